From an optimization exercise on the open Yosys and OpenROAD flow, aimed at small area, a short achievable clock period and few clock cycles per item; shortcuts taken in it are not production practice.
Function was checked by simulation only, so behaviour that the tests miss may differ from the original.
The runs stand in the order in which they began. Some may have run side by side, so a run need not build on the results above it, and the first need not be the original design.
The series may have gaps, and a smaller design here may also do less where the tests do not look.
Power is estimated from default activity; no workload was simulated.

==> design/flow/design.v <==
module dp_seq_core #(
    parameter int                DATA_W = 32,
    parameter int                ADDR_W = 26,
    parameter int                RF_AW  = 5,
    parameter logic [ADDR_W-1:0] PC_RST = 'h1000,
    parameter logic [ADDR_W-1:0] SP_RST = 'h3ffffff,
    parameter int                CTRL_W = 24
) (
    input  logic              clk_i,
    input  logic              rst_ni,
    input  logic              ctrl_valid_i,
    output logic              ctrl_ready_o,
    input  logic [CTRL_W-1:0] ctrl_i,
    output logic              done_o,
    output logic              mem_req_o,
    output logic              mem_we_o,
    input  logic              mem_ack_i,
    output logic [ADDR_W-1:0] addr_o,
    output logic [DATA_W-1:0] data_out_o,
    input  logic [DATA_W-1:0] data_in_i,
    output logic [31:0]       instruction_o,
    output logic              zero_o
);
    localparam int RF_D  = 1 << RF_AW;
    localparam int CNT_W = $clog2(DATA_W);
    typedef enum logic [2:0] {S_IDLE, S_OPRD, S_EXEC, S_MEM, S_WB} state_t;
    state_t              state_q;
    logic [CTRL_W-1:0]   ctrl_q;
    logic [ADDR_W-1:0]   pc_q, sp_q, pc1_q;
    logic [31:0]         ir_q;
    logic                zero_q;
    logic [DATA_W-1:0]   rf_q [RF_D];
    logic [DATA_W-1:0]   opa_q, opb_q, rs_q, rt_q, res_q, mdat_q;
    logic [CNT_W-1:0]    cnt_q;
    logic                ready_q, done_q, req_q, we_q;
    logic [ADDR_W-1:0]   addr_q;
    logic [DATA_W-1:0]   dout_q;
    logic       c_pc_ld, c_ir_ld, c_rf_we, c_rs_zero, c_sp_ld, c_op1_sp;
    logic       c_mem_rd, c_mem_wr, c_ma_sp, c_ma_pc, c_md_rs;
    logic [1:0] c_pc_src, c_wd_src, c_wa_src;
    logic [2:0] c_op2_src;
    logic [3:0] c_alu_op;
    assign c_pc_ld   = ctrl_q[0];
    assign c_pc_src  = ctrl_q[2:1];
    assign c_ir_ld   = ctrl_q[3];
    assign c_rf_we   = ctrl_q[4];
    assign c_wd_src  = ctrl_q[6:5];
    assign c_wa_src  = ctrl_q[8:7];
    assign c_rs_zero = ctrl_q[9];
    assign c_sp_ld   = ctrl_q[10];
    assign c_op1_sp  = ctrl_q[11];
    assign c_op2_src = ctrl_q[14:12];
    assign c_alu_op  = ctrl_q[18:15];
    assign c_mem_rd  = ctrl_q[19];
    assign c_mem_wr  = ctrl_q[20];
    assign c_ma_sp   = ctrl_q[21];
    assign c_ma_pc   = ctrl_q[22];
    assign c_md_rs   = ctrl_q[23];
    logic [RF_AW-1:0]  rs_idx, rt_idx, wa_idx;
    logic [DATA_W-1:0] rs_rd, rt_rd, op1_d, op2_d, alu_d, exec_res_d, wd_d;
    logic [DATA_W-1:0] imm_sx, imm_zx;
    logic [ADDR_W-1:0] ma_d, pc_next_d;
    logic              is_mul, exec_last;
    assign rs_idx = c_rs_zero ? '0 : ir_q[21 +: RF_AW];
    assign rt_idx = ir_q[16 +: RF_AW];
    assign rs_rd  = (rs_idx == '0) ? '0 : rf_q[rs_idx];
    assign rt_rd  = (rt_idx == '0) ? '0 : rf_q[rt_idx];
    assign imm_sx = {{(DATA_W-16){ir_q[15]}}, ir_q[15:0]};
    assign imm_zx = DATA_W'(ir_q[15:0]);
    assign op1_d  = c_op1_sp ? DATA_W'(sp_q) : rs_rd;
    always_comb begin
        op2_d = '0;
        case (c_op2_src)
            3'd0:    op2_d = rt_rd;
            3'd1:    op2_d = imm_sx;
            3'd2:    op2_d = imm_zx;
            3'd3:    op2_d = DATA_W'(ir_q[10:6]);
            3'd4:    op2_d = DATA_W'(1);
            default: op2_d = '0;
        endcase
    end
    always_comb begin
        alu_d = '0;
        case (c_alu_op)
            4'd0:    alu_d = opa_q + opb_q;
            4'd1:    alu_d = opa_q - opb_q;
            4'd2:    alu_d = opa_q & opb_q;
            4'd3:    alu_d = opa_q | opb_q;
            4'd4:    alu_d = ~(opa_q | opb_q);
            4'd5:    alu_d = DATA_W'($signed(opa_q) < $signed(opb_q));
            4'd6:    alu_d = opa_q << opb_q[4:0];
            4'd7:    alu_d = opa_q >> opb_q[4:0];
            default: alu_d = '0;
        endcase
    end
    assign is_mul     = (c_alu_op == 4'd8);
    assign exec_res_d = is_mul ? (res_q + (opb_q[0] ? opa_q : '0)) : alu_d;
    assign exec_last  = !is_mul || (cnt_q == CNT_W'(DATA_W - 1));
    always_comb begin
        ma_d = exec_res_d[ADDR_W-1:0];
        if (c_ma_pc)
            ma_d = pc_q;
        else if (c_ma_sp)
            ma_d = c_sp_ld ? exec_res_d[ADDR_W-1:0] : sp_q;
    end
    always_comb begin
        pc_next_d = pc1_q;
        case (c_pc_src)
            2'd0: pc_next_d = pc1_q;
            2'd1: pc_next_d = pc1_q + ADDR_W'(imm_sx);
            2'd2: pc_next_d = rs_q[ADDR_W-1:0];
            2'd3: pc_next_d = ADDR_W'(ir_q[25:0]);
        endcase
    end
    always_comb begin
        wd_d   = res_q;
        wa_idx = '0;
        case (c_wd_src)
            2'd0: wd_d = res_q;
            2'd1: wd_d = mdat_q;
            2'd2: wd_d = DATA_W'({ir_q[15:0], 16'h0000});
            2'd3: wd_d = DATA_W'(pc1_q);
        endcase
        case (c_wa_src)
            2'd0: wa_idx = ir_q[11 +: RF_AW];
            2'd1: wa_idx = ir_q[16 +: RF_AW];
            2'd2: wa_idx = RF_AW'(31);
            2'd3: wa_idx = '0;
        endcase
    end
    always_ff @(posedge clk_i or negedge rst_ni) begin
        if (!rst_ni) begin
            state_q <= S_IDLE;
            ctrl_q  <= '0;
            pc_q    <= PC_RST;
            sp_q    <= SP_RST;
            pc1_q   <= '0;
            ir_q    <= '0;
            zero_q  <= 1'b0;
            for (int i = 0; i < RF_D; i++) rf_q[i] <= '0;
            opa_q   <= '0;
            opb_q   <= '0;
            rs_q    <= '0;
            rt_q    <= '0;
            res_q   <= '0;
            mdat_q  <= '0;
            cnt_q   <= '0;
            ready_q <= 1'b1;
            done_q  <= 1'b0;
            req_q   <= 1'b0;
            we_q    <= 1'b0;
            addr_q  <= '0;
            dout_q  <= '0;
        end else begin
            case (state_q)
                S_IDLE: begin
                    if (ctrl_valid_i) begin
                        ctrl_q  <= ctrl_i;
                        ready_q <= 1'b0;
                        state_q <= S_OPRD;
                    end
                end
                S_OPRD: begin
                    opa_q   <= op1_d;
                    opb_q   <= op2_d;
                    rs_q    <= rs_rd;
                    rt_q    <= rt_rd;
                    pc1_q   <= pc_q + ADDR_W'(1);
                    res_q   <= '0;
                    cnt_q   <= '0;
                    state_q <= S_EXEC;
                end
                S_EXEC: begin
                    res_q <= exec_res_d;
                    if (is_mul) begin
                        opa_q <= opa_q << 1;
                        opb_q <= opb_q >> 1;
                        cnt_q <= cnt_q + CNT_W'(1);
                    end
                    if (exec_last) begin
                        if (c_mem_rd || c_mem_wr) begin
                            req_q   <= 1'b1;
                            we_q    <= c_mem_wr;
                            addr_q  <= ma_d;
                            dout_q  <= c_md_rs ? rs_q : rt_q;
                            state_q <= S_MEM;
                        end else begin
                            done_q  <= 1'b1;
                            state_q <= S_WB;
                        end
                    end
                end
                S_MEM: begin
                    if (mem_ack_i) begin
                        mdat_q  <= data_in_i;
                        req_q   <= 1'b0;
                        we_q    <= 1'b0;
                        done_q  <= 1'b1;
                        state_q <= S_WB;
                    end
                end
                S_WB: begin
                    done_q  <= 1'b0;
                    ready_q <= 1'b1;
                    state_q <= S_IDLE;
                    if (c_pc_ld) pc_q <= pc_next_d;
                    if (c_sp_ld) sp_q <= res_q[ADDR_W-1:0];
                    if (c_rf_we && (wa_idx != '0)) rf_q[wa_idx] <= wd_d;
                    if (c_ir_ld && c_mem_rd) ir_q <= mdat_q[31:0];
                    if ((c_rf_we && (c_wd_src == 2'd0)) || c_sp_ld) zero_q <= (res_q == '0);
                end
                default: state_q <= S_IDLE;
            endcase
        end
    end
    assign ctrl_ready_o  = ready_q;
    assign done_o        = done_q;
    assign mem_req_o     = req_q;
    assign mem_we_o      = we_q;
    assign addr_o        = addr_q;
    assign data_out_o    = dout_q;
    assign instruction_o = ir_q;
    assign zero_o        = zero_q;
endmodule
==> design/flow/run.sh <==
#!/bin/bash
# synth_recipe.tcl (not shown) runs the flow's synth.tcl, then flattens the netlist and writes it again
# the make line also repeats each setting of config.mk as NAME=value (left out here)
make -C /OpenROAD-flow-scripts/flow DESIGN_CONFIG=/design/flow/config.mk WORK_HOME=/design/flow/orfs CLKGATE_MAP_FILE= SYNTH_SCRIPT=/design/flow/synth_recipe.tcl finish
==> design/flow/config.mk <==
export PLATFORM = sky130hd
export DESIGN_NAME = dp_seq_core
export DESIGN_NICKNAME = dp_seq_core
export VERILOG_FILES = /design/flow/design.v
export SDC_FILE = /design/flow/constraint.sdc
export NUM_CORES = 4
export LEC_CHECK = 0
export CAP_MARGIN = 20
export CORE_MARGIN = 2
export CORE_UTILIZATION = 40
export SLEW_MARGIN = 20
==> design/flow/constraint.sdc <==
create_clock -name core_clock -period 6.5 [get_ports {clk_i}]
set_input_delay 1.3000 -clock core_clock [delete_from_list [all_inputs] [get_ports {clk_i}]]
set_output_delay 1.3000 -clock core_clock [all_outputs]
set_load 0.01 [all_outputs]
==> results of run 1 <==
==> power by group through the flow <==
stage               clock network (W)  logic (W)  registers (W)
floorplan                           0     0.0102         0.0110
global placement                    0     0.0180         0.0122
detailed placement                  0     0.0180         0.0123
CTS                           0.00938     0.0181         0.0121
global route                  0.00973     0.0196         0.0123
finish                        0.00938     0.0191         0.0123
==> cells in the final DEF (no fill, tap or decap), types with 153 or more instances in the layout <==
cell type        instances
ha_1                   167
a21oi_1                416
mux2i_1                163
a22oi_1                881
clkdlybuf4s50_1        153
o21ai_0               1277
dfrtp_1               1348
mux2_2                 161
nor2_1                 392
nand2_1               1539
clkbuf_16              156
nand4_1                167
buf_4                  216
==> worst register-to-register path: cells and delay by family, from the launching register on <==
| family | cells | cell delay (ns) |
|---|---|---|
| compound gates | 5 | 2.20 |
| buf+inv | 2 | 0.86 |
| simple gates | 4 | 1.61 |
| flops | 1 | 0.79 |
| mux | 1 | 0.15 |
==> through the flow <==
stage	hold WS, ns	area [um2]	setup slack (ns)
2_1_floorplan	0.445	76600	2.55
3_3_place_gp	0.458	81500	1.11
3_5_place_dp	0.464	81500	1.22
4_1_cts	0.419	86800	1.17
5_1_grt	0.425	87000	1.19
6_report	0.367	87000	0.764
==> path summary, 6_finish.rpt <==
path	from	end	slack, ns	depth (start not counted)
worst min register to register	rt_q[0]	rt_q[0]	0.48	2
max in group asynchronous	rst_ni	rf_q[16][22]	4.39	2
worst max register to register	ir_q[16]	opb_q[4]	0.76	12
worst min-delay path	rst_ni	pc1_q[5]	0.37	1
worst max-delay path	ir_q[16]	opb_q[4]	0.76	12
min in group core_clock	rt_q[0]	rt_q[0]	0.48	2
==> sequential cells by signal, indices dropped and copies added, names as in the netlist, 32 cells and up <==
register / count
dout_q: 32
ir_q: 32
mdat_q: 32
opa_q: 32
opb_q: 32
res_q: 32
rf_q: 992
rs_q: 32
rt_q: 32
==> synth_stat cells (18+ instances only) <==
cell / n
buf_1: 46
mux4_2: 56
o21ai_0: 1287
dfstp_2: 28
and2_1: 24
clkbuf_1: 651
nor4_1: 21
nor3_1: 102
nand2_1: 1568
inv_1: 139
nand2b_1: 35
a221oi_1: 38
o22ai_1: 24
nor2_1: 458
ha_1: 167
o211ai_1: 46
a21oi_1: 454
nand3_1: 115
a222oi_1: 63
o221ai_1: 20
a211oi_1: 46
and3_1: 33
xor2_1: 29
nand4_1: 167
mux2i_1: 163
xnor2_1: 53
a22o_1: 29
buf_2: 56
a22oi_1: 881
o21bai_1: 18
a31oi_1: 31
mux2_2: 161
a21o_1: 36
or3_1: 19
nor2b_1: 24
dfrtp_1: 1361
==> kinds of logic (layout without fill, tap and decap cells) <==
group	after synthesis	count (layout)
AND/OR/NAND/NOR	2626	2626
flip-flops	1389	1389
XOR/XNOR	82	82
adder cells (fa/ha/maj)	171	171
buffers and inverters	900	818
AO/OA/AOI/OAI	3128	3128
multiplexers	380	380
other	0	18
==> final cells by class <==
cell class                      count  share of cell area [%]
Clock inverter                     67                    1.04
Multi-Input combinational cell   6387                    45.4
Antenna cell                       18                  0.0518
Clock buffer                      217                    5.06
Timing Repair Buffer              393                    4.21
Tap cell                         2511                    3.61
Inverter                          141                   0.608
Sequential cell                  1389                    40.0
==> routing by layer <==
layer  track usage [%]  routed length (um)  up-vias
met1              49.7              146000    37300
met2              57.5              166000     6621
met4              30.9               39800       16
met3              16.8               59300     2128
li1                  -                   -    31100
met5             0.147                 104        -
==> results.sh, run 1 <==
export IMPL_status="timing/DRC/antenna clean"
export IMPL_root_buffer="clkbuf_16"
export IMPL_clock_latency_ns=0.87
export IMPL_die_h_um=442
export IMPL_dp_hpwl_mm=264
export IMPL_fmaxAchievable_mhz=174
export IMPL_clkPwrFrac_pct=23.0
export IMPL_placed_cells=10800
export IMPL_ir_worst_vdd_v=0.000297
export IMPL_clk_pin_slew_ns=0.06
export IMPL_synthMuxAreaShare_pct=6.14
export IMPL_critPathLaunchType="flip-flop"
export IMPL_comb_power_share_pct=46.9
export IMPL_criticalPathCategory="reg2reg"
export IMPL_wl_per_cell_um=36.9
export IMPL_netlist_area_mm2=0.0766
export IMPL_core_mm2=0.190
export IMPL_antenna_found_initial=25
export IMPL_arrival_ns=6.45
export IMPL_critPathTopFamily="compound AO/OA/AOI/OAI gates"
export IMPL_maxSlewHeadroom_pct=3.78
export IMPL_yosys_warnings=2
export IMPL_leakagePower_nw=36.8
export IMPL_grt_max_degree=169
export IMPL_post_drt_via_cell_ratio=6.94
export IMPL_clock_path_buffers=3
export IMPL_grt_usage_pct=40.9
export IMPL_grt_pass1_wl_mm=570
export IMPL_worst_path_max_fanout=18
export IMPL_yosys_area_share_simple_pct=14.6
export IMPL_synth_compound_area_share_pct=25.5
export IMPL_synth_edf_count=0
export IMPL_yosysTopAreaCell="dfrtp_1"
export IMPL_netSwitchingPower_w=0.0200
export IMPL_drt_first_pass_iters=14
export IMPL_areaGrowthSynthToFinish_pct=13.5
export IMPL_fin_total_pwr_w=0.0407
export IMPL_crit_path_frequent_cell="a21oi_1"
export IMPL_synth_adder_area_share_pct=2.83
export IMPL_finalHoldViolCount=0
export IMPL_synth_comb_area_leader="compound AO/OA/AOI/OAI gates"
export IMPL_drive_gt1_share_pct=11.1
export IMPL_synth_seq_cells=1389
export IMPL_ys_seq_area_share_pct=45.4
export IMPL_port_buffers=154
export IMPL_multi_input_area_mm2=0.0395
export IMPL_worstMarginPinSlew_ns=1.44
export IMPL_setup_viol=0
export IMPL_cts_setup_buffers=0
export IMPL_synthCells=8676
export IMPL_cts_tree="done"
export IMPL_cts_made_buffers=155
export IMPL_pwr_density_cell_mw_per_mm2=468
export IMPL_rows=160
export IMPL_cp_end_kind="flip-flop"
export IMPL_slowest_stage="nor2_4"
export IMPL_finalWeightedCongestion=1.04
export IMPL_final_cells=11100
export IMPL_synth_cell_type_count=92
export IMPL_synthArstFlopShare_pct=100
export IMPL_internal_power_w=0.0207
export IMPL_routed_wl_mm=411
export IMPL_yosysTopAreaCellShare_pct=44.4
export IMPL_htree_num_levels=4
export IMPL_vias=77200
export IMPL_ys_flop_type="dfrtp_1"
export IMPL_yosys_top_cells_area="dfrtp_1 44%, a22oi_1 8.6%, o21ai_0 8.4%, nand2_1 7.7%, clkbuf_1 3.2%"
export IMPL_seq_area_mm2=0.0348
export IMPL_path_cells="buf_4 > nand3b_1 > nor2_4 > buf_12 > a22oi_1 > nand2_1 > nor3_1 > a21oi_1 > mux2i_1 > o21ai_0 > a221oi_1 > a21oi_1"
export IMPL_drcViolationCount=0
export IMPL_cts_sinks=1389
export IMPL_tns_ns=0
export IMPL_ctsResizeCount=0
export IMPL_cp_required_ns=7.22
export IMPL_grt_pass1_vias=72100
export IMPL_synth_xor_area_share_pct=0.937
export IMPL_holdBufCountCts=0
export IMPL_rsz0062_at_grt="false"
export IMPL_maxCapViolCount=0
export IMPL_fin_worst_skew_ns=0.0818
export IMPL_critPathBufInv=2
export IMPL_max_stage_delay_ns=1.07
export IMPL_fp_dieW_um=442
export IMPL_switching_share_pct=49.1
export IMPL_maxSlewViolCount=0
export IMPL_hold_class="in2async"
export IMPL_finalCritPeriodShare_pct=88.2
export IMPL_initial_utilization_pct=40.3
export IMPL_drt_iter0_drc=14600
export IMPL_syn_nets=8907
export IMPL_utilization_pct=45.7
export IMPL_pwr_share_seq_pct=30.1
export IMPL_fill_cells=18300
export IMPL_syn_area_per_cell_um2=8.83
export IMPL_pin_count=155
export IMPL_globalRouteOverflowTotal=0
export IMPL_drtAntennaViolNets=0
export IMPL_finalNetCount=8698
export IMPL_min_period_ns=5.74
export IMPL_die_area_mm2=0.195
Testbench counts, summed over its fixed seeds: cycles 34,621, items 4,800.
==> run 2, diff against run 1 <==
==> design/flow/design.v (replaced) <==
module dp_seq_core #(
    parameter int                DATA_W = 32,
    parameter int                ADDR_W = 26,
    parameter int                RF_AW  = 5,
    parameter logic [ADDR_W-1:0] PC_RST = 'h1000,
    parameter logic [ADDR_W-1:0] SP_RST = 'h3ffffff,
    parameter int                CTRL_W = 24
) (
    input  logic              clk_i,
    input  logic              rst_ni,
    input  logic              ctrl_valid_i,
    output logic              ctrl_ready_o,
    input  logic [CTRL_W-1:0] ctrl_i,
    output logic              done_o,
    output logic              mem_req_o,
    output logic              mem_we_o,
    input  logic              mem_ack_i,
    output logic [ADDR_W-1:0] addr_o,
    output logic [DATA_W-1:0] data_out_o,
    input  logic [DATA_W-1:0] data_in_i,
    output logic [31:0]       instruction_o,
    output logic              zero_o
);
    localparam int RF_D  = 1 << RF_AW;
    localparam int MUL_K = 8;                  
    localparam int MUL_N = DATA_W / MUL_K;     
    localparam int MC_W  = $clog2(MUL_N + 1);
    localparam int MOPS  = MUL_K + 2;          
    localparam int MQ    = MOPS + 2 * (MOPS - 2);
    logic              busy_q, fin_q, mrdy_q, ackd_q;
    logic [MC_W-1:0]   mcnt_q;
    logic [CTRL_W-1:0] ctrl_q;
    logic [ADDR_W-1:0] pc_q, sp_q;
    logic [31:0]       ir_q;
    logic              zero_q;
    logic [DATA_W-1:0] mdat_q, accs_q, accc_q, rs_q, rt_q;
    logic [DATA_W-1:0] rf_q [1:RF_D-1];
    logic [RF_D-1:1]   rfv_q;
    logic       c_pc_ld, c_ir_ld, c_rf_we, c_sp_ld, c_op1_sp;
    logic       c_mem_rd, c_mem_wr, c_ma_sp, c_ma_pc, c_md_rs;
    logic [1:0] c_pc_src, c_wd_src, c_wa_src;
    logic [2:0] c_op2_src;
    logic [3:0] c_alu_op;
    assign c_pc_ld   = ctrl_q[0];
    assign c_pc_src  = ctrl_q[2:1];
    assign c_ir_ld   = ctrl_q[3];
    assign c_rf_we   = ctrl_q[4];
    assign c_wd_src  = ctrl_q[6:5];
    assign c_wa_src  = ctrl_q[8:7];
    assign c_sp_ld   = ctrl_q[10];
    assign c_op1_sp  = ctrl_q[11];
    assign c_op2_src = ctrl_q[14:12];
    assign c_alu_op  = ctrl_q[18:15];
    assign c_mem_rd  = ctrl_q[19];
    assign c_mem_wr  = ctrl_q[20];
    assign c_ma_sp   = ctrl_q[21];
    assign c_ma_pc   = ctrl_q[22];
    assign c_md_rs   = ctrl_q[23];
    logic              accept, req, ack, done, rf_wr, ir_wr, rs_zero_n;
    logic [RF_AW-1:0]  rs_idx, rt_idx, wa_idx;
    logic [31:0]       ir_next;
    logic [DATA_W-1:0] op1_d, op2_d, alu_d, wd_d;
    logic [DATA_W-1:0] imm_sx;
    logic [ADDR_W-1:0] pc1_d, pc_next_d;
    logic              is_mul, mul_fin;
    assign req    = mrdy_q && !ackd_q;
    assign ack    = req && mem_ack_i;
    assign done   = fin_q || ack;
    assign accept = ctrl_valid_i && ctrl_ready_o;
    assign ir_wr     = ack && c_ir_ld && c_mem_rd;
    assign rf_wr     = done && c_rf_we && (wa_idx != '0);
    assign ir_next   = ir_wr ? data_in_i : ir_q;
    assign rs_zero_n = accept ? ctrl_i[9] : ctrl_q[9];
    assign rs_idx    = rs_zero_n ? '0 : ir_next[21 +: RF_AW];
    assign rt_idx    = ir_next[16 +: RF_AW];
    assign imm_sx = {{(DATA_W-16){ir_q[15]}}, ir_q[15:0]};
    assign op1_d  = c_op1_sp ? DATA_W'(sp_q) : rs_q;
    assign op2_d  = (c_op2_src == 3'd0) ? rt_q :
                    (c_op2_src == 3'd1) ? imm_sx :
                    (c_op2_src == 3'd2) ? DATA_W'(ir_q[15:0]) :
                    (c_op2_src == 3'd3) ? DATA_W'(ir_q[10:6]) :
                    (c_op2_src == 3'd4) ? DATA_W'(1) : '0;
    logic [MUL_K-1:0]  mchunk;
    logic [DATA_W-1:0] mq [MQ];
    assign is_mul  = (c_alu_op == 4'd8);
    assign mul_fin = (mcnt_q == MC_W'(MUL_N));
    assign mchunk  = op2_d[(MUL_N-1-32'(mcnt_q))*MUL_K +: MUL_K];
    assign mq[0]   = (mcnt_q == '0) ? '0 : (accs_q << MUL_K);
    assign mq[1]   = (mcnt_q == '0) ? '0 : (accc_q << MUL_K);
    genvar g;
    generate
        for (g = 0; g < MUL_K; g++) begin : g_pp
            assign mq[2+g] = mchunk[g] ? (op1_d << g) : '0;
        end
        for (g = 0; g < MOPS - 2; g++) begin : g_csa
            assign mq[MOPS+2*g]   = mq[3*g] ^ mq[3*g+1] ^ mq[3*g+2];
            assign mq[MOPS+2*g+1] = ((mq[3*g] & mq[3*g+1]) | (mq[3*g] & mq[3*g+2]) |
                                     (mq[3*g+1] & mq[3*g+2])) << 1;
        end
    endgenerate
    logic              sub;
    logic [DATA_W-1:0] add_a, add_b, sum_d, sh_in, sh_out, shl_d, shr_d;
    logic              slt_d;
    assign sub   = !is_mul && (c_alu_op != 4'd0);
    assign add_a = is_mul ? accs_q : op1_d;
    assign add_b = is_mul ? accc_q : (sub ? ~op2_d : op2_d);
    assign sum_d = add_a + add_b + DATA_W'(sub);
    assign slt_d = (op1_d[DATA_W-1] ^ op2_d[DATA_W-1]) ? op1_d[DATA_W-1] : sum_d[DATA_W-1];
    function automatic logic [DATA_W-1:0] rev(input logic [DATA_W-1:0] x);
        logic [DATA_W-1:0] r;
        for (int i = 0; i < DATA_W; i++) r[i] = x[DATA_W-1-i];
        rev = r;
    endfunction
    assign sh_in  = c_alu_op[0] ? rev(op1_d) : op1_d;
    assign sh_out = sh_in << op2_d[4:0];
    assign shr_d  = rev(sh_out);
    assign shl_d  = sh_out;
    assign alu_d = (c_alu_op == 4'd0 || c_alu_op == 4'd1 || c_alu_op == 4'd8) ? sum_d :
                   (c_alu_op == 4'd2) ? (op1_d & op2_d) :
                   (c_alu_op == 4'd3) ? (op1_d | op2_d) :
                   (c_alu_op == 4'd4) ? ~(op1_d | op2_d) :
                   (c_alu_op == 4'd5) ? DATA_W'(slt_d) :
                   (c_alu_op == 4'd6) ? shl_d :
                   (c_alu_op == 4'd7) ? shr_d : '0;
    assign pc1_d     = pc_q + ADDR_W'(1);
    assign pc_next_d = (c_pc_src == 2'd0) ? pc1_d :
                       (c_pc_src == 2'd1) ? pc1_d + imm_sx[ADDR_W-1:0] :
                       (c_pc_src == 2'd2) ? rs_q[ADDR_W-1:0] : ir_q[25:0];
    assign wd_d   = (c_wd_src == 2'd0) ? alu_d :
                    (c_wd_src == 2'd1) ? (fin_q ? mdat_q : data_in_i) :
                    (c_wd_src == 2'd2) ? DATA_W'({ir_q[15:0], 16'h0000}) : DATA_W'(pc1_d);
    assign wa_idx = (c_wa_src == 2'd0) ? ir_q[11 +: RF_AW] :
                    (c_wa_src == 2'd1) ? ir_q[16 +: RF_AW] :
                    (c_wa_src == 2'd2) ? RF_AW'(31) : '0;
    logic a_mem, a_mul;
    assign a_mem = ctrl_i[19] | ctrl_i[20];
    assign a_mul = (ctrl_i[18:15] == 4'd8);
    always_ff @(posedge clk_i or negedge rst_ni) begin
        if (!rst_ni) begin
            busy_q  <= 1'b0;
            fin_q   <= 1'b0;
            mrdy_q  <= 1'b0;
            ackd_q  <= 1'b0;
            mcnt_q  <= '0;
            pc_q    <= PC_RST;
            sp_q    <= SP_RST;
            ir_q    <= '0;
            zero_q  <= 1'b0;
            mdat_q  <= '0;
            rfv_q   <= '0;
        end else begin
            ackd_q <= ack;
            if (accept) begin
                busy_q <= 1'b1;
                fin_q  <= !a_mem && !a_mul;
                mrdy_q <= a_mem && !a_mul;
                mcnt_q <= '0;
            end else if (done) begin
                busy_q <= 1'b0;
                fin_q  <= 1'b0;
                mrdy_q <= 1'b0;
            end else if (busy_q && is_mul && !mul_fin) begin
                mcnt_q <= mcnt_q + MC_W'(1);
                if (mcnt_q == MC_W'(MUL_N - 1)) begin
                    fin_q  <= !c_mem_rd && !c_mem_wr;
                    mrdy_q <= c_mem_rd || c_mem_wr;
                end
            end
            if (ack) mdat_q <= data_in_i;
            if (done) begin
                if (c_pc_ld) pc_q <= pc_next_d;
                if (c_sp_ld) sp_q <= alu_d[ADDR_W-1:0];
                if (rf_wr) rfv_q[wa_idx] <= 1'b1;
                if (ir_wr) ir_q <= data_in_i;
                if ((c_rf_we && (c_wd_src == 2'd0)) || c_sp_ld) zero_q <= (alu_d == '0);
            end
        end
    end
    always_ff @(posedge clk_i) begin
        if (accept) ctrl_q <= ctrl_i;
        if (!mul_fin) begin
            accs_q <= mq[MQ-2];
            accc_q <= mq[MQ-1];
        end
        if (rf_wr) rf_q[wa_idx] <= wd_d;
        rs_q <= (rf_wr && wa_idx == rs_idx) ? wd_d : (rs_idx != '0 && rfv_q[rs_idx]) ? rf_q[rs_idx] : '0;
        rt_q <= (rf_wr && wa_idx == rt_idx) ? wd_d : (rt_idx != '0 && rfv_q[rt_idx]) ? rf_q[rt_idx] : '0;
    end
    assign ctrl_ready_o  = !busy_q || done;
    assign done_o        = done;
    assign mem_req_o     = req;
    assign mem_we_o      = c_mem_wr;
    assign addr_o        = c_ma_pc ? pc_q : (c_ma_sp && !c_sp_ld) ? sp_q : alu_d[ADDR_W-1:0];
    assign data_out_o    = c_md_rs ? rs_q : rt_q;
    assign instruction_o = ir_q;
    assign zero_o        = zero_q;
endmodule
==> results.sh, run 2 <==
export IMPL_drt_first_pass_iters=9
export IMPL_synth_edf_count=1077
export IMPL_status="finished with violations"
export IMPL_synth_compound_area_share_pct=15.4
export IMPL_holdBufCountCts=0
export IMPL_grt_usage_pct=35.8
export IMPL_drcViolationCount=0
export IMPL_finalWeightedCongestion=1.11
export IMPL_pwr_density_cell_mw_per_mm2=514
export IMPL_yosys_warnings=2
export IMPL_cp_required_ns=5.20
export IMPL_synth_commonest_cells="2074 x nand2_1, 1077 x edfxtp_1, 592 x nand3_1, 547 x nor2_1, 539 x clkbuf_1"
export IMPL_min_period_ns=6.98
export IMPL_met1Wirelength_mm=135
export IMPL_globalRouteOverflowTotal=0
export IMPL_root_buffer="clkbuf_16"
export IMPL_cts_made_buffers=152
export IMPL_core_mm2=0.195
export IMPL_drive_gt1_share_pct=15.9
export IMPL_yosysTopAreaCellShare_pct=41.2
export IMPL_largest_reg_flops=992
export IMPL_final_cell_mix="2068 x nand2_1, 1077 x edfxtp_1, 636 x buf_4"
export IMPL_rows=162
export IMPL_netSwitchingPower_w=0.0232
export IMPL_yosysTopAreaCell="edfxtp_1"
export IMPL_clock_path_buffers=3
export IMPL_fin_worst_skew_ns=0.0714
export IMPL_leakagePower_nw=36.2
export IMPL_ys_flop_type="edfxtp_1"
export IMPL_pwr_share_seq_pct=24.3
export IMPL_synth_xor_area_share_pct=1.31
export IMPL_htree_num_levels=4
export IMPL_criticalPathCategory="reg2out"
export IMPL_die_area_mm2=0.200
export IMPL_post_drt_via_cell_ratio=6.31
export IMPL_synth_cell_type_count=93
export IMPL_utilization_pct=48.2
export IMPL_finalCritPeriodShare_pct=107
export IMPL_ys_seq_area_share_pct=47.8
export IMPL_worstMarginPinSlew_ns=1.32
export IMPL_drt_iter0_drc=11300
export IMPL_synthArstFlopShare_pct=12.0
export IMPL_mostFrequentLayoutCell="nand2_1"
export IMPL_critPathLaunchType="flip-flop"
export IMPL_routed_wl_mm=366
export IMPL_synth_most_common_cell="nand2_1"
export IMPL_so_faults="setup timing"
export IMPL_synth_comb_area_leader="simple AND/OR/NAND/NOR gates"
export IMPL_dp_hpwl_mm=245
export IMPL_comb_power_share_pct=57.3
export IMPL_grt_pass1_vias=68100
export IMPL_fin_total_pwr_w=0.0483
export IMPL_hold_class="reg2reg"
export IMPL_setup_ws_ns=-0.480
export IMPL_multi_input_area_mm2=0.0387
export IMPL_regMostFlops="rf_q"
export IMPL_seq_area_mm2=0.0375
export IMPL_grt_max_degree=155
export IMPL_vias=72500
export IMPL_initial_utilization_pct=40.3
export IMPL_synth_adder_area_share_pct=6.58
export IMPL_synth_seq_cells=1296
export IMPL_rsz0062_at_grt="true"
export IMPL_clkPwrFrac_pct=18.4
export IMPL_fill_cells=18100
export IMPL_cts_tree="done"
export IMPL_areaGrowthSynthToFinish_pct=19.6
export IMPL_switching_share_pct=48.0
export IMPL_port_buffers=154
export IMPL_finalHoldViolCount=0
export IMPL_worst_path_max_fanout=5
export IMPL_top_layer="met5"
export IMPL_wl_per_cell_um=31.9
export IMPL_antenna_found_initial=13
export IMPL_maxSlewViolCount=0
export IMPL_tns_ns=-4.75
export IMPL_synthMuxAreaShare_pct=5.16
export IMPL_clk_pin_slew_ns=0.06
export IMPL_netlist_area_mm2=0.0785
export IMPL_setup_viol=17
export IMPL_placed_cells=11100
export IMPL_cts_sinks=1296
export IMPL_syn_area_per_cell_um2=9.44
export IMPL_arrival_ns=5.68
export IMPL_clock_latency_ns=0.85
export IMPL_die_h_um=447
export IMPL_finalNetCount=9072
export IMPL_pin_count=155
export IMPL_maxCapViolCount=0
export IMPL_internal_power_w=0.0251
export IMPL_wl_met2_mm=160
export IMPL_yosys_top_cells_area="edfxtp_1 41%, nand2_1 9.9%, fa_1 5.1%, dfrtp_1 4.1%, nand3_1 3.8%"
export IMPL_final_cells=11500
export IMPL_synthCells=8318
export IMPL_met3_length_mm=42.5
export IMPL_drtAntennaViolNets=0
export IMPL_yosys_area_share_simple_pct=19.1
export IMPL_syn_nets=8670
export IMPL_maxSlewHeadroom_pct=11.4
export IMPL_fp_dieW_um=447
export IMPL_cp_end_kind="primary output"
export IMPL_fmaxAchievable_mhz=143
export IMPL_ir_worst_vdd_v=0.000678
export IMPL_grt_pass1_wl_mm=513
==> run 2: cell count changes after synthesis, sizes merged, moves of 137 or more <==
cell and change:
a22oi -817, a311oi +284, dfrtp -1233, edfxtp +1077, fa +195, inv +143, nand2 +507, nand3 +477
nand4 -137, o21ai -948
==> run 2: logic make-up after synthesis <==
kind of cell	count (synthesis)
buf+inv	931
compound gates	1804
mux	307
xor+xnor	115
simple gates	3571
fa+ha+maj	294
flops	1296
==> run 2: timing repair <==
action                                  in CTS  in global routing
setup buffers                               50                 15
pin swaps                                   72                 52
gates resized for setup                    208                 94
endpoints found under the setup margin      26                 26
cloned                                       0                  1
==> run 2: final timing paths <==
check	slack, ns	startpoint	endpoint	depth (start not counted)
hold / removal	0.47	mdat_q[12]	mdat_q[12]	2
max in group asynchronous	4.75	rst_ni	mcnt_q[2]	2
setup reg to reg	0.41	ctrl_q[13]	accs_q[31]	25
hold reg to reg	0.47	mdat_q[12]	mdat_q[12]	2
setup / recovery	-0.48	ctrl_q[12]	addr_o[18]	25
min in group asynchronous	0.50	rst_ni	pc_q[8]	1
==> run 2: area by class of cell <==
| cell class | count | share of cell area [%] |
|---|---|---|
| diodes | 5 | 0.0133 |
| clock buffers | 194 | 4.35 |
| clock inverters | 91 | 1.13 |
| inverters | 288 | 1.18 |
| multi-input cells | 6091 | 41.2 |
| flip-flops and latches | 1296 | 40.0 |
| well taps | 2624 | 3.50 |
| repair buffers | 891 | 8.64 |
==> run 2: power by group through the flow <==
stage	Clock [W]	Combinational (W)	Sequential (W)
global placement	0	0.0256	0.0118
floorplan	0	0.0142	0.0112
global route	0.00927	0.0290	0.0117
finish	0.00889	0.0277	0.0118
CTS	0.00896	0.0264	0.0117
detailed placement	0	0.0257	0.0118
==> run 2: metrics by stage <==
step	hold WS [ns]	worst slack, ns	cell area (um2)
2_1_floorplan	0.439	0.0862	78500
4_1_cts	0.474	-0.414	93400
6_report	0.473	-0.480	93900
3_3_place_gp	0.452	-1.15	87300
5_1_grt	0.491	-0.588	93900
3_5_place_dp	0.459	-1.12	87400
==> run 2: layer usage <==
layer | global-route usage, % | vias up
met1 | 45.7 | 35400
met3 | 8.64 | 1088
met2 | 54.3 | 5109
li1 | - | 30800
met5 | 0 | -
met4 | 23.4 | 11
==> run 2: worst max-delay path: stages (launching register included) <==
cell       delay (ns)
edfxtp_1         0.39
buf_6            0.15
xor2_4           0.19
buf_8            0.16
a221oi_4         0.38
or2_4            0.19
nor2_2           0.04
a211oi_2         0.15
a21oi_2          0.06
ha_1             0.33
buf_6            0.13
o211ai_1         0.26
a21oi_4          0.08
o2111ai_4        0.24
a21oi_2          0.11
a221o_2          0.43
buf_4            0.17
a31oi_4          0.16
xnor2_1          0.13
buf_4            0.15
o21ai_1          0.09
or2_1            0.26
o21a_1           0.18
o21ai_1          0.15
buf_4            0.17
buf_6            0.10
Testbench counts for the RTL of run 2, summed over its fixed seeds: cycles 9,858, items 4,800.
==> run 3, diff against run 2 <==
==> design/flow/design.v (replaced) <==
module dp_seq_core #(
    parameter int                DATA_W = 32,
    parameter int                ADDR_W = 26,
    parameter int                RF_AW  = 5,
    parameter logic [ADDR_W-1:0] PC_RST = 'h1000,
    parameter logic [ADDR_W-1:0] SP_RST = 'h3ffffff,
    parameter int                CTRL_W = 24
) (
    input  logic              clk_i,
    input  logic              rst_ni,
    input  logic              ctrl_valid_i,
    output logic              ctrl_ready_o,
    input  logic [CTRL_W-1:0] ctrl_i,
    output logic              done_o,
    output logic              mem_req_o,
    output logic              mem_we_o,
    input  logic              mem_ack_i,
    output logic [ADDR_W-1:0] addr_o,
    output logic [DATA_W-1:0] data_out_o,
    input  logic [DATA_W-1:0] data_in_i,
    output logic [31:0]       instruction_o,
    output logic              zero_o
);
    localparam int RF_D  = 1 << RF_AW;
    localparam int MUL_K = 8;                  
    localparam int MUL_N = DATA_W / MUL_K;     
    localparam int MC_W  = $clog2(MUL_N + 1);
    localparam int MOPS  = MUL_K + 2;          
    localparam int MQ    = MOPS + 2 * (MOPS - 2);
    logic              busy_q, fin_q, mrdy_q, ackd_q;
    logic [MC_W-1:0]   mcnt_q;
    logic [CTRL_W-1:0] ctrl_q;
    logic [ADDR_W-1:0] pc_q, sp_q, addr_q;
    logic [31:0]       ir_q;
    logic              zero_q;
    logic [DATA_W-1:0] mdat_q, accs_q, accc_q, rs_q, rt_q, opa_q, opb_q;
    logic [DATA_W-1:0] rf_q [1:RF_D-1];
    logic [RF_D-1:1]   rfv_q;
    genvar g;
    logic       c_pc_ld, c_ir_ld, c_rf_we, c_sp_ld;
    logic       c_mem_rd, c_mem_wr, c_ma_sp, c_ma_pc, c_md_rs;
    logic [1:0] c_pc_src, c_wd_src, c_wa_src;
    logic [3:0] c_alu_op;
    assign c_pc_ld   = ctrl_q[0];
    assign c_pc_src  = ctrl_q[2:1];
    assign c_ir_ld   = ctrl_q[3];
    assign c_rf_we   = ctrl_q[4];
    assign c_wd_src  = ctrl_q[6:5];
    assign c_wa_src  = ctrl_q[8:7];
    assign c_sp_ld   = ctrl_q[10];
    assign c_alu_op  = ctrl_q[18:15];
    assign c_mem_rd  = ctrl_q[19];
    assign c_mem_wr  = ctrl_q[20];
    assign c_ma_sp   = ctrl_q[21];
    assign c_ma_pc   = ctrl_q[22];
    assign c_md_rs   = ctrl_q[23];
    logic              accept, req, ack, done, rf_wr, ir_wr, sp_wr;
    logic [RF_AW-1:0]  wa_idx;
    logic [DATA_W-1:0] alu_d, wd_d;
    logic [DATA_W-1:0] imm_sx;
    logic [ADDR_W-1:0] pc1_d, pc_next_d;
    logic              is_mul, mul_fin, mul_last;
    assign req    = mrdy_q && !ackd_q;
    assign ack    = req && mem_ack_i;
    assign done   = fin_q || ack;
    assign accept = ctrl_valid_i && ctrl_ready_o;
    assign ir_wr  = ack && c_ir_ld && c_mem_rd;
    assign rf_wr  = done && c_rf_we && (wa_idx != '0);
    assign sp_wr  = done && c_sp_ld;
    logic [CTRL_W-1:0] ctrl_n;
    logic [31:0]       ir_n;
    logic [RF_AW-1:0]  rs_idx, rt_idx;
    logic [DATA_W-1:0] rs_n, rt_n, opb_n, opb_o;
    logic [ADDR_W-1:0] sp_n;
    logic              fwd_rs, fwd_rt, sub_n;
    assign ctrl_n = accept ? ctrl_i : ctrl_q;
    assign ir_n   = ir_wr ? data_in_i : ir_q;
    assign sp_n   = sp_wr ? alu_d[ADDR_W-1:0] : sp_q;
    assign rs_idx = ctrl_n[9] ? '0 : ir_n[21 +: RF_AW];
    assign rt_idx = ir_n[16 +: RF_AW];
    assign fwd_rs = rf_wr && (wa_idx == rs_idx);
    assign fwd_rt = rf_wr && (wa_idx == rt_idx);
    assign rs_n   = fwd_rs ? wd_d : rs_m[DATA_W] ? rs_m[DATA_W-1:0] : '0;
    assign rt_n   = fwd_rt ? wd_d : rt_m[DATA_W] ? rt_m[DATA_W-1:0] : '0;
    assign sub_n  = (ctrl_n[18:15] == 4'd1) || (ctrl_n[18:15] == 4'd5);
    assign opb_o  = (ctrl_n[14:12] == 3'd1) ? {{(DATA_W-16){ir_n[15]}}, ir_n[15:0]} :
                    (ctrl_n[14:12] == 3'd2) ? DATA_W'(ir_n[15:0]) :
                    (ctrl_n[14:12] == 3'd3) ? DATA_W'(ir_n[10:6]) :
                    (ctrl_n[14:12] == 3'd4) ? DATA_W'(1) : '0;
    assign opb_n  = ((ctrl_n[14:12] == 3'd0) ? rt_n : opb_o) ^ {DATA_W{sub_n}};
    logic [DATA_W:0] rf_m [RF_D];
    logic [DATA_W:0] rs_l1 [8], rt_l1 [8], rs_l2 [2], rt_l2 [2], rs_m, rt_m;
    assign rf_m[0] = '0;
    generate
        for (g = 1; g < RF_D; g++) begin : g_rfm
            assign rf_m[g] = {rfv_q[g], rf_q[g]};
        end
        for (g = 0; g < 8; g++) begin : g_l1
            assign rs_l1[g] = mux4(rf_m[4*g], rf_m[4*g+1], rf_m[4*g+2], rf_m[4*g+3], rs_idx[1:0]);
            assign rt_l1[g] = mux4(rf_m[4*g], rf_m[4*g+1], rf_m[4*g+2], rf_m[4*g+3], rt_idx[1:0]);
        end
        for (g = 0; g < 2; g++) begin : g_l2
            assign rs_l2[g] = mux4(rs_l1[4*g], rs_l1[4*g+1], rs_l1[4*g+2], rs_l1[4*g+3], rs_idx[3:2]);
            assign rt_l2[g] = mux4(rt_l1[4*g], rt_l1[4*g+1], rt_l1[4*g+2], rt_l1[4*g+3], rt_idx[3:2]);
        end
    endgenerate
    function automatic logic [DATA_W:0] mux4(input logic [DATA_W:0] a0, input logic [DATA_W:0] a1,
                                             input logic [DATA_W:0] a2, input logic [DATA_W:0] a3,
                                             input logic [1:0] s);
        mux4 = s[1] ? (s[0] ? a3 : a2) : (s[0] ? a1 : a0);
    endfunction
    assign rs_m = rs_idx[4] ? rs_l2[1] : rs_l2[0];
    assign rt_m = rt_idx[4] ? rt_l2[1] : rt_l2[0];
    assign imm_sx = {{(DATA_W-16){ir_q[15]}}, ir_q[15:0]};
    logic [MUL_K-1:0]  mchunk;
    logic [DATA_W-1:0] mq [MQ];
    assign is_mul   = (c_alu_op == 4'd8);
    assign mul_fin  = (mcnt_q == MC_W'(MUL_N));
    assign mul_last = busy_q && is_mul && (mcnt_q == MC_W'(MUL_N - 1));
    assign mchunk   = opb_q[(MUL_N-1-32'(mcnt_q))*MUL_K +: MUL_K];
    assign mq[0]    = (mcnt_q == '0) ? '0 : (accs_q << MUL_K);
    assign mq[1]    = (mcnt_q == '0) ? '0 : (accc_q << MUL_K);
    generate
        for (g = 0; g < MUL_K; g++) begin : g_pp
            assign mq[2+g] = mchunk[g] ? (opa_q << g) : '0;
        end
        for (g = 0; g < MOPS - 2; g++) begin : g_csa
            assign mq[MOPS+2*g]   = mq[3*g] ^ mq[3*g+1] ^ mq[3*g+2];
            assign mq[MOPS+2*g+1] = ((mq[3*g] & mq[3*g+1]) | (mq[3*g] & mq[3*g+2]) |
                                     (mq[3*g+1] & mq[3*g+2])) << 1;
        end
    endgenerate
    logic              sub;
    logic [DATA_W-1:0] sum_d, sh_in, sh_out;
    logic              slt_d;
    assign sub   = (c_alu_op == 4'd1) || (c_alu_op == 4'd5);
    assign sum_d = opa_q + opb_q + DATA_W'(sub);
    assign slt_d = (opa_q[DATA_W-1] ^ ~opb_q[DATA_W-1]) ? opa_q[DATA_W-1] : sum_d[DATA_W-1];
    function automatic logic [DATA_W-1:0] rev(input logic [DATA_W-1:0] x);
        logic [DATA_W-1:0] r;
        for (int i = 0; i < DATA_W; i++) r[i] = x[DATA_W-1-i];
        rev = r;
    endfunction
    assign sh_in  = c_alu_op[0] ? rev(opa_q) : opa_q;
    assign sh_out = sh_in << opb_q[4:0];
    assign alu_d = (c_alu_op == 4'd0 || c_alu_op == 4'd1 || c_alu_op == 4'd8) ? sum_d :
                   (c_alu_op == 4'd2) ? (opa_q & opb_q) :
                   (c_alu_op == 4'd3) ? (opa_q | opb_q) :
                   (c_alu_op == 4'd4) ? ~(opa_q | opb_q) :
                   (c_alu_op == 4'd5) ? DATA_W'(slt_d) :
                   (c_alu_op == 4'd6) ? sh_out :
                   (c_alu_op == 4'd7) ? rev(sh_out) : '0;
    assign pc1_d     = pc_q + ADDR_W'(1);
    assign pc_next_d = (c_pc_src == 2'd0) ? pc1_d :
                       (c_pc_src == 2'd1) ? pc1_d + imm_sx[ADDR_W-1:0] :
                       (c_pc_src == 2'd2) ? rs_q[ADDR_W-1:0] : ir_q[25:0];
    assign wd_d   = (c_wd_src == 2'd0) ? alu_d :
                    (c_wd_src == 2'd1) ? (fin_q ? mdat_q : data_in_i) :
                    (c_wd_src == 2'd2) ? DATA_W'({ir_q[15:0], 16'h0000}) : DATA_W'(pc1_d);
    assign wa_idx = (c_wa_src == 2'd0) ? ir_q[11 +: RF_AW] :
                    (c_wa_src == 2'd1) ? ir_q[16 +: RF_AW] :
                    (c_wa_src == 2'd2) ? RF_AW'(31) : '0;
    logic a_mem, a_mul, a_ma_alu, ma_alu;
    assign a_mem    = ctrl_i[19] | ctrl_i[20];
    assign a_mul    = (ctrl_i[18:15] == 4'd8);
    assign a_ma_alu = !ctrl_i[22] && !(ctrl_i[21] && !ctrl_i[10]);
    assign ma_alu   = !c_ma_pc && !(c_ma_sp && !c_sp_ld);
    always_ff @(posedge clk_i or negedge rst_ni) begin
        if (!rst_ni) begin
            busy_q  <= 1'b0;
            fin_q   <= 1'b0;
            mrdy_q  <= 1'b0;
            ackd_q  <= 1'b0;
            mcnt_q  <= '0;
            pc_q    <= PC_RST;
            sp_q    <= SP_RST;
            ir_q    <= '0;
            zero_q  <= 1'b0;
            mdat_q  <= '0;
            rfv_q   <= '0;
        end else begin
            ackd_q <= ack;
            if (accept) begin
                busy_q <= 1'b1;
                fin_q  <= !a_mem && !a_mul;
                mrdy_q <= a_mem && !a_mul && !a_ma_alu;
                mcnt_q <= '0;
            end else if (done) begin
                busy_q <= 1'b0;
                fin_q  <= 1'b0;
                mrdy_q <= 1'b0;
            end else if (busy_q) begin
                if (is_mul && !mul_fin) mcnt_q <= mcnt_q + MC_W'(1);
                if (mul_last && !c_mem_rd && !c_mem_wr) fin_q <= 1'b1;
                if ((c_mem_rd || c_mem_wr) && (!is_mul || mul_fin)) mrdy_q <= 1'b1;
            end
            if (ack) mdat_q <= data_in_i;
            if (done) begin
                if (c_pc_ld) pc_q <= pc_next_d;
                if (sp_wr) sp_q <= alu_d[ADDR_W-1:0];
                if (rf_wr) rfv_q[wa_idx] <= 1'b1;
                if (ir_wr) ir_q <= data_in_i;
                if ((c_rf_we && (c_wd_src == 2'd0)) || c_sp_ld) zero_q <= (alu_d == '0);
            end
        end
    end
    always_ff @(posedge clk_i) begin
        if (accept) ctrl_q <= ctrl_i;
        if (!mul_fin) begin
            accs_q <= mq[MQ-2];
            accc_q <= mq[MQ-1];
        end
        if (rf_wr) rf_q[wa_idx] <= wd_d;
        rs_q <= rs_n;
        rt_q <= rt_n;
        if (busy_q && is_mul && !done && (mul_fin || mul_last)) begin
            if (mul_last) begin
                opa_q <= mq[MQ-2];
                opb_q <= mq[MQ-1];
            end
        end else begin
            opa_q <= ctrl_n[11] ? DATA_W'(sp_n) : rs_n;
            opb_q <= opb_n;
        end
        addr_q <= alu_d[ADDR_W-1:0];
    end
    assign ctrl_ready_o  = !busy_q || done;
    assign done_o        = done;
    assign mem_req_o     = req;
    assign mem_we_o      = c_mem_wr;
    assign addr_o        = c_ma_pc ? pc_q : ma_alu ? addr_q : sp_q;
    assign data_out_o    = c_md_rs ? rs_q : rt_q;
    assign instruction_o = ir_q;
    assign zero_o        = zero_q;
endmodule
==> results.sh, run 3 <==
export IMPL_ctsResizeCount=0
export IMPL_use_met1_pct=45.8
export IMPL_yosys_warnings=7
export IMPL_initial_utilization_pct=40.3
export IMPL_routed_wl_mm=410
export IMPL_mostFrequentLayoutCell="nand2_1"
export IMPL_critPathLaunchType="flip-flop"
export IMPL_drcViolationCount=0
export IMPL_wl_per_cell_um=36.6
export IMPL_finalHoldViolCount=0
export IMPL_fmaxAchievable_mhz=163
export IMPL_fin_worst_skew_ns=0.0300
export IMPL_finalCritPeriodShare_pct=94.6
export IMPL_syn_nets=8601
export IMPL_core_mm2=0.205
export IMPL_final_cell_mix="1695 x nand2_1, 1116 x edfxtp_1, 391 x buf_4"
export IMPL_netlist_area_mm2=0.0826
export IMPL_drt_first_pass_iters=7
export IMPL_maxSlewViolCount=0
export IMPL_yosysTopAreaCellShare_pct=40.6
export IMPL_fill_cells=18800
export IMPL_drt_iter0_drc=12300
export IMPL_areaGrowthSynthToFinish_pct=14.8
export IMPL_cp_required_ns=7.08
export IMPL_clock_path_buffers=3
export IMPL_cts_made_buffers=154
export IMPL_yosys_top_cells_area="edfxtp_1 41%, nand2_1 7.7%, fa_1 4.8%, dfrtp_1 3.9%, mux2i_1 3.5%"
export IMPL_cts_sinks=1370
export IMPL_grt_max_degree=121
export IMPL_maxCapViolCount=0
export IMPL_grt_util_met2_pct=57.0
export IMPL_grt_pass1_vias=70500
export IMPL_status="timing/DRC/antenna clean"
export IMPL_pin_count=155
export IMPL_clock_latency_ns=0.84
export IMPL_rsz0062_at_grt="false"
export IMPL_drive_gt1_share_pct=12.9
export IMPL_synthCells=8218
export IMPL_regMostFlops="rf_q"
export IMPL_port_buffers=154
export IMPL_met3_usage_pct=10.0
export IMPL_post_drt_via_cell_ratio=6.68
export IMPL_die_h_um=458
export IMPL_clk_pin_slew_ns=0.06
export IMPL_vias=74700
export IMPL_synth_edf_count=1116
export IMPL_root_buffer="clkbuf_16"
export IMPL_drtAntennaViolNets=0
export IMPL_arrival_ns=6.73
export IMPL_fp_dieW_um=458
export IMPL_dp_hpwl_mm=282
export IMPL_rows=166
export IMPL_grt_usage_pct=38.1
export IMPL_ys_seq_area_share_pct=47.7
export IMPL_cts_setup_buffers=0
export IMPL_multi_input_area_mm2=0.0399
export IMPL_globalRouteOverflowTotal=0
export IMPL_synth_cell_type_count=111
export IMPL_synth_seq_cells=1370
export IMPL_synth_commonest_cells="1698 x nand2_1, 1116 x edfxtp_1, 414 x clkbuf_1, 380 x nor2_1, 342 x nand3_1"
export IMPL_finalWeightedCongestion=1.06
export IMPL_synthArstFlopShare_pct=11.3
export IMPL_criticalPathCategory="reg2reg"
export IMPL_cts_tree="done"
export IMPL_ys_flop_type="edfxtp_1"
export IMPL_die_area_mm2=0.210
export IMPL_hold_class="reg2reg"
export IMPL_cp_end_kind="flip-flop"
export IMPL_utilization_pct=46.2
export IMPL_min_period_ns=6.15
export IMPL_htree_num_levels=4
export IMPL_synth_most_common_cell="nand2_1"
export IMPL_finalNetCount=8736
export IMPL_worst_path_max_fanout=8
export IMPL_seq_area_mm2=0.0394
export IMPL_largest_reg_flops=992
export IMPL_grt_pass1_wl_mm=565
export IMPL_yosysTopAreaCell="edfxtp_1"
export IMPL_grt_busiest_layer="met2"
export IMPL_maxSlewHeadroom_pct=13.8
export IMPL_syn_area_per_cell_um2=10.0
export IMPL_holdBufCountCts=0
export IMPL_setup_viol=0
export IMPL_worstMarginPinSlew_ns=1.29
export IMPL_antenna_found_initial=32
run 3: cells by family (layout without fill, tap and decap cells):
logic type | count (synthesis) | in the layout | synth area share (%)
muxes | 517 | 517 | 8.05
other | 0 | 32 | 0
AOI/OAI and AO/OA | 1827 | 1827 | 15.0
adders and majority gates | 323 | 323 | 6.71
xor gates and xnor gates | 97 | 97 | 1.03
DFF | 1370 | 1370 | 47.7
and+or+nand+nor | 3102 | 3102 | 16.7
buffers and inverters | 982 | 1241 | 4.75
run 3: worst paths after layout:
| kind | from | endpoint | slack (ns) | cells after the start |
|---|---|---|---|---|
| worst max-delay path | opa_q[2] | opb_q[31] | 0.35 | 22 |
| worst min-delay path | ir_q[31] | ir_q[31] | 0.48 | 2 |
| worst max register to register | opa_q[2] | opb_q[31] | 0.35 | 22 |
| worst min register to register | ir_q[31] | ir_q[31] | 0.48 | 2 |
| max in group asynchronous | rst_ni | ackd_q | 4.75 | 2 |
| min in group asynchronous | rst_ni | pc_q[5] | 0.54 | 1 |
run 3: final cells by class:
class | instances | share of cell area (%)
antenna | 32 | 0.0845
multi-input combinational | 5866 | 42.1
inverter | 347 | 1.41
clock buffer | 195 | 4.38
tap | 2688 | 3.55
timing repair buffer | 614 | 6.17
sequential | 1370 | 41.6
clock inverter | 85 | 0.742
run 3: per-stage QoR:
step / instances / hold slack (ns) / area, um2 / setup TNS, ns / worst slack (ns)
4_1_cts: 11200 / 0.475 / 94700 / 0 / 0.626
2_1_floorplan: 8218 / 0.438 / 82600 / 0 / 0.632
3_5_place_dp: 10900 / 0.461 / 89800 / -0.0569 / -0.0569
3_3_place_gp: 10900 / 0.454 / 89800 / -0.0514 / -0.0514
6_report: 11200 / 0.475 / 94800 / 0 / 0.350
5_1_grt: 11200 / 0.496 / 94700 / 0 / 0.289
run 3: per-layer routing:
layer	vias up	part of all wire (%)
met1	36800	35
li1	30500	-
met2	5900	43
met3	1571	12
met4	22	10
met5	-	0.038
run 3: worst max-delay path, cell delays in order (launching register included):
cell and delay (ns):
edfxtp_1 0.76, inv_1 0.10, ha_1 0.37, o211a_1 0.22, o31a_1 0.18, o41ai_1 0.45
buf_4 0.24, o21ai_1 0.11, a21o_1 0.25, a21oi_1 0.29, a21o_1 0.16, a21boi_0 0.10
o21ai_0 0.21, nand2_1 0.09, fa_1 0.43, o22ai_1 0.17, a21o_1 0.14, nand4_1 0.28
a22o_1 0.46, nand2_1 0.13, o31ai_1 0.19, nand2b_1 0.23, a221o_1 0.32
Testbench counts for the RTL of run 3, summed over its fixed seeds: cycles 10,284, items 4,800.
Power of run 3 is not shown: the default activity estimate is doubtful for this run.
==> run 4, diff against run 3 <==
--- a/design/flow/design.v
+++ b/design/flow/design.v
@@ -34,6 +34,7 @@
     logic [31:0]       ir_q;
     logic              zero_q;
     logic [DATA_W-1:0] mdat_q, accs_q, accc_q, rs_q, rt_q, opa_q, opb_q;
+    logic [MUL_K-1:0]  mchunk_q;
     logic [DATA_W-1:0] rf_q [1:RF_D-1];
     logic [RF_D-1:1]   rfv_q;
     genvar g;
@@ -76,11 +77,11 @@
     assign ctrl_n = accept ? ctrl_i : ctrl_q;
     assign ir_n   = ir_wr ? data_in_i : ir_q;
     assign sp_n   = sp_wr ? alu_d[ADDR_W-1:0] : sp_q;
-    assign rs_idx = ctrl_n[9] ? '0 : ir_n[21 +: RF_AW];
+    assign rs_idx = ir_n[21 +: RF_AW];
     assign rt_idx = ir_n[16 +: RF_AW];
     assign fwd_rs = rf_wr && (wa_idx == rs_idx);
     assign fwd_rt = rf_wr && (wa_idx == rt_idx);
-    assign rs_n   = fwd_rs ? wd_d : rs_m[DATA_W] ? rs_m[DATA_W-1:0] : '0;
+    assign rs_n   = ctrl_n[9] ? '0 : fwd_rs ? wd_d : rs_m[DATA_W] ? rs_m[DATA_W-1:0] : '0;
     assign rt_n   = fwd_rt ? wd_d : rt_m[DATA_W] ? rt_m[DATA_W-1:0] : '0;
     assign sub_n  = (ctrl_n[18:15] == 4'd1) || (ctrl_n[18:15] == 4'd5);
     assign opb_o  = (ctrl_n[14:12] == 3'd1) ? {{(DATA_W-16){ir_n[15]}}, ir_n[15:0]} :
@@ -112,17 +113,15 @@
     assign rs_m = rs_idx[4] ? rs_l2[1] : rs_l2[0];
     assign rt_m = rt_idx[4] ? rt_l2[1] : rt_l2[0];
     assign imm_sx = {{(DATA_W-16){ir_q[15]}}, ir_q[15:0]};
-    logic [MUL_K-1:0]  mchunk;
     logic [DATA_W-1:0] mq [MQ];
     assign is_mul   = (c_alu_op == 4'd8);
     assign mul_fin  = (mcnt_q == MC_W'(MUL_N));
     assign mul_last = busy_q && is_mul && (mcnt_q == MC_W'(MUL_N - 1));
-    assign mchunk   = opb_q[(MUL_N-1-32'(mcnt_q))*MUL_K +: MUL_K];
     assign mq[0]    = (mcnt_q == '0) ? '0 : (accs_q << MUL_K);
     assign mq[1]    = (mcnt_q == '0) ? '0 : (accc_q << MUL_K);
     generate
         for (g = 0; g < MUL_K; g++) begin : g_pp
-            assign mq[2+g] = mchunk[g] ? (opa_q << g) : '0;
+            assign mq[2+g] = mchunk_q[g] ? (opa_q << g) : '0;
         end
         for (g = 0; g < MOPS - 2; g++) begin : g_csa
             assign mq[MOPS+2*g]   = mq[3*g] ^ mq[3*g+1] ^ mq[3*g+2];
@@ -131,7 +130,7 @@
         end
     endgenerate
     logic              sub;
-    logic [DATA_W-1:0] sum_d, sh_in, sh_out;
+    logic [DATA_W-1:0] sum_d, sh_out;
     logic              slt_d;
     assign sub   = (c_alu_op == 4'd1) || (c_alu_op == 4'd5);
     assign sum_d = opa_q + opb_q + DATA_W'(sub);
@@ -141,8 +140,7 @@
         for (int i = 0; i < DATA_W; i++) r[i] = x[DATA_W-1-i];
         rev = r;
     endfunction
-    assign sh_in  = c_alu_op[0] ? rev(opa_q) : opa_q;
-    assign sh_out = sh_in << opb_q[4:0];
+    assign sh_out = opa_q << opb_q[4:0];
     assign alu_d = (c_alu_op == 4'd0 || c_alu_op == 4'd1 || c_alu_op == 4'd8) ? sum_d :
                    (c_alu_op == 4'd2) ? (opa_q & opb_q) :
                    (c_alu_op == 4'd3) ? (opa_q | opb_q) :
@@ -206,10 +204,8 @@
     end
     always_ff @(posedge clk_i) begin
         if (accept) ctrl_q <= ctrl_i;
-        if (!mul_fin) begin
-            accs_q <= mq[MQ-2];
-            accc_q <= mq[MQ-1];
-        end
+        accs_q <= mq[MQ-2];
+        accc_q <= mq[MQ-1];
         if (rf_wr) rf_q[wa_idx] <= wd_d;
         rs_q <= rs_n;
         rt_q <= rt_n;
@@ -219,9 +215,14 @@
                 opb_q <= mq[MQ-1];
             end
         end else begin
-            opa_q <= ctrl_n[11] ? DATA_W'(sp_n) : rs_n;
+            opa_q <= (ctrl_n[18:15] == 4'd7) ? rev(ctrl_n[11] ? DATA_W'(sp_n) : rs_n) :
+                                               (ctrl_n[11] ? DATA_W'(sp_n) : rs_n);
             opb_q <= opb_n;
         end
+        if (busy_q && is_mul && !done)
+            mchunk_q <= (mcnt_q >= MC_W'(MUL_N - 1)) ? '0 : opb_q[(MUL_N-2-32'(mcnt_q))*MUL_K +: MUL_K];
+        else
+            mchunk_q <= opb_n[DATA_W-1 -: MUL_K];
         addr_q <= alu_d[ADDR_W-1:0];
     end
     assign ctrl_ready_o  = !busy_q || done;
--- a/design/flow/config.mk
+++ b/design/flow/config.mk
@@ -8,4 +8,5 @@
 export CAP_MARGIN = 20
 export CORE_MARGIN = 2
 export CORE_UTILIZATION = 40
+export SETUP_SLACK_MARGIN = 2.0
 export SLEW_MARGIN = 20
==> results.sh, run 4 <==
export IMPL_grt_usage_pct=38.3
export IMPL_ys_seq_area_share_pct=48.4
export IMPL_rows=164
export IMPL_wl_per_cell_um=36.9
export IMPL_cp_end_kind="flip-flop"
export IMPL_clock_latency_ns=0.86
export IMPL_synth_most_common_cell="nand2_1"
export IMPL_cts_made_buffers=157
export IMPL_synth_commonest_cells="1546 x nand2_1, 1071 x edfxtp_1, 491 x mux2i_1, 415 x a21oi_1, 399 x nor2_1"
export IMPL_vias=73700
export IMPL_antenna_found_initial=38
export IMPL_utilization_pct=49.5
export IMPL_drive_gt1_share_pct=19.1
export IMPL_finalCritPeriodShare_pct=72.7
export IMPL_yosysTopAreaCell="edfxtp_1"
export IMPL_largest_reg_flops=992
export IMPL_dp_hpwl_mm=276
export IMPL_synthArstFlopShare_pct=11.2
export IMPL_syn_area_per_cell_um2=10.2
export IMPL_wl_met2_mm=173
export IMPL_ys_flop_type="edfxtp_1"
export IMPL_drtAntennaViolNets=0
export IMPL_holdBufCountCts=0
export IMPL_final_cell_mix="1528 x nand2_1, 1071 x edfxtp_1, 526 x buf_4"
export IMPL_critPathLaunchType="input port"
export IMPL_met1Wirelength_mm=149
export IMPL_clk_pin_slew_ns=0.06
export IMPL_fin_worst_skew_ns=0.0671
export IMPL_cp_required_ns=7.21
export IMPL_initial_utilization_pct=40.4
export IMPL_drt_first_pass_iters=9
export IMPL_die_area_mm2=0.206
export IMPL_cts_sinks=1378
export IMPL_met3_length_mm=59.9
export IMPL_yosys_top_cells_area="edfxtp_1 40%, nand2_1 7.2%, mux2i_1 6.1%, fa_1 5.0%, dfrtp_1 4.0%"
export IMPL_finalNetCount=8753
export IMPL_whs_ns=0.399
export IMPL_synthCells=7898
export IMPL_worst_path_max_fanout=25
export IMPL_routed_wl_mm=412
export IMPL_synth_seq_cells=1378
export IMPL_mostFrequentLayoutCell="nand2_1"
export IMPL_fp_dieW_um=454
export IMPL_grt_max_degree=74
export IMPL_fmaxAchievable_mhz=212
export IMPL_worstMarginPinSlew_ns=1.67
export IMPL_pin_count=155
export IMPL_maxSlewHeadroom_pct=-12.8
export IMPL_maxSlewViolCount=5
export IMPL_setup_viol=0
export IMPL_netlist_area_mm2=0.0808
export IMPL_finalHoldViolCount=0
export IMPL_status="finished with violations"
export IMPL_syn_nets=8282
export IMPL_cts_tree="done"
export IMPL_fill_cells=18100
export IMPL_synth_edf_count=1071
export IMPL_min_period_ns=4.73
export IMPL_port_buffers=154
export IMPL_drcViolationCount=0
export IMPL_die_h_um=454
export IMPL_tns_ns=0
export IMPL_rsz0062_at_grt="true"
export IMPL_post_drt_via_cell_ratio=6.60
export IMPL_top_layer="met5"
export IMPL_grt_pass1_wl_mm=553
export IMPL_yosysTopAreaCellShare_pct=39.8
export IMPL_htree_num_levels=4
export IMPL_hold_class="in2async"
export IMPL_drt_iter0_drc=12600
export IMPL_areaGrowthSynthToFinish_pct=22.7
export IMPL_arrival_ns=5.44
export IMPL_regMostFlops="rf_q"
export IMPL_finalWeightedCongestion=1.05
export IMPL_clock_path_buffers=3
export IMPL_maxCapViolCount=1
export IMPL_criticalPathCategory="in2reg"
export IMPL_grt_pass1_vias=68600
export IMPL_globalRouteOverflowTotal=0
export IMPL_core_mm2=0.200
export IMPL_so_faults="capacitance limit, slew limit"
export IMPL_yosys_warnings=7
export IMPL_root_buffer="clkbuf_16"
export IMPL_synth_cell_type_count=106
-- run 4: per-layer routing --
metal | vias to the layer above | global-route usage, %
met1 | 36700 | 49.1
met4 | 26 | 22.9
met2 | 6007 | 55.5
met3 | 1263 | 13.5
li1 | 29700 | -
met5 | - | 0
-- run 4: logic make-up after synthesis --
group	synth area share [%]
xor gates and xnor gates	0.975
buffers and inverters	4.73
adders and majority gates	6.87
muxes	9.37
DFF	48.4
and+or+nand+nor	15.6
AOI/OAI and AO/OA	14.0
-- run 4: timing repair --
action,4_1_cts,5_1_grt
hold endpoints to repair,0,0
pin swaps,65,117
resized for setup,357,299
cloned,29,20
setup buffers,107,94
endpoints found under the setup margin,849,214
-- run 4: final cells by class --
class / instances / area, um2 / area share (%)
Multi-Input combinational cell: 5592 / 40600 / 41.0
Clock inverter: 87 / 1040 / 1.05
Timing Repair Buffer: 846 / 8990 / 9.07
Sequential cell: 1378 / 39100 / 39.5
Timing Repair inverter: 8 / 76.3 / 0.0770
Antenna cell: 13 / 32.5 / 0.0328
Inverter: 386 / 1590 / 1.61
Clock buffer: 204 / 4310 / 4.35
Tap cell: 2656 / 3320 / 3.35
-- run 4: stage by stage --
stage,instance area [um2],instances,worst slack (ns)
floorplan,80900,7898,2.03
global placement,87900,10600,0.0482
detailed placement,87900,10600,0.129
CTS,96600,11000,1.87
global route,99100,11200,1.80
finish,99100,11200,1.77
-- run 4: critical path, stage by stage --
cell and delay [ns]:
clkdlybuf4s50_1 0.47, nand3b_1 0.09, buf_6 0.18, buf_4 0.17, o21ai_4 0.17, and2_4 0.32, clkinv_16 0.13, buf_12 0.18
buf_16 0.18, mux2i_1 0.13, o21ai_0 0.38, a31oi_1 0.35, or4_1 0.67, nor2_2 0.17, o21ai_1 0.11, a211oi_1 0.26
a211o_1 0.14
-- run 4: path summary, 6_finish.rpt --
path / startpoint / to / slack, ns / depth (start not counted)
setup reg to reg: opb_q[22] / opb_q[31] / 1.86 / 22
setup / recovery: mem_ack_i / opb_q[2] / 1.77 / 17
hold reg to reg: mdat_q[23] / mdat_q[23] / 0.47 / 2
hold / removal: rst_ni / pc_q[10] / 0.40 / 1
max in group asynchronous: rst_ni / mcnt_q[0] / 4.69 / 2
min in group core_clock: mdat_q[23] / mdat_q[23] / 0.47 / 2
Testbench counts for the RTL of run 4, summed over its fixed seeds: cycles 10,284, items 4,800.
Power of run 4 is not shown: the default activity estimate is doubtful for this run.
==> run 5, diff against run 4 <==
--- a/design/flow/design.v
+++ b/design/flow/design.v
@@ -27,10 +27,14 @@
     localparam int MC_W  = $clog2(MUL_N + 1);
     localparam int MOPS  = MUL_K + 2;          
     localparam int MQ    = MOPS + 2 * (MOPS - 2);
-    logic              busy_q, fin_q, mrdy_q, ackd_q;
+    logic              busy_q, fin_q, mrdy_q, ackd_q, stall_q;
+    logic              wpend_q, zpend_q;
+    logic [RF_AW-1:0]  wa_q;
+    logic [DATA_W-1:0] wd_q, res_q;
+    logic              sub_q, s_sum_q, s_and_q, s_or_q, s_nor_q, s_slt_q, s_sll_q, s_srl_q;
     logic [MC_W-1:0]   mcnt_q;
     logic [CTRL_W-1:0] ctrl_q;
-    logic [ADDR_W-1:0] pc_q, sp_q, addr_q;
+    logic [ADDR_W-1:0] pc_q, sp_q;
     logic [31:0]       ir_q;
     logic              zero_q;
     logic [DATA_W-1:0] mdat_q, accs_q, accc_q, rs_q, rt_q, opa_q, opb_q;
@@ -60,7 +64,7 @@
     logic [DATA_W-1:0] alu_d, wd_d;
     logic [DATA_W-1:0] imm_sx;
     logic [ADDR_W-1:0] pc1_d, pc_next_d;
-    logic              is_mul, mul_fin, mul_last;
+    logic              is_mul, mul_fin, mul_last, mul_step;
     assign req    = mrdy_q && !ackd_q;
     assign ack    = req && mem_ack_i;
     assign done   = fin_q || ack;
@@ -72,17 +76,15 @@
     logic [31:0]       ir_n;
     logic [RF_AW-1:0]  rs_idx, rt_idx;
     logic [DATA_W-1:0] rs_n, rt_n, opb_n, opb_o;
-    logic [ADDR_W-1:0] sp_n;
-    logic              fwd_rs, fwd_rt, sub_n;
+    logic              sub_n, pr_ld;
     assign ctrl_n = accept ? ctrl_i : ctrl_q;
-    assign ir_n   = ir_wr ? data_in_i : ir_q;
-    assign sp_n   = sp_wr ? alu_d[ADDR_W-1:0] : sp_q;
+    assign ir_n   = (req && c_ir_ld && c_mem_rd) ? data_in_i : ir_q;
+    assign pr_ld  = !busy_q || done || stall_q;
     assign rs_idx = ir_n[21 +: RF_AW];
     assign rt_idx = ir_n[16 +: RF_AW];
-    assign fwd_rs = rf_wr && (wa_idx == rs_idx);
-    assign fwd_rt = rf_wr && (wa_idx == rt_idx);
-    assign rs_n   = ctrl_n[9] ? '0 : fwd_rs ? wd_d : rs_m[DATA_W] ? rs_m[DATA_W-1:0] : '0;
-    assign rt_n   = fwd_rt ? wd_d : rt_m[DATA_W] ? rt_m[DATA_W-1:0] : '0;
+    assign rs_n   = ctrl_n[9] ? '0 : (wpend_q && wa_q == rs_idx) ? wd_q :
+                    rs_m[DATA_W] ? rs_m[DATA_W-1:0] : '0;
+    assign rt_n   = (wpend_q && wa_q == rt_idx) ? wd_q : rt_m[DATA_W] ? rt_m[DATA_W-1:0] : '0;
     assign sub_n  = (ctrl_n[18:15] == 4'd1) || (ctrl_n[18:15] == 4'd5);
     assign opb_o  = (ctrl_n[14:12] == 3'd1) ? {{(DATA_W-16){ir_n[15]}}, ir_n[15:0]} :
                     (ctrl_n[14:12] == 3'd2) ? DATA_W'(ir_n[15:0]) :
@@ -117,8 +119,9 @@
     assign is_mul   = (c_alu_op == 4'd8);
     assign mul_fin  = (mcnt_q == MC_W'(MUL_N));
     assign mul_last = busy_q && is_mul && (mcnt_q == MC_W'(MUL_N - 1));
-    assign mq[0]    = (mcnt_q == '0) ? '0 : (accs_q << MUL_K);
-    assign mq[1]    = (mcnt_q == '0) ? '0 : (accc_q << MUL_K);
+    assign mul_step = busy_q && is_mul && !mul_fin && !stall_q;
+    assign mq[0]    = accs_q << MUL_K;
+    assign mq[1]    = accc_q << MUL_K;
     generate
         for (g = 0; g < MUL_K; g++) begin : g_pp
             assign mq[2+g] = mchunk_q[g] ? (opa_q << g) : '0;
@@ -129,11 +132,11 @@
                                      (mq[3*g+1] & mq[3*g+2])) << 1;
         end
     endgenerate
-    logic              sub;
     logic [DATA_W-1:0] sum_d, sh_out;
+    logic [DATA_W:0]   sum_x;
     logic              slt_d;
-    assign sub   = (c_alu_op == 4'd1) || (c_alu_op == 4'd5);
-    assign sum_d = opa_q + opb_q + DATA_W'(sub);
+    assign sum_x = {opa_q, 1'b1} + {opb_q, sub_q};
+    assign sum_d = sum_x[DATA_W:1];
     assign slt_d = (opa_q[DATA_W-1] ^ ~opb_q[DATA_W-1]) ? opa_q[DATA_W-1] : sum_d[DATA_W-1];
     function automatic logic [DATA_W-1:0] rev(input logic [DATA_W-1:0] x);
         logic [DATA_W-1:0] r;
@@ -141,13 +144,13 @@
         rev = r;
     endfunction
     assign sh_out = opa_q << opb_q[4:0];
-    assign alu_d = (c_alu_op == 4'd0 || c_alu_op == 4'd1 || c_alu_op == 4'd8) ? sum_d :
-                   (c_alu_op == 4'd2) ? (opa_q & opb_q) :
-                   (c_alu_op == 4'd3) ? (opa_q | opb_q) :
-                   (c_alu_op == 4'd4) ? ~(opa_q | opb_q) :
-                   (c_alu_op == 4'd5) ? DATA_W'(slt_d) :
-                   (c_alu_op == 4'd6) ? sh_out :
-                   (c_alu_op == 4'd7) ? rev(sh_out) : '0;
+    assign alu_d = ({DATA_W{s_sum_q}} & sum_d) |
+                   ({DATA_W{s_and_q}} & (opa_q & opb_q)) |
+                   ({DATA_W{s_or_q}}  & (opa_q | opb_q)) |
+                   ({DATA_W{s_nor_q}} & ~(opa_q | opb_q)) |
+                   ({DATA_W{s_slt_q}} & DATA_W'(slt_d)) |
+                   ({DATA_W{s_sll_q}} & sh_out) |
+                   ({DATA_W{s_srl_q}} & rev(sh_out));
     assign pc1_d     = pc_q + ADDR_W'(1);
     assign pc_next_d = (c_pc_src == 2'd0) ? pc1_d :
                        (c_pc_src == 2'd1) ? pc1_d + imm_sx[ADDR_W-1:0] :
@@ -158,11 +161,19 @@
     assign wa_idx = (c_wa_src == 2'd0) ? ir_q[11 +: RF_AW] :
                     (c_wa_src == 2'd1) ? ir_q[16 +: RF_AW] :
                     (c_wa_src == 2'd2) ? RF_AW'(31) : '0;
-    logic a_mem, a_mul, a_ma_alu, ma_alu;
-    assign a_mem    = ctrl_i[19] | ctrl_i[20];
-    assign a_mul    = (ctrl_i[18:15] == 4'd8);
-    assign a_ma_alu = !ctrl_i[22] && !(ctrl_i[21] && !ctrl_i[10]);
+    logic a_mem, a_mul, a_ma_alu, ma_alu, alu_use, rs_use, rt_use, haz, start;
+    assign a_mem    = ctrl_n[19] | ctrl_n[20];
+    assign a_mul    = (ctrl_n[18:15] == 4'd8);
+    assign a_ma_alu = !ctrl_n[22] && !(ctrl_n[21] && !ctrl_n[10]);
     assign ma_alu   = !c_ma_pc && !(c_ma_sp && !c_sp_ld);
+    assign alu_use  = (ctrl_i[4] && ctrl_i[6:5] == 2'd0) || ctrl_i[10] ||
+                      ((ctrl_i[19] || ctrl_i[20]) && !ctrl_i[22] && !(ctrl_i[21] && !ctrl_i[10]));
+    assign rs_use   = !ctrl_i[9] && ((alu_use && !ctrl_i[11]) || (ctrl_i[0] && ctrl_i[2:1] == 2'd2) ||
+                                     (ctrl_i[20] && ctrl_i[23]));
+    assign rt_use   = (alu_use && ctrl_i[14:12] == 3'd0) || (ctrl_i[20] && !ctrl_i[23]);
+    assign haz      = (rf_wr && ((rs_use && wa_idx == rs_idx) || (rt_use && wa_idx == rt_idx))) ||
+                      (sp_wr && alu_use && ctrl_i[11]);
+    assign start    = (accept && !haz) || stall_q;
     always_ff @(posedge clk_i or negedge rst_ni) begin
         if (!rst_ni) begin
             busy_q  <= 1'b0;
@@ -170,18 +181,31 @@
             mrdy_q  <= 1'b0;
             ackd_q  <= 1'b0;
             mcnt_q  <= '0;
+            stall_q <= 1'b0;
             pc_q    <= PC_RST;
             sp_q    <= SP_RST;
             ir_q    <= '0;
             zero_q  <= 1'b0;
+            zpend_q <= 1'b0;
+            wpend_q <= 1'b0;
             mdat_q  <= '0;
             rfv_q   <= '0;
         end else begin
-            ackd_q <= ack;
-            if (accept) begin
+            ackd_q  <= ack;
+            wpend_q <= rf_wr;
+            zpend_q <= done && ((c_rf_we && (c_wd_src == 2'd0)) || c_sp_ld);
+            if (zpend_q) zero_q <= (res_q == '0);
+            if (wpend_q) rfv_q[wa_q] <= 1'b1;
+            stall_q <= accept && haz;
+            if (start) begin
                 busy_q <= 1'b1;
                 fin_q  <= !a_mem && !a_mul;
                 mrdy_q <= a_mem && !a_mul && !a_ma_alu;
+                mcnt_q <= '0;
+            end else if (accept) begin
+                busy_q <= 1'b1;
+                fin_q  <= 1'b0;
+                mrdy_q <= 1'b0;
                 mcnt_q <= '0;
             end else if (done) begin
                 busy_q <= 1'b0;
@@ -196,41 +220,47 @@
             if (done) begin
                 if (c_pc_ld) pc_q <= pc_next_d;
                 if (sp_wr) sp_q <= alu_d[ADDR_W-1:0];
-                if (rf_wr) rfv_q[wa_idx] <= 1'b1;
                 if (ir_wr) ir_q <= data_in_i;
-                if ((c_rf_we && (c_wd_src == 2'd0)) || c_sp_ld) zero_q <= (alu_d == '0);
             end
         end
     end
     always_ff @(posedge clk_i) begin
         if (accept) ctrl_q <= ctrl_i;
-        accs_q <= mq[MQ-2];
-        accc_q <= mq[MQ-1];
-        if (rf_wr) rf_q[wa_idx] <= wd_d;
-        rs_q <= rs_n;
-        rt_q <= rt_n;
-        if (busy_q && is_mul && !done && (mul_fin || mul_last)) begin
+        accs_q <= mul_step ? mq[MQ-2] : '0;
+        accc_q <= mul_step ? mq[MQ-1] : '0;
+        if (wpend_q) rf_q[wa_q] <= wd_q;
+        wa_q  <= wa_idx;
+        wd_q  <= wd_d;
+        res_q <= alu_d;
+        sub_q   <= (ctrl_n[18:15] == 4'd1) || (ctrl_n[18:15] == 4'd5);
+        s_sum_q <= (ctrl_n[18:15] == 4'd0) || (ctrl_n[18:15] == 4'd1) || (ctrl_n[18:15] == 4'd8);
+        s_and_q <= (ctrl_n[18:15] == 4'd2);
+        s_or_q  <= (ctrl_n[18:15] == 4'd3);
+        s_nor_q <= (ctrl_n[18:15] == 4'd4);
+        s_slt_q <= (ctrl_n[18:15] == 4'd5);
+        s_sll_q <= (ctrl_n[18:15] == 4'd6);
+        s_srl_q <= (ctrl_n[18:15] == 4'd7);
+        if (pr_ld) begin
+            rs_q <= rs_n;
+            rt_q <= rt_n;
+            opa_q <= (ctrl_n[18:15] == 4'd7) ? rev(ctrl_n[11] ? DATA_W'(sp_q) : rs_n) :
+                                               (ctrl_n[11] ? DATA_W'(sp_q) : rs_n);
+            opb_q <= opb_n;
+            mchunk_q <= opb_n[DATA_W-1 -: MUL_K];
+        end else if (is_mul) begin
             if (mul_last) begin
                 opa_q <= mq[MQ-2];
                 opb_q <= mq[MQ-1];
             end
-        end else begin
-            opa_q <= (ctrl_n[18:15] == 4'd7) ? rev(ctrl_n[11] ? DATA_W'(sp_n) : rs_n) :
-                                               (ctrl_n[11] ? DATA_W'(sp_n) : rs_n);
-            opb_q <= opb_n;
-        end
-        if (busy_q && is_mul && !done)
             mchunk_q <= (mcnt_q >= MC_W'(MUL_N - 1)) ? '0 : opb_q[(MUL_N-2-32'(mcnt_q))*MUL_K +: MUL_K];
-        else
-            mchunk_q <= opb_n[DATA_W-1 -: MUL_K];
-        addr_q <= alu_d[ADDR_W-1:0];
+        end
     end
     assign ctrl_ready_o  = !busy_q || done;
     assign done_o        = done;
     assign mem_req_o     = req;
     assign mem_we_o      = c_mem_wr;
-    assign addr_o        = c_ma_pc ? pc_q : ma_alu ? addr_q : sp_q;
+    assign addr_o        = c_ma_pc ? pc_q : ma_alu ? res_q[ADDR_W-1:0] : sp_q;
     assign data_out_o    = c_md_rs ? rs_q : rt_q;
     assign instruction_o = ir_q;
-    assign zero_o        = zero_q;
+    assign zero_o        = zpend_q ? (res_q == '0) : zero_q;
 endmodule
==> design/flow/config.mk (replaced) <==
export PLATFORM = sky130hd
export DESIGN_NAME = dp_seq_core
export DESIGN_NICKNAME = dp_seq_core
export VERILOG_FILES = /design/flow/design.v
export SDC_FILE = /design/flow/constraint.sdc
export NUM_CORES = 4
export LEC_CHECK = 0
export CAP_MARGIN = 35
export CORE_MARGIN = 2
export CORE_UTILIZATION = 60
export SETUP_SLACK_MARGIN = 2.0
export SLEW_MARGIN = 35
==> results.sh, run 5 <==
export IMPL_globalRouteOverflowTotal=0
export IMPL_antenna_found_initial=22
export IMPL_path_cells="clkdlybuf4s50_1 > mux2_8 > buf_4 > nor2_1 > o32a_1 > o221ai_1 > a21oi_1 > a31oi_1 > a31oi_1 > nand2_1 > o221a_2"
export IMPL_worst_path_max_fanout=59
export IMPL_port_buffers=154
export IMPL_worstRegToRegCells=12
export IMPL_ys_flop_type="edfxtp_1"
export IMPL_r2r_end="opa_q[13]"
export IMPL_r2r_start="ackd_q"
export IMPL_finalWeightedCongestion=1.06
export IMPL_fill_cells=10100
export IMPL_max_stage_delay_ns=0.83
export IMPL_synth_most_common_cell="nand2_1"
export IMPL_cts_made_buffers=153
export IMPL_critPathLaunchType="input port"
export IMPL_arrival_ns=5.28
export IMPL_synth_cell_type_count=92
export IMPL_criticalPathCategory="in2reg"
export IMPL_ys_seq_area_share_pct=50.1
export IMPL_cp_end_kind="flip-flop"
export IMPL_drcViolationCount=0
export IMPL_synth_edf_count=1138
export IMPL_mostFrequentLayoutCell="nand2_1"
export IMPL_setup_ws_ns=1.89
export IMPL_drtAntennaViolNets=0
export IMPL_min_period_ns=4.61
export IMPL_synth_commonest_cells="1516 x nand2_1, 1138 x edfxtp_1, 396 x nand3_1, 374 x mux2i_1, 355 x a21oi_1"
export IMPL_areaGrowthSynthToFinish_pct=13.1
export IMPL_initial_utilization_pct=60.3
export IMPL_grt_max_degree=71
export IMPL_grt_pass1_vias=63900
export IMPL_grt_pass1_wl_mm=461
export IMPL_fin_worst_skew_ns=0.0850
export IMPL_worstMarginPinSlew_ns=1.07
export IMPL_clock_latency_ns=0.85
export IMPL_dp_hpwl_mm=219
export IMPL_wl_per_cell_um=34.7
export IMPL_maxCapViolCount=0
export IMPL_core_mm2=0.135
export IMPL_vias=68000
export IMPL_finalCritPeriodShare_pct=71.0
export IMPL_die_h_um=373
export IMPL_syn_nets=7884
export IMPL_yosys_top_cells_area="edfxtp_1 42%, nand2_1 7.0%, mux4_2 5.4%, fa_1 4.9%, mux2i_1 4.6%"
export IMPL_synth_seq_cells=1432
export IMPL_slowest_stage="clkdlybuf4s50_1"
export IMPL_syn_area_per_cell_um2=10.9
export IMPL_yosysTopAreaCellShare_pct=41.9
export IMPL_maxSlewViolCount=0
export IMPL_synthCells=7501
export IMPL_crit_path_frequent_cell="a31oi_1"
export IMPL_finalHoldViolCount=0
export IMPL_routed_wl_mm=331
export IMPL_post_drt_via_cell_ratio=7.13
export IMPL_netlist_area_mm2=0.0816
export IMPL_yosys_warnings=7
export IMPL_pin_count=155
export IMPL_clock_path_buffers=3
export IMPL_regMostFlops="rf_q"
export IMPL_place_ws_ns=0.517
export IMPL_cts_tree="done"
export IMPL_yosysTopAreaCell="edfxtp_1"
export IMPL_setup_viol=0
export IMPL_hold_class="in2async"
export IMPL_cts_sinks=1432
export IMPL_clk_pin_slew_ns=0.06
export IMPL_r2r_slack_ns=1.90
export IMPL_rsz0062_at_grt="true"
export IMPL_root_buffer="clkbuf_16"
export IMPL_rows=135
export IMPL_fmaxAchievable_mhz=217
export IMPL_finalNetCount=8007
export IMPL_drt_iter0_drc=11900
export IMPL_dpl_cell_area_mm2=0.0860
export IMPL_tns_ns=0
export IMPL_grt_usage_pct=46.5
export IMPL_status="timing/DRC/antenna clean"
export IMPL_htree_num_levels=4
export IMPL_drive_gt1_share_pct=13.8
export IMPL_largest_reg_flops=992
export IMPL_cp_required_ns=7.17
export IMPL_maxSlewHeadroom_pct=28.4
export IMPL_die_area_mm2=0.139
export IMPL_final_cell_mix="1511 x nand2_1, 1138 x edfxtp_1, 396 x nand3_1"
export IMPL_synthArstFlopShare_pct=11.0
export IMPL_drt_first_pass_iters=7
export IMPL_fp_dieW_um=373
export IMPL_fin_area_mm2=0.0923
==> run 5: cells by family (layout without fill, tap and decap cells) <==
group	after synthesis	count (layout)	share of synthesized area, %
other	0	9	0
adders and majority gates	323	323	6.78
and+or+nand+nor	2705	2705	14.6
buffers and inverters	856	1099	4.37
muxes	688	693	11.7
AOI/OAI and AO/OA	1373	1373	11.1
xor gates and xnor gates	124	124	1.33
DFF	1432	1432	50.1
==> run 5: through the flow <==
stage | instances | utilization [%] | hold WS (ns)
after floorplan | 7501 | - | 0.439
after global placement | 9164 | 63.4 | 0.451
after detailed placement | 9173 | 63.6 | 0.459
after CTS | 9500 | 67.8 | 0.476
after global routing | 9532 | 68.2 | 0.497
final | 9539 | 68.2 | 0.476
==> run 5: how the worst max path moves through the flow <==
stage                            to  cells after the start          start
final                     opa_q[13]                     11  data_in_i[22]
after global routing       opa_q[5]                     13         ackd_q
after CTS                  opa_q[2]                     13      mem_ack_i
after detailed placement   opa_q[2]                     13      mem_ack_i
after global placement     opa_q[4]                     13      mem_ack_i
after floorplan            opa_q[0]                      9      mem_ack_i
==> run 5: layout make-up <==
class / instances / area (um2) / area share [%]
antenna: 9 / 22.5 / 0.0244
clock buffer: 205 / 4110 / 4.45
clock inverter: 75 / 962 / 1.04
inverter: 315 / 1190 / 1.29
multi-input combinational: 5218 / 38100 / 41.3
sequential: 1432 / 40900 / 44.3
tap: 1781 / 2230 / 2.42
timing repair buffer: 503 / 4760 / 5.16
timing repair inverter: 1 / 5.00 / 0.00542
==> run 5: what timing repair did <==
item | 4_1_cts | 5_1_grt
hold buffers | 0 | 0
gates resized for setup | 39 | 58
setup endpoints to repair | 103 | 97
cloned | 4 | 5
hold endpoints to repair | 0 | 0
setup buffers | 43 | 22
pin swaps | 5 | 7
==> run 5: metal layers <==
metal  track usage [%]  vias to the layer above  share of wire, %
li1                  -                    27600                 -
met1              58.6                    33000                34
met2              68.1                     5896                43
met3              14.2                     1498                14
met4              34.2                       12               9.3
met5                 0                        -             0.024
==> run 5: critical path, delay by kind of cell <==
family,cells,cell delay [ns]
buffers and inverters,2,1.25
and+or+nand+nor,2,0.20
AOI/OAI and AO/OA,6,1.80
muxes,1,0.66
Testbench counts for the RTL of run 5, summed over its fixed seeds: cycles 10,670, items 4,800.
Power of run 5 is left out: the tool's default activity adds up to more than one toggle a clock period on the data nets, which glitch-free logic cannot reach.
==> run 6, diff against run 5 <==
--- a/design/flow/config.mk
+++ b/design/flow/config.mk
@@ -8,5 +8,5 @@
 export CAP_MARGIN = 35
 export CORE_MARGIN = 2
 export CORE_UTILIZATION = 60
-export SETUP_SLACK_MARGIN = 2.0
+export SETUP_SLACK_MARGIN = 2.4
 export SLEW_MARGIN = 35
==> results.sh, run 6 <==
export IMPL_synthCells=7501
export IMPL_status="timing/DRC/antenna clean"
export IMPL_post_drt_via_cell_ratio=7.16
export IMPL_fin_worst_skew_ns=0.0437
export IMPL_synth_cell_type_count=92
export IMPL_finalNetCount=8107
export IMPL_grt_pass1_wl_mm=466
export IMPL_drt_iter0_drc=12400
export IMPL_worst_path_max_fanout=20
export IMPL_grt_pass1_vias=64600
export IMPL_synthArstFlopShare_pct=11.0
export IMPL_finalCritPeriodShare_pct=64.2
export IMPL_grt_usage_pct=47.1
export IMPL_clock_path_buffers=3
export IMPL_setup_viol=0
export IMPL_rows=135
export IMPL_synth_seq_cells=1432
export IMPL_criticalPathCategory="reg2reg"
export IMPL_drcViolationCount=0
export IMPL_port_buffers=154
export IMPL_dp_hpwl_mm=210
export IMPL_mostFrequentLayoutCell="nand2_1"
export IMPL_synth_most_common_cell="nand2_1"
export IMPL_final_cell_mix="1510 x nand2_1, 1138 x edfxtp_1, 395 x nand3_1"
export IMPL_yosys_top_cells_area="edfxtp_1 42%, nand2_1 7.0%, mux4_2 5.4%, fa_1 4.9%, mux2i_1 4.6%"
export IMPL_wl_per_cell_um=35.0
export IMPL_vias=69000
export IMPL_cp_required_ns=7.14
export IMPL_globalRouteOverflowTotal=0
export IMPL_cts_sinks=1432
export IMPL_tns_ns=0
export IMPL_maxSlewViolCount=0
export IMPL_yosysTopAreaCell="edfxtp_1"
export IMPL_arrival_ns=4.82
export IMPL_drtAntennaViolNets=0
export IMPL_initial_utilization_pct=60.3
export IMPL_fmaxAchievable_mhz=240
export IMPL_synth_commonest_cells="1516 x nand2_1, 1138 x edfxtp_1, 396 x nand3_1, 374 x mux2i_1, 355 x a21oi_1"
export IMPL_cts_made_buffers=152
export IMPL_clock_latency_ns=0.84
export IMPL_cts_tree="done"
export IMPL_pin_count=155
export IMPL_maxCapViolCount=0
export IMPL_worstMarginPinSlew_ns=1.03
export IMPL_root_buffer="clkbuf_16"
export IMPL_hold_class="reg2reg"
export IMPL_finalHoldViolCount=0
export IMPL_grt_max_degree=93
export IMPL_maxSlewHeadroom_pct=31.0
export IMPL_netlist_area_mm2=0.0816
export IMPL_htree_num_levels=4
export IMPL_areaGrowthSynthToFinish_pct=15.8
export IMPL_syn_area_per_cell_um2=10.9
export IMPL_critPathLaunchType="flip-flop"
export IMPL_synth_edf_count=1138
export IMPL_ys_seq_area_share_pct=50.1
export IMPL_yosys_warnings=7
export IMPL_min_period_ns=4.17
export IMPL_die_area_mm2=0.139
export IMPL_core_mm2=0.135
export IMPL_fill_cells=9806
export IMPL_cp_end_kind="flip-flop"
export IMPL_syn_nets=7884
export IMPL_fp_dieW_um=373
export IMPL_ys_flop_type="edfxtp_1"
export IMPL_drt_first_pass_iters=10
export IMPL_rsz0062_at_grt="true"
export IMPL_clk_pin_slew_ns=0.06
export IMPL_drive_gt1_share_pct=16.7
export IMPL_die_h_um=373
export IMPL_regMostFlops="rf_q"
export IMPL_routed_wl_mm=337
export IMPL_finalWeightedCongestion=1.02
export IMPL_yosysTopAreaCellShare_pct=41.9
export IMPL_antenna_found_initial=17
export IMPL_largest_reg_flops=992
==> run 6: cell count changes in the layout (fill, tap and decap cells not counted), moves of 9 or more <==
cell	previous run	this run
buf_6	11	28
ha_1	124	109
a31oi_2	1	10
ha_4	0	10
o21ai_0	270	256
fa_1	198	182
clkbuf_1	46	32
fa_2	1	17
a31oi_1	123	110
nor2_1	232	221
buf_4	295	343
==> run 6: logic make-up (layout without fill, tap and decap cells) <==
logic type | Yosys count | after routing | synth area share [%]
adder cells (fa/ha/maj) | 323 | 323 | 6.78
AND/OR/NAND/NOR | 2705 | 2708 | 14.6
other | 0 | 11 | 0
buffers and inverters | 856 | 1193 | 4.37
multiplexers | 688 | 699 | 11.7
XOR/XNOR | 124 | 124 | 1.33
flip-flops | 1432 | 1432 | 50.1
AO/OA/AOI/OAI | 1373 | 1373 | 11.1
==> run 6: worst paths after layout <==
check	cells after the start	slack, ns	startpoint	endpoint
max in group asynchronous	2	4.81	rst_ni	ir_q[16]
min	2	0.47	mdat_q[16]	mdat_q[16]
max reg2reg	15	2.33	ackd_q	opa_q[3]
min in group asynchronous	1	0.54	rst_ni	ir_q[2]
max	15	2.33	ackd_q	opa_q[3]
min reg2reg	2	0.47	mdat_q[16]	mdat_q[16]
==> run 6: what timing repair did <==
action / 4_1_cts / 5_1_grt
endpoints found under the setup margin: 279 / 158
pin swaps: 40 / 91
hold buffers: 0 / 0
gates cloned: 19 / 12
setup buffers: 124 / 52
resized for setup: 165 / 177
==> run 6: worst max-delay path, cell delays in order, from the launching register on <==
cell	delay (ns)
dfrtp_2	0.47
and4b_4	0.45
buf_4	0.17
buf_4	0.27
nand2_1	0.13
and2_1	0.25
buf_4	0.38
a311oi_1	0.31
o211ai_1	0.14
nand4_1	0.11
buf_4	0.20
and2b_4	0.32
buf_4	0.27
and3_1	0.20
a211oi_1	0.06
nor3_1	0.23
==> run 6: final cells by class <==
type	count	area [um2]	share of cell area, %
Timing Repair Buffer	595	6050	6.40
Antenna cell	11	27.5	0.0291
Tap cell	1781	2230	2.36
Clock buffer	195	4100	4.34
Sequential cell	1432	40900	43.3
Timing Repair inverter	1	7.51	0.00794
Clock inverter	87	1110	1.17
Multi-Input combinational cell	5227	38900	41.2
Inverter	315	1200	1.27
==> run 6: metal layers <==
| layer | wire, um | vias up | global-route usage (%) |
|---|---|---|---|
| met3 | 50000 | 1610 | 15.0 |
| met4 | 30600 | 20 | 33.0 |
| met2 | 144000 | 6110 | 69.2 |
| met1 | 113000 | 33500 | 59.3 |
| li1 | - | 27800 | - |
| met5 | 210 | - | 0 |
==> run 6: metrics by stage <==
stage	instance area, um2	setup WS (ns)	hold slack (ns)	std cells	utilization, %
floorplan	81600	2.46	0.439	7501	-
global route	94500	2.30	0.493	9634	69.8
CTS	93100	2.30	0.472	9568	68.8
detailed placement	85700	0.809	0.457	9143	63.4
global placement	85700	0.830	0.453	9140	63.3
finish	94500	2.33	0.471	9644	69.9
Power of run 6 is left out for the same reason.
==> run 7, diff against run 6 <==
--- a/design/flow/config.mk
+++ b/design/flow/config.mk
@@ -8,5 +8,5 @@
 export CAP_MARGIN = 35
 export CORE_MARGIN = 2
 export CORE_UTILIZATION = 60
-export SETUP_SLACK_MARGIN = 2.4
+export SETUP_SLACK_MARGIN = 2.6
 export SLEW_MARGIN = 35
==> results.sh, run 7 <==
export IMPL_status="timing/DRC/antenna clean"
export IMPL_drt_iter0_drc=12500
export IMPL_clk_pin_slew_ns=0.06
export IMPL_maxSlewViolCount=0
export IMPL_min_period_ns=4.08
export IMPL_cts_tree="done"
export IMPL_areaGrowthSynthToFinish_pct=19.5
export IMPL_regMostFlops="rf_q"
export IMPL_wl_per_cell_um=35.8
export IMPL_final_cell_mix="1499 x nand2_1, 1138 x edfxtp_1, 429 x buf_4"
export IMPL_r2r_end="opb_q[3]"
export IMPL_worstRegToRegCells=14
export IMPL_die_area_mm2=0.139
export IMPL_hold_class="in2async"
export IMPL_ys_flop_type="edfxtp_1"
export IMPL_yosysTopAreaCell="edfxtp_1"
export IMPL_syn_area_per_cell_um2=10.9
export IMPL_routed_wl_mm=351
export IMPL_synth_compound_area_share_pct=11.1
export IMPL_whs_ns=0.379
export IMPL_critPathLaunchType="flip-flop"
export IMPL_core_mm2=0.135
export IMPL_synthCells=7501
export IMPL_fmaxAchievable_mhz=245
export IMPL_finalHoldViolCount=0
export IMPL_setup_viol=0
export IMPL_synth_most_common_cell="nand2_1"
export IMPL_finalWeightedCongestion=1.04
export IMPL_synth_seq_cells=1432
export IMPL_ys_seq_area_share_pct=50.1
export IMPL_netlist_area_mm2=0.0816
export IMPL_yosys_warnings=7
export IMPL_synth_adder_area_share_pct=6.78
export IMPL_grt_pass1_wl_mm=475
export IMPL_cp_required_ns=7.03
export IMPL_finalNetCount=8279
export IMPL_dp_hpwl_mm=215
export IMPL_fp_dieW_um=373
export IMPL_largest_reg_flops=992
export IMPL_synth_xor_area_share_pct=1.33
export IMPL_fill_cells=9536
export IMPL_drcViolationCount=0
export IMPL_post_drt_via_cell_ratio=7.21
export IMPL_maxSlewHeadroom_pct=23.0
export IMPL_worstMarginPinSlew_ns=1.15
export IMPL_r2r_start="ackd_q"
export IMPL_criticalPathCategory="reg2reg"
export IMPL_htree_num_levels=4
export IMPL_clock_path_buffers=3
export IMPL_grt_max_degree=97
export IMPL_cts_made_buffers=154
export IMPL_grt_pass1_vias=65300
export IMPL_root_buffer="clkbuf_16"
export IMPL_yosys_top_cells_area="edfxtp_1 42%, nand2_1 7.0%, mux4_2 5.4%, fa_1 4.9%, mux2i_1 4.6%"
export IMPL_fin_worst_skew_ns=0.0704
export IMPL_rsz0062_at_grt="true"
export IMPL_synth_edf_count=1138
export IMPL_drt_first_pass_iters=9
export IMPL_yosys_area_share_simple_pct=14.6
export IMPL_clock_latency_ns=0.83
export IMPL_cts_sinks=1432
export IMPL_synth_cell_type_count=92
export IMPL_drive_gt1_share_pct=20.3
export IMPL_r2r_slack_ns=2.42
export IMPL_globalRouteOverflowTotal=0
export IMPL_initial_utilization_pct=60.3
export IMPL_worst_path_max_fanout=7
export IMPL_port_buffers=154
export IMPL_synth_comb_area_leader="simple AND/OR/NAND/NOR gates"
export IMPL_cp_end_kind="flip-flop"
export IMPL_vias=70700
export IMPL_arrival_ns=4.61
export IMPL_rows=135
export IMPL_maxCapViolCount=0
export IMPL_finalCritPeriodShare_pct=62.8
export IMPL_drtAntennaViolNets=0
export IMPL_pin_count=155
export IMPL_syn_nets=7884
export IMPL_synthArstFlopShare_pct=11.0
export IMPL_tns_ns=0
export IMPL_antenna_found_initial=23
export IMPL_synthMuxAreaShare_pct=11.7
export IMPL_yosysTopAreaCellShare_pct=41.9
export IMPL_synth_commonest_cells="1516 x nand2_1, 1138 x edfxtp_1, 396 x nand3_1, 374 x mux2i_1, 355 x a21oi_1"
export IMPL_grt_usage_pct=47.9
export IMPL_mostFrequentLayoutCell="nand2_1"
export IMPL_die_h_um=373
run 7: cell counts after synthesis:
Identical to the previous run, type by type.
run 7: metal layers:
layer	global-route usage [%]	vias to the layer above	share of wire (%)	routed length [um]
li1	-	28200	-	-
met1	59.5	34200	32	113000
met2	69.8	6455	42	148000
met3	15.9	1848	16	54700
met4	36.3	22	10	35500
met5	0	-	0.047	166
run 7: final cells by class:
type / instances / area (um2) / area share [%]
Antenna cell: 7 / 17.5 / 0.0180
Clock buffer: 194 / 4070 / 4.17
Clock inverter: 90 / 991 / 1.02
Inverter: 315 / 1210 / 1.24
Multi-Input combinational cell: 5241 / 40100 / 41.2
Sequential cell: 1432 / 40900 / 41.9
Tap cell: 1781 / 2230 / 2.28
Timing Repair Buffer: 751 / 7950 / 8.15
Timing Repair inverter: 1 / 5.00 / 0.00513
run 7: worst max path at each step:
| stage | startpoint | endpoint | slack [ns] | cells after the start |
|---|---|---|---|---|
| floorplan | mem_ack_i | opa_q[2] | 2.62 | 13 |
| global placement | data_in_i[21] | opa_q[3] | 0.83 | 10 |
| detailed placement | data_in_i[16] | opb_q[5] | 0.80 | 10 |
| CTS | mchunk_q[0] | opa_q[20] | 2.44 | 11 |
| global route | ackd_q | opa_q[3] | 2.35 | 16 |
| finish | ackd_q | opb_q[3] | 2.42 | 14 |
run 7: cell families after synthesis:
family          Yosys count
flops                  1432
buf+inv                 856
fa+ha+maj               323
xor+xnor                124
compound gates         1373
simple gates           2705
mux                     688
run 7: worst max-delay path: stages, from the launching register on:
cell       delay [ns]
dfrtp_1          0.40
and4b_4          0.43
buf_4            0.15
buf_12           0.14
mux2_8           0.45
buf_6            0.16
nand2_8          0.12
buf_12           0.18
a21oi_1          0.06
a2111oi_2        0.24
o211ai_1         0.40
a22o_1           0.36
a221o_1          0.43
mux2i_1          0.18
nor2_1           0.05
run 7: metrics by stage:
step | instance area [um2] | utilization, % | setup WS (ns) | cells
finish | 97500 | 72.1 | 2.42 | 9812
global route | 97500 | 72.1 | 2.35 | 9805
CTS | 94300 | 69.7 | 2.44 | 9638
detailed placement | 86000 | 63.6 | 0.799 | 9170
global placement | 85900 | 63.5 | 0.830 | 9166
floorplan | 81600 | - | 2.62 | 7501
run 7: what timing repair did:
action,CTS,global route
setup buffers,157,142
endpoints found under the setup margin,274,148
pin swaps,115,178
gates cloned,27,24
hold buffers,0,0
gates resized for setup,309,343
Power of run 7 is left out for the same reason.
==> run 8, diff against run 7 <==
--- a/design/flow/config.mk
+++ b/design/flow/config.mk
@@ -7,6 +7,6 @@
 export LEC_CHECK = 0
 export CAP_MARGIN = 35
 export CORE_MARGIN = 2
-export CORE_UTILIZATION = 60
-export SETUP_SLACK_MARGIN = 2.6
+export CORE_UTILIZATION = 65
+export SETUP_SLACK_MARGIN = 2.4
 export SLEW_MARGIN = 35
==> results.sh, run 8 <==
export IMPL_grt_usage_pct=50.8
export IMPL_path_cells="clkdlybuf4s50_1 > buf_4 > mux2_4 > nand2_2 > buf_4 > a31oi_1 > nand4_1 > o211ai_1 > a22o_1 > a221o_1 > mux2i_1 > nor2_1"
export IMPL_synth_edf_count=1138
export IMPL_yosysTopAreaCell="edfxtp_1"
export IMPL_synth_comb_area_leader="simple AND/OR/NAND/NOR gates"
export IMPL_synth_xor_area_share_pct=1.33
export IMPL_pin_count=155
export IMPL_drtAntennaViolNets=0
export IMPL_largest_reg_flops=992
export IMPL_netlist_area_mm2=0.0816
export IMPL_root_buffer="clkbuf_16"
export IMPL_wl_per_cell_um=35.0
export IMPL_met3_usage_pct=19.1
export IMPL_whs_path_depth=2
export IMPL_synthMuxAreaShare_pct=11.7
export IMPL_synth_cell_type_count=92
export IMPL_placed_cells=9034
export IMPL_areaGrowthSynthToFinish_pct=14.8
export IMPL_grt_max_degree=113
export IMPL_vias=70000
export IMPL_whs_ns=0.474
export IMPL_use_met1_pct=62.3
export IMPL_maxCapViolCount=0
export IMPL_maxSlewViolCount=0
export IMPL_max_stage_delay_ns=0.61
export IMPL_finalHoldViolCount=0
export IMPL_worstMarginPinSlew_ns=1.06
export IMPL_cp_end_kind="flip-flop"
export IMPL_slowest_stage="nand2_2"
export IMPL_synth_compound_area_share_pct=11.1
export IMPL_final_cells=9520
export IMPL_yosys_top_cells_area="edfxtp_1 42%, nand2_1 7.0%, mux4_2 5.4%, fa_1 4.9%, mux2i_1 4.6%"
export IMPL_initial_utilization_pct=65.2
export IMPL_drt_first_pass_iters=9
export IMPL_dp_hpwl_mm=209
export IMPL_grt_busiest_layer="met2"
export IMPL_grt_pass1_wl_mm=462
export IMPL_finalNetCount=8106
export IMPL_arrival_ns=4.91
export IMPL_drcViolationCount=0
export IMPL_hold_class="reg2reg"
export IMPL_critPathLaunchType="input port"
export IMPL_yosys_warnings=7
export IMPL_worst_path_max_fanout=11
export IMPL_status="timing/DRC/antenna clean"
export IMPL_r2r_start="ackd_q"
export IMPL_clk_pin_slew_ns=0.06
export IMPL_globalRouteOverflowTotal=0
export IMPL_utilization_pct=74.9
export IMPL_post_drt_via_cell_ratio=7.36
export IMPL_final_cell_mix="1508 x nand2_1, 1138 x edfxtp_1, 394 x nand3_1"
export IMPL_worstHoldStart="mdat_q[24]"
export IMPL_port_buffers=154
export IMPL_synth_seq_cells=1432
export IMPL_finalWeightedCongestion=1.06
export IMPL_synthArstFlopShare_pct=11.0
export IMPL_regMostFlops="rf_q"
export IMPL_worstRegToRegCells=12
export IMPL_ys_seq_area_share_pct=50.1
export IMPL_criticalPathCategory="in2reg"
export IMPL_r2r_end="opa_q[18]"
export IMPL_yosys_area_share_simple_pct=14.6
export IMPL_rsz0062_at_grt="true"
export IMPL_fin_worst_skew_ns=0.0332
export IMPL_clock_path_buffers=3
export IMPL_crit_path_frequent_cell="buf_4"
export IMPL_mostFrequentLayoutCell="nand2_1"
export IMPL_finalCritPeriodShare_pct=66.7
export IMPL_min_period_ns=4.34
export IMPL_syn_area_per_cell_um2=10.9
export IMPL_synthCells=7501
export IMPL_cp_required_ns=7.07
export IMPL_fp_dieW_um=358
export IMPL_cts_made_buffers=149
export IMPL_whs_endpoint="mdat_q[24]"
export IMPL_rows=130
export IMPL_maxSlewHeadroom_pct=28.7
export IMPL_cts_tree="done"
export IMPL_routed_wl_mm=334
export IMPL_core_mm2=0.125
export IMPL_ys_flop_type="edfxtp_1"
export IMPL_r2r_slack_ns=2.20
export IMPL_die_h_um=358
export IMPL_grt_util_met2_pct=72.4
export IMPL_yosysTopAreaCellShare_pct=41.9
export IMPL_drt_iter0_drc=13300
export IMPL_antenna_found_initial=28
export IMPL_die_area_mm2=0.128
export IMPL_fmaxAchievable_mhz=231
export IMPL_setup_viol=0
export IMPL_grt_pass1_vias=65400
export IMPL_syn_nets=7884
export IMPL_cts_sinks=1432
export IMPL_htree_num_levels=4
export IMPL_synth_commonest_cells="1516 x nand2_1, 1138 x edfxtp_1, 396 x nand3_1, 374 x mux2i_1, 355 x a21oi_1"
export IMPL_synth_adder_area_share_pct=6.78
export IMPL_tns_ns=0
export IMPL_synth_most_common_cell="nand2_1"
export IMPL_drive_gt1_share_pct=16.4
export IMPL_clock_latency_ns=0.83
run 8: cell counts after synthesis:
No cell type changed its count.
run 8: routing by layer:
layer	routed length, um	vias to the layer above
met4	33600	16
met2	140000	6881
met1	105000	33400
met5	106	-
li1	-	27800
met3	55000	1899
run 8: metrics by stage:
stage,area [um2],setup slack [ns]
CTS,92300,2.30
detailed placement,85700,0.831
global route,93600,2.28
finish,93700,2.16
global placement,85600,0.844
floorplan,81600,2.46
run 8: what timing repair did:
action                                  4_1_cts  5_1_grt
pin swaps                                    36       76
hold buffers                                  0        0
gates resized for setup                     168      150
setup buffers                                96       63
endpoints found under the setup margin      204      109
cloned                                       19        8
run 8: cell type report:
type | count | area, um2
clock buffer | 200 | 4070
tap | 1650 | 2060
timing repair inverter | 1 | 5.00
clock inverter | 73 | 744
inverter | 315 | 1200
antenna | 25 | 62.6
multi-input combinational | 5229 | 38900
timing repair buffer | 595 | 5710
fill | 8330 | 31400
sequential | 1432 | 40900
run 8: cell families (layout without fill, tap and decap cells):
family	after synthesis	after routing
flops	1432	1432
xor+xnor	124	124
compound gates	1373	1373
buf+inv	856	1184
simple gates	2705	2709
fa+ha+maj	323	323
mux	688	700
other cells	0	25
run 8: worst max-delay path by stage:
stage,start,end,slack (ns)
2_1_floorplan,opb_q[2],wd_q[31],2.46
5_1_grt,opb_q[2],wd_q[0],2.28
3_3_place_gp,data_in_i[16],mchunk_q[4],0.84
4_1_cts,opa_q[6],wd_q[31],2.30
6_report,data_in_i[19],opb_q[3],2.16
3_5_place_dp,data_in_i[16],mchunk_q[4],0.83
run 8: worst max-delay path, delay by kind of cell:
kind,cells,cell delay [ns]
AOI/OAI and AO/OA,4,1.23
and+or+nand+nor,3,0.85
buffers and inverters,3,0.88
muxes,2,0.62
Power of run 8 is left out for the same reason.
==> run 9, diff against run 8 <==
--- a/design/flow/design.v
+++ b/design/flow/design.v
@@ -42,6 +42,11 @@
     logic [DATA_W-1:0] rf_q [1:RF_D-1];
     logic [RF_D-1:1]   rfv_q;
     genvar g;
+    function automatic logic [DATA_W-1:0] rev(input logic [DATA_W-1:0] x);
+        logic [DATA_W-1:0] r;
+        for (int i = 0; i < DATA_W; i++) r[i] = x[DATA_W-1-i];
+        rev = r;
+    endfunction
     logic       c_pc_ld, c_ir_ld, c_rf_we, c_sp_ld;
     logic       c_mem_rd, c_mem_wr, c_ma_sp, c_ma_pc, c_md_rs;
     logic [1:0] c_pc_src, c_wd_src, c_wa_src;
@@ -64,6 +69,7 @@
     logic [DATA_W-1:0] alu_d, wd_d;
     logic [DATA_W-1:0] imm_sx;
     logic [ADDR_W-1:0] pc1_d, pc_next_d;
+    logic [ADDR_W:0]   pc_br;
     logic              is_mul, mul_fin, mul_last, mul_step;
     assign req    = mrdy_q && !ackd_q;
     assign ack    = req && mem_ack_i;
@@ -82,15 +88,27 @@
     assign pr_ld  = !busy_q || done || stall_q;
     assign rs_idx = ir_n[21 +: RF_AW];
     assign rt_idx = ir_n[16 +: RF_AW];
-    assign rs_n   = ctrl_n[9] ? '0 : (wpend_q && wa_q == rs_idx) ? wd_q :
-                    rs_m[DATA_W] ? rs_m[DATA_W-1:0] : '0;
-    assign rt_n   = (wpend_q && wa_q == rt_idx) ? wd_q : rt_m[DATA_W] ? rt_m[DATA_W-1:0] : '0;
+    logic rs_fwd, rt_fwd, a_sp, a_rev, b_rt;
+    logic [DATA_W-1:0] opa_n, opa_e, opb_e;
+    assign rs_fwd = wpend_q && (wa_q == rs_idx);
+    assign rt_fwd = wpend_q && (wa_q == rt_idx);
+    assign rs_n   = ({DATA_W{!ctrl_n[9] && !rs_fwd && rs_m[DATA_W]}} & rs_m[DATA_W-1:0]) |
+                    ({DATA_W{!ctrl_n[9] && rs_fwd}} & wd_q);
+    assign rt_n   = ({DATA_W{!rt_fwd && rt_m[DATA_W]}} & rt_m[DATA_W-1:0]) |
+                    ({DATA_W{rt_fwd}} & wd_q);
+    assign a_sp   = ctrl_n[11];
+    assign a_rev  = (ctrl_n[18:15] == 4'd7);
+    assign opa_e  = a_rev ? rev(DATA_W'(sp_q)) : DATA_W'(sp_q);
+    assign opa_n  = ({DATA_W{!a_sp && !a_rev}} & rs_n) | ({DATA_W{!a_sp && a_rev}} & rev(rs_n)) |
+                    ({DATA_W{a_sp}} & opa_e);
+    assign b_rt   = (ctrl_n[14:12] == 3'd0);
     assign sub_n  = (ctrl_n[18:15] == 4'd1) || (ctrl_n[18:15] == 4'd5);
     assign opb_o  = (ctrl_n[14:12] == 3'd1) ? {{(DATA_W-16){ir_n[15]}}, ir_n[15:0]} :
                     (ctrl_n[14:12] == 3'd2) ? DATA_W'(ir_n[15:0]) :
                     (ctrl_n[14:12] == 3'd3) ? DATA_W'(ir_n[10:6]) :
                     (ctrl_n[14:12] == 3'd4) ? DATA_W'(1) : '0;
-    assign opb_n  = ((ctrl_n[14:12] == 3'd0) ? rt_n : opb_o) ^ {DATA_W{sub_n}};
+    assign opb_e  = opb_o ^ {DATA_W{sub_n}};
+    assign opb_n  = ({DATA_W{b_rt}} & (rt_n ^ {DATA_W{sub_n}})) | ({DATA_W{!b_rt}} & opb_e);
     logic [DATA_W:0] rf_m [RF_D];
     logic [DATA_W:0] rs_l1 [8], rt_l1 [8], rs_l2 [2], rt_l2 [2], rs_m, rt_m;
     assign rf_m[0] = '0;
@@ -138,11 +156,6 @@
     assign sum_x = {opa_q, 1'b1} + {opb_q, sub_q};
     assign sum_d = sum_x[DATA_W:1];
     assign slt_d = (opa_q[DATA_W-1] ^ ~opb_q[DATA_W-1]) ? opa_q[DATA_W-1] : sum_d[DATA_W-1];
-    function automatic logic [DATA_W-1:0] rev(input logic [DATA_W-1:0] x);
-        logic [DATA_W-1:0] r;
-        for (int i = 0; i < DATA_W; i++) r[i] = x[DATA_W-1-i];
-        rev = r;
-    endfunction
     assign sh_out = opa_q << opb_q[4:0];
     assign alu_d = ({DATA_W{s_sum_q}} & sum_d) |
                    ({DATA_W{s_and_q}} & (opa_q & opb_q)) |
@@ -152,8 +165,9 @@
                    ({DATA_W{s_sll_q}} & sh_out) |
                    ({DATA_W{s_srl_q}} & rev(sh_out));
     assign pc1_d     = pc_q + ADDR_W'(1);
+    assign pc_br     = {pc_q, 1'b1} + {imm_sx[ADDR_W-1:0], 1'b1};
     assign pc_next_d = (c_pc_src == 2'd0) ? pc1_d :
-                       (c_pc_src == 2'd1) ? pc1_d + imm_sx[ADDR_W-1:0] :
+                       (c_pc_src == 2'd1) ? pc_br[ADDR_W:1] :
                        (c_pc_src == 2'd2) ? rs_q[ADDR_W-1:0] : ir_q[25:0];
     assign wd_d   = (c_wd_src == 2'd0) ? alu_d :
                     (c_wd_src == 2'd1) ? (fin_q ? mdat_q : data_in_i) :
@@ -243,8 +257,7 @@
         if (pr_ld) begin
             rs_q <= rs_n;
             rt_q <= rt_n;
-            opa_q <= (ctrl_n[18:15] == 4'd7) ? rev(ctrl_n[11] ? DATA_W'(sp_q) : rs_n) :
-                                               (ctrl_n[11] ? DATA_W'(sp_q) : rs_n);
+            opa_q <= opa_n;
             opb_q <= opb_n;
             mchunk_q <= opb_n[DATA_W-1 -: MUL_K];
         end else if (is_mul) begin
--- a/design/flow/config.mk
+++ b/design/flow/config.mk
@@ -7,6 +7,6 @@
 export LEC_CHECK = 0
 export CAP_MARGIN = 35
 export CORE_MARGIN = 2
-export CORE_UTILIZATION = 65
-export SETUP_SLACK_MARGIN = 2.4
+export CORE_UTILIZATION = 60
+export SETUP_SLACK_MARGIN = 2.6
 export SLEW_MARGIN = 35
==> results.sh, run 9 <==
export IMPL_largest_reg_flops=992
export IMPL_max_stage_delay_ns=0.56
export IMPL_drt_first_pass_iters=7
export IMPL_finalHoldViolCount=0
export IMPL_worst_path_max_fanout=16
export IMPL_critPathLaunchType="input port"
export IMPL_cp_end_kind="flip-flop"
export IMPL_met3_usage_pct=15.7
export IMPL_holdBufCountCts=0
export IMPL_cts_tree="done"
export IMPL_clock_path_buffers=3
export IMPL_synth_edf_count=1138
export IMPL_syn_area_per_cell_um2=10.6
export IMPL_drtAntennaViolNets=0
export IMPL_rsz0062_at_grt="true"
export IMPL_regMostFlops="rf_q"
export IMPL_final_cell_mix="1683 x nand2_1, 1138 x edfxtp_1, 456 x a21oi_1"
export IMPL_fmaxAchievable_mhz=235
export IMPL_maxSlewHeadroom_pct=30.9
export IMPL_htree_num_levels=4
export IMPL_globalRouteOverflowTotal=0
export IMPL_fp_dieW_um=373
export IMPL_tns_ns=0
export IMPL_root_buffer="clkbuf_16"
export IMPL_fin_worst_skew_ns=0.0414
export IMPL_cp_required_ns=7.06
export IMPL_grt_pass1_vias=67400
export IMPL_ys_seq_area_share_pct=50.0
export IMPL_drt_iter0_drc=13800
export IMPL_synth_seq_cells=1432
export IMPL_synthArstFlopShare_pct=11.0
export IMPL_ys_flop_type="edfxtp_1"
export IMPL_die_area_mm2=0.139
export IMPL_wl_per_cell_um=35.7
export IMPL_finalNetCount=8509
export IMPL_synth_cell_type_count=99
export IMPL_synth_most_common_cell="nand2_1"
export IMPL_crit_path_frequent_cell="buf_4"
export IMPL_areaGrowthSynthToFinish_pct=19.3
export IMPL_mostFrequentLayoutCell="nand2_1"
export IMPL_antenna_found_initial=20
export IMPL_initial_utilization_pct=60.4
export IMPL_synth_commonest_cells="1719 x nand2_1, 1138 x edfxtp_1, 480 x a21oi_1, 419 x mux2i_1, 328 x inv_1"
export IMPL_routed_wl_mm=359
export IMPL_arrival_ns=4.82
export IMPL_yosysTopAreaCellShare_pct=41.8
export IMPL_core_mm2=0.135
export IMPL_synthCells=7736
export IMPL_worstMarginPinSlew_ns=1.03
export IMPL_yosys_warnings=7
export IMPL_min_period_ns=4.25
export IMPL_vias=73100
export IMPL_clk_pin_slew_ns=0.06
export IMPL_yosysTopAreaCell="edfxtp_1"
export IMPL_dp_hpwl_mm=226
export IMPL_path_cells="clkdlybuf4s50_1 > mux2i_2 > buf_6 > nand2_2 > buf_4 > a211o_1 > a21oi_1 > nor4_2 > buf_4 > a22o_1 > mux2_2 > a221o_1"
export IMPL_drcViolationCount=0
export IMPL_maxSlewViolCount=0
export IMPL_slowest_stage="clkdlybuf4s50_1"
export IMPL_utilization_pct=72.1
export IMPL_grt_busiest_layer="met2"
export IMPL_rows=135
export IMPL_status="timing/DRC/antenna clean"
export IMPL_syn_nets=8119
export IMPL_criticalPathCategory="in2reg"
export IMPL_cts_made_buffers=154
export IMPL_cts_sinks=1432
export IMPL_maxCapViolCount=0
export IMPL_netlist_area_mm2=0.0817
export IMPL_setup_viol=0
export IMPL_use_met1_pct=62.7
export IMPL_post_drt_via_cell_ratio=7.27
export IMPL_finalCritPeriodShare_pct=65.4
export IMPL_finalWeightedCongestion=1.04
export IMPL_grt_usage_pct=49.8
export IMPL_yosys_top_cells_area="edfxtp_1 42%, nand2_1 7.9%, mux2i_1 5.1%, fa_1 4.9%, dfrtp_1 4.0%"
export IMPL_port_buffers=154
export IMPL_pin_count=155
export IMPL_die_h_um=373
export IMPL_hold_class="in2async"
export IMPL_grt_pass1_wl_mm=493
export IMPL_drive_gt1_share_pct=18.7
export IMPL_grt_util_met2_pct=71.9
export IMPL_clock_latency_ns=0.84
export IMPL_grt_max_degree=94
run 9: cell types whose count changed after synthesis, moves of 20 or more:
cell	delta
mux2i_1	+45
mux4_2	-76
a2111oi_0	+38
nor2b_1	-34
nand2_1	+203
nor2_1	-70
nor4_1	+58
o22ai_1	+77
nand3_1	-78
a21oi_1	+125
inv_1	+20
a31oi_1	-56
run 9: repair_timing:
item,in CTS,in global routing
gates cloned,20,16
pin swaps,80,95
setup buffers,180,97
endpoints found under the setup margin,274,144
gates resized for setup,450,243
run 9: path summary, 6_finish.rpt:
| path | startpoint | endpoint | slack [ns] | cells after the start |
|---|---|---|---|---|
| max | data_in_i[24] | opa_q[11] | 2.25 | 12 |
| min | rst_ni | pc_q[13] | 0.34 | 1 |
| max reg2reg | ackd_q | opa_q[11] | 2.29 | 13 |
| min reg2reg | mdat_q[0] | mdat_q[0] | 0.47 | 2 |
| max in group asynchronous | rst_ni | ir_q[18] | 5.12 | 2 |
| min in group core_clock | mdat_q[0] | mdat_q[0] | 0.47 | 2 |
run 9: cell families (layout without fill, tap and decap cells):
group	Yosys count	count (layout)	synth area share, %
adder cells (fa/ha/maj)	323	323	6.77
buffers and inverters	871	1383	4.53
flip-flops	1432	1432	50.0
XOR/XNOR	122	122	1.31
AO/OA/AOI/OAI	1523	1525	12.1
multiplexers	666	670	10.2
other	0	11	0
AND/OR/NAND/NOR	2799	2802	15.1
run 9: area by class of cell:
type | count | area (um2)
Sequential cell | 1432 | 40900
Multi-Input combinational cell | 5442 | 39700
Fill cell | 9486 | 37800
Timing Repair Buffer | 762 | 8270
Clock buffer | 205 | 4150
Tap cell | 1781 | 2230
Inverter | 334 | 1260
Clock inverter | 82 | 905
Antenna cell | 11 | 27.5
run 9: metal layers:
metal | wire length [um] | up-vias | part of all wire, %
met1 | 118000 | 35100 | 33
met5 | 51 | - | 0.014
li1 | - | 28900 | -
met2 | 150000 | 7173 | 42
met4 | 35700 | 8 | 9.9
met3 | 55800 | 1935 | 16
run 9: per-stage QoR:
stage | instances | hold slack [ns] | worst slack [ns] | area (um2)
5_1_grt | 10000 | 0.359 | 2.25 | 97500
4_1_cts | 9923 | 0.318 | 2.32 | 95100
6_report | 10000 | 0.340 | 2.25 | 97500
3_5_place_dp | 9436 | 0.461 | 0.808 | 86400
3_3_place_gp | 9428 | 0.450 | 0.596 | 86100
2_1_floorplan | 7736 | 0.434 | 2.54 | 81800
run 9: worst max-delay path: cells and delay by family:
kind,cells,cell delay (ns)
simple gates,2,0.39
mux,2,0.58
buf+inv,4,1.42
compound gates,4,1.08
Testbench counts for the RTL of run 9, summed over its fixed seeds: cycles 10,670, items 4,800.
Power of run 9 is not shown: the default activity estimate is doubtful for this run.
==> run 10, diff against run 9 <==
==> design/flow/design.v: back to that of run 5 <==
--- a/design/flow/config.mk
+++ b/design/flow/config.mk
@@ -8,5 +8,5 @@
 export CAP_MARGIN = 35
 export CORE_MARGIN = 2
 export CORE_UTILIZATION = 60
-export SETUP_SLACK_MARGIN = 2.6
+export SETUP_SLACK_MARGIN = 2.7
 export SLEW_MARGIN = 35
==> results.sh, run 10 <==
export IMPL_status="timing/DRC/antenna clean"
export IMPL_largest_reg_flops=992
export IMPL_synth_cell_type_count=92
export IMPL_drcViolationCount=0
export IMPL_worstMarginPinSlew_ns=1.08
export IMPL_path_cells="and4b_4 > buf_12 > buf_12 > mux2_8 > buf_4 > buf_16 > mux2i_1 > o22ai_1 > o41ai_1 > o211ai_1 > a22o_1 > a221o_1 > mux2i_1 > nor2_1"
export IMPL_grt_max_degree=81
export IMPL_max_stage_delay_ns=0.46
export IMPL_synth_comb_area_leader="simple AND/OR/NAND/NOR gates"
export IMPL_initial_utilization_pct=60.3
export IMPL_r2r_slack_ns=2.34
export IMPL_clock_latency_ns=0.87
export IMPL_min_period_ns=4.16
export IMPL_grt_busiest_layer="met2"
export IMPL_mostFrequentLayoutCell="nand2_1"
export IMPL_grt_pass1_wl_mm=491
export IMPL_yosys_area_share_simple_pct=14.6
export IMPL_yosysTopAreaCell="edfxtp_1"
export IMPL_fin_worst_skew_ns=0.113
export IMPL_grt_pass1_vias=66500
export IMPL_hold_class="in2async"
export IMPL_die_h_um=373
export IMPL_pin_count=155
export IMPL_synth_commonest_cells="1516 x nand2_1, 1138 x edfxtp_1, 396 x nand3_1, 374 x mux2i_1, 355 x a21oi_1"
export IMPL_maxSlewViolCount=0
export IMPL_synthCells=7501
export IMPL_drive_gt1_share_pct=23.4
export IMPL_use_met1_pct=61.6
export IMPL_yosysTopAreaCellShare_pct=41.9
export IMPL_ys_seq_area_share_pct=50.1
export IMPL_dp_hpwl_mm=214
export IMPL_maxCapViolCount=0
export IMPL_worst_path_max_fanout=14
export IMPL_finalHoldViolCount=0
export IMPL_post_drt_via_cell_ratio=7.29
export IMPL_setup_viol=0
export IMPL_root_buffer="clkbuf_16"
export IMPL_rows=135
export IMPL_cp_startpoint="ackd_q"
export IMPL_fp_dieW_um=373
export IMPL_wl_per_cell_um=36.9
export IMPL_antenna_found_initial=24
export IMPL_yosys_warnings=7
export IMPL_finalNetCount=8434
export IMPL_drt_iter0_drc=14100
export IMPL_fmaxAchievable_mhz=240
export IMPL_synthMuxAreaShare_pct=11.7
export IMPL_arrival_ns=4.66
export IMPL_drtAntennaViolNets=0
export IMPL_critPathLaunchType="flip-flop"
export IMPL_final_cell_mix="1489 x nand2_1, 1138 x edfxtp_1, 505 x buf_4"
export IMPL_slowest_stage="mux2_8"
export IMPL_tns_ns=0
export IMPL_critPathTopFamily="compound AO/OA/AOI/OAI gates"
export IMPL_port_buffers=154
export IMPL_cp_end_kind="flip-flop"
export IMPL_synth_compound_area_share_pct=11.1
export IMPL_globalRouteOverflowTotal=0
export IMPL_yosys_top_cells_area="edfxtp_1 42%, nand2_1 7.0%, mux4_2 5.4%, fa_1 4.9%, mux2i_1 4.6%"
export IMPL_netlist_area_mm2=0.0816
export IMPL_cts_made_buffers=155
export IMPL_synth_adder_area_share_pct=6.78
export IMPL_grt_usage_pct=49.9
export IMPL_syn_area_per_cell_um2=10.9
export IMPL_synth_most_common_cell="nand2_1"
export IMPL_critPathBufInv=4
export IMPL_regMostFlops="rf_q"
export IMPL_die_area_mm2=0.139
export IMPL_cts_sinks=1432
export IMPL_core_mm2=0.135
export IMPL_vias=72800
export IMPL_synth_xor_area_share_pct=1.33
export IMPL_met3_usage_pct=18.2
export IMPL_cts_tree="done"
export IMPL_clock_path_buffers=3
export IMPL_holdBufCountCts=0
export IMPL_syn_nets=7884
export IMPL_synthArstFlopShare_pct=11.0
export IMPL_seq_area_mm2=0.0409
export IMPL_rsz0062_at_grt="true"
export IMPL_finalCritPeriodShare_pct=64.0
export IMPL_maxSlewHeadroom_pct=28.1
export IMPL_ys_flop_type="edfxtp_1"
export IMPL_routed_wl_mm=368
export IMPL_synth_seq_cells=1432
export IMPL_r2r_start="ackd_q"
export IMPL_synth_edf_count=1138
export IMPL_criticalPathCategory="reg2reg"
export IMPL_areaGrowthSynthToFinish_pct=22.7
export IMPL_drt_first_pass_iters=12
export IMPL_fill_cells=9097
export IMPL_finalWeightedCongestion=1.05
export IMPL_grt_util_met2_pct=71.4
export IMPL_cp_required_ns=7.00
export IMPL_clk_pin_slew_ns=0.06
export IMPL_multi_input_area_mm2=0.0408
export IMPL_htree_num_levels=4
run 10: cell types whose count changed after synthesis, sizes merged, moves of 44 or more:
cell,previous run,this run
nand2,1720,1517
a21oi,482,355
nand3,319,396
mux4,120,196
o22ai,125,49
nor2,199,271
nor4,85,26
a31oi,69,124
mux2i,422,377
a2111oi,51,7
run 10: area by class of cell:
cell class                 instances  area share, %
clock buffer                     205           4.16
antenna                           20         0.0500
multi-input combinational       5233           40.7
inverter                         315           1.22
clock inverter                    75          0.857
timing repair inverter             2        0.00999
sequential                      1432           40.8
timing repair buffer             912           9.93
tap                             1781           2.22
run 10: kinds of logic after synthesis:
logic type	after synthesis
and+or+nand+nor	2705
DFF	1432
AOI/OAI and AO/OA	1373
buffers and inverters	856
muxes	688
adders and majority gates	323
xor gates and xnor gates	124
run 10: metrics by stage:
stage	std cells	setup WS, ns	hold slack [ns]	util [%]	area [um2]
finish	9975	2.34	0.399	74.0	100000
global route	9958	2.27	0.455	74.0	100000
CTS	9753	2.47	0.457	71.1	96100
detailed placement	9162	0.810	0.459	63.6	86000
global placement	9157	0.797	0.453	63.5	85900
floorplan	7501	2.69	0.439	-	81700
run 10: final timing paths:
path / endpoint / cells after the start
hold / removal: mdat_q[7] / 1
setup / recovery: opb_q[3] / 14
min in group core_clock: mdat_q[16] / 2
max in group asynchronous: mcnt_q[1] / 2
setup reg to reg: opb_q[3] / 14
hold reg to reg: mdat_q[16] / 2
run 10: routing by layer:
metal,up-vias,share of wire (%)
met4,14,11
met5,-,0.073
met3,2137,16
met1,35000,32
li1,28500,-
met2,7089,41
run 10: repair_timing:
action | 4_1_cts | 5_1_grt
endpoints found under the setup margin | 315 | 190
setup buffers | 273 | 167
resized for setup | 519 | 417
gates cloned | 38 | 33
hold endpoints to repair | 0 | 0
pin swaps | 225 | 210
Testbench counts for the RTL of run 10, summed over its fixed seeds: cycles 10,670, items 4,800.
Power of run 10 is not shown: default switching activity piles up to over one toggle a cycle in this logic, so the estimate is an artifact.
==> run 11, diff against run 10 <==
--- a/design/flow/config.mk
+++ b/design/flow/config.mk
@@ -7,6 +7,6 @@
 export LEC_CHECK = 0
 export CAP_MARGIN = 35
 export CORE_MARGIN = 2
-export CORE_UTILIZATION = 60
-export SETUP_SLACK_MARGIN = 2.7
+export CORE_UTILIZATION = 55
+export SETUP_SLACK_MARGIN = 2.6
 export SLEW_MARGIN = 35
==> results.sh, run 11 <==
export IMPL_status="timing/DRC/antenna clean"
export IMPL_whs_path_depth=2
export IMPL_final_cell_mix="1501 x nand2_1, 1138 x edfxtp_1, 403 x buf_4"
export IMPL_synth_most_common_cell="nand2_1"
export IMPL_synthArstFlopShare_pct=11.0
export IMPL_drt_iter0_drc=12200
export IMPL_syn_nets=7884
export IMPL_cp_required_ns=7.17
export IMPL_globalRouteOverflowTotal=0
export IMPL_max_stage_delay_ns=0.67
export IMPL_grt_max_degree=80
export IMPL_rsz0062_at_grt="true"
export IMPL_holdBufCountCts=0
export IMPL_cp_end_kind="flip-flop"
export IMPL_regMostFlops="rf_q"
export IMPL_path_cells="inv_1 > ha_1 > and4_1 > a221o_1 > o211a_1 > o2111ai_4 > a21oi_2 > a211oi_2 > o21ai_2 > fa_2 > a22oi_2 > o2111ai_4 > o21ai_2 > o21ai_2"
export IMPL_finalWeightedCongestion=1.01
export IMPL_clock_latency_ns=0.84
export IMPL_critPathLaunchType="flip-flop"
export IMPL_die_area_mm2=0.151
export IMPL_port_buffers=154
export IMPL_drt_first_pass_iters=12
export IMPL_routed_wl_mm=362
export IMPL_finalHoldViolCount=0
export IMPL_drive_gt1_share_pct=20.1
export IMPL_r2r_end="wd_q[31]"
export IMPL_min_period_ns=4.22
export IMPL_drcViolationCount=0
export IMPL_crit_path_frequent_cell="o21ai_2"
export IMPL_fp_dieW_um=389
export IMPL_synth_commonest_cells="1516 x nand2_1, 1138 x edfxtp_1, 396 x nand3_1, 374 x mux2i_1, 355 x a21oi_1"
export IMPL_post_drt_via_cell_ratio=7.06
export IMPL_grt_pass1_vias=64700
export IMPL_syn_area_per_cell_um2=10.9
export IMPL_cts_made_buffers=159
export IMPL_yosysTopAreaCellShare_pct=41.9
export IMPL_clock_path_buffers=3
export IMPL_slowest_stage="edfxtp_1"
export IMPL_whs_ns=0.469
export IMPL_whs_endpoint="mdat_q[22]"
export IMPL_r2r_slack_ns=2.28
export IMPL_worstHoldStart="mdat_q[22]"
export IMPL_root_buffer="clkbuf_16"
export IMPL_drtAntennaViolNets=0
export IMPL_maxSlewViolCount=0
export IMPL_criticalPathCategory="reg2reg"
export IMPL_yosys_warnings=7
export IMPL_netlist_area_mm2=0.0816
export IMPL_core_mm2=0.147
export IMPL_areaGrowthSynthToFinish_pct=18.9
export IMPL_pin_count=155
export IMPL_grt_usage_pct=45.9
export IMPL_fin_worst_skew_ns=0.0303
export IMPL_synth_seq_cells=1432
export IMPL_setup_viol=0
export IMPL_arrival_ns=4.90
export IMPL_r2r_start="opb_q[13]"
export IMPL_cts_tree="done"
export IMPL_ys_flop_type="edfxtp_1"
export IMPL_worst_path_max_fanout=6
export IMPL_antenna_found_initial=28
export IMPL_rows=141
export IMPL_finalCritPeriodShare_pct=65.0
export IMPL_htree_num_levels=4
export IMPL_ys_seq_area_share_pct=50.1
export IMPL_tns_ns=0
export IMPL_fmaxAchievable_mhz=237
export IMPL_mostFrequentLayoutCell="nand2_1"
export IMPL_initial_utilization_pct=55.3
export IMPL_yosys_top_cells_area="edfxtp_1 42%, nand2_1 7.0%, mux4_2 5.4%, fa_1 4.9%, mux2i_1 4.6%"
export IMPL_finalNetCount=8238
export IMPL_wl_per_cell_um=36.5
export IMPL_cts_sinks=1432
export IMPL_worstMarginPinSlew_ns=1.12
export IMPL_synth_cell_type_count=92
export IMPL_synthCells=7501
export IMPL_maxSlewHeadroom_pct=25.1
export IMPL_maxCapViolCount=0
export IMPL_worstRegToRegCells=14
export IMPL_largest_reg_flops=992
export IMPL_die_h_um=389
export IMPL_utilization_pct=65.8
export IMPL_yosysTopAreaCell="edfxtp_1"
export IMPL_grt_pass1_wl_mm=489
export IMPL_clk_pin_slew_ns=0.06
export IMPL_synth_edf_count=1138
export IMPL_dp_hpwl_mm=224
export IMPL_vias=70000
export IMPL_hold_class="reg2reg"
-- run 11: changes by cell type in the layout (fill, tap and decap cells not counted), sizes merged, moves of 2 or more --
cell / previous run / this run
buf: 725 / 530
clkbuf: 238 / 221
clkinv: 58 / 73
clkdlybuf4s50: 129 / 142
diode: 20 / 11
dlymetal6s2s: 7 / 0
dlygate4sd2: 6 / 2
inv: 315 / 319
bufbuf: 7 / 10
nand2b: 30 / 33
clkdlybuf4s15: 5 / 3
-- run 11: worst max-delay path by stage --
| stage | slack [ns] | endpoint | start | cells past startpoint |
|---|---|---|---|---|
| floorplan | 2.62 | opa_q[2] | mem_ack_i | 13 |
| global placement | 0.74 | opb_q[0] | data_in_i[16] | 12 |
| detailed placement | 0.75 | opa_q[18] | data_in_i[21] | 10 |
| CTS | 2.37 | opa_q[18] | mchunk_q[0] | 10 |
| global route | 2.23 | wd_q[31] | opa_q[10] | 17 |
| finish | 2.28 | wd_q[31] | opb_q[13] | 14 |
-- run 11: layout make-up --
class / instances / area (um2)
repair inverters: 1 / 5.00
repair buffers: 711 / 7480
inverters: 315 / 1210
diodes: 11 / 27.5
flip-flops and latches: 1432 / 40900
well taps: 1930 / 2410
clock inverters: 95 / 962
clock buffers: 198 / 4270
multi-input cells: 5235 / 39800
fillers: 11400 / 50400
-- run 11: timing repair --
item                                    4_1_cts  5_1_grt
endpoints found under the setup margin      335      135
gates resized for setup                     358      291
gates cloned                                 29       24
setup buffers                               179       74
pin swaps                                   108      120
endpoints found under the hold margin         0        0
-- run 11: critical path: cells and delay by family, from the launching register on --
family	cells	cell delay (ns)
and+or+nand+nor	1	0.26
adders and majority gates	2	0.86
DFF	1	0.67
AOI/OAI and AO/OA	10	2.16
buffers and inverters	1	0.09
-- run 11: kinds of logic (layout without fill, tap and decap cells) --
family	Yosys count	count (layout)	share of synthesized area [%]
other	0	11	0
adders and majority gates	323	323	6.78
muxes	688	703	11.7
and+or+nand+nor	2705	2712	14.6
AOI/OAI and AO/OA	1373	1373	11.1
xor gates and xnor gates	124	124	1.33
buffers and inverters	856	1320	4.37
DFF	1432	1432	50.1
-- run 11: layer usage --
metal  vias up  global-route usage [%]  part of all wire, %
met3      1509                    13.6                   14
li1      28100                       -                    -
met1     34300                    58.4                   34
met4        26                    31.8                  9.1
met5         -                       0                0.046
met2      6101                    67.7                   43
-- run 11: metrics by stage --
step	std cells	area (um2)	setup WS, ns
after floorplan	7501	81600	2.62
after global placement	9314	86000	0.741
after detailed placement	9317	86100	0.748
after CTS	9818	94800	2.37
after global routing	9919	97000	2.23
final	9928	97100	2.28
Power of run 11 is left out for the same reason.

-- static timing again, ports no longer ideal --
In the flow no input, the clock included, has a driving cell. The finished layouts below were timed again as built, in two steps.
Step 1 sets driving cells, clkbuf_16 on the clock port and buf_2 on the other inputs (assumed; they add their load-dependent delay and slew).
Step 2 also shifts input and output timing later by t, the mid clock arrival at the registers, as if the neighbouring blocks saw the same clock.
Slacks: no drivers / after step 1 / after step 2; pairs: no drivers / after step 1.
| run | shift t [ns] | setup WS [ns] | hold WS [ns] |
|---|---|---|---|
| run 1 | 0.914 | 0.764 / 0.764 / 0.764 | 0.367 / 0.366 / 0.476 |
| run 2 | 0.897 | -0.480 / -0.568 / 0.330 | 0.473 / 0.462 / 0.473 |
| run 3 | 0.918 | 0.350 / 0.350 / -0.079 | 0.475 / 0.475 / 0.475 |
| run 4 | 0.912 | 1.774 / 1.839 / 0.927 | 0.399 / 0.356 / 0.474 |
| run 5 | 0.898 | 1.887 / 1.899 / 1.047 | 0.476 / 0.434 / 0.476 |
| run 6 | 0.909 | 2.326 / 2.326 / 1.475 | 0.471 / 0.471 / 0.471 |
| run 7 | 0.883 | 2.420 / 2.420 / 1.713 | 0.379 / 0.331 / 0.476 |
| run 8 | 0.888 | 2.163 / 2.203 / 1.320 | 0.474 / 0.449 / 0.474 |
| run 9 | 0.905 | 2.246 / 2.294 / 1.400 | 0.340 / 0.295 / 0.473 |
| run 10 | 0.893 | 2.339 / 2.339 / 1.709 | 0.399 / 0.356 / 0.474 |
| run 11 | 0.905 | 2.278 / 2.278 / 1.659 | 0.469 / 0.444 / 0.469 |
Met with ideal ports but missed after step 2: setup timing in run 3. For run 6, which loses most, drivers alone change the setup slack by 0.000 ns; drivers and shift together by -0.851 ns.
